From an optimization exercise on the open Yosys and OpenROAD flow, aimed at a short achievable clock period and few clock cycles; shortcuts taken in it are not production practice. At most, simulation tests tie the RTL to the original design; equivalence was not proved. Runs are listed by start time; runs that overlapped did not see each other's results, and the first one shown may already differ from the original design. Not every run is shown, and edits may drop behaviour that the tests do not exercise. For run 2, only the layout was checked, not whether the RTL still works.

==> flow/run.sh <==
#!/bin/bash
# synth_recipe.tcl (not shown) runs the flow's synth.tcl, then flattens the netlist and writes it again
# the make line also repeats each setting of config.mk as NAME=value (left out here)
make -C /OpenROAD-flow-scripts/flow DESIGN_CONFIG=/design/flow/config.mk WORK_HOME=/design/flow/orfs CLKGATE_MAP_FILE= SYNTH_SCRIPT=/design/flow/synth_recipe.tcl finish
==> flow/config.mk <==
export PLATFORM = sky130hd
export DESIGN_NAME = dcache
export DESIGN_NICKNAME = dcache
export VERILOG_FILES = /design/flow/design.v
export SDC_FILE = /design/flow/constraint.sdc
export NUM_CORES = 4
export LEC_CHECK = 0
export CAP_MARGIN = 20
export CORE_MARGIN = 2
export CORE_UTILIZATION = 40
export SLEW_MARGIN = 20
==> flow/constraint.sdc <==
create_clock -name core_clock -period 7.5 [get_ports {CLK}]
set_input_delay 1.5000 -clock core_clock [delete_from_list [all_inputs] [get_ports {CLK}]]
set_output_delay 1.5000 -clock core_clock [all_outputs]
set_load 0.01 [all_outputs]
==> flow/design.v <==
package dcache_pkg;
  typedef logic [31:0] word_t;
  typedef logic [31:0] addr_t;
  typedef logic [26-1:0] tag_t;
  typedef logic [3-1:0] idx_t;
  typedef logic [31:0] hit_cnt_t;
  typedef enum logic [3:0] {
    idle,
    wb0,           
    wb1,           
    ld0,           
    ld1,           
    flush_scan,    
    flush_wb0,
    flush_wb1,
    cnt_wr,        
    done           
  } ctrl_state_t;
endpackage
`timescale 1ns/1ps
module dcache_way (
  input  logic              CLK,
  input  logic              rst,
  input  dcache_pkg::idx_t  idx,
  input  logic              offset,
  input  dcache_pkg::tag_t  req_tag,
  input  logic              wen,
  input  logic              fill,
  input  logic              clean,
  input  dcache_pkg::word_t wdata,
  input  dcache_pkg::tag_t  new_tag,
  output logic              hit,
  output logic              valid,
  output logic              dirty,
  output dcache_pkg::tag_t  tag,
  output dcache_pkg::word_t rdata
);
  dcache_pkg::tag_t                    tag_mem  [8];
  dcache_pkg::word_t                   data_mem [8][2];
  logic [8-1:0] valid_q;
  logic [8-1:0] dirty_q;
  assign valid = valid_q[idx];
  assign dirty = dirty_q[idx];
  assign tag   = tag_mem[idx];
  assign rdata = data_mem[idx][offset];
  assign hit   = valid_q[idx] && (tag_mem[idx] == req_tag);
  always_ff @(posedge CLK) begin
    if (rst) begin
      valid_q <= '0;
      dirty_q <= '0;
    end else begin
      if (fill) begin
        valid_q[idx] <= 1'b1;
        dirty_q[idx] <= 1'b0;       
      end else if (wen) begin
        dirty_q[idx] <= 1'b1;       
      end else if (clean) begin
        dirty_q[idx] <= 1'b0;       
      end
    end
  end
  always_ff @(posedge CLK) begin
    if (fill) begin
      tag_mem[idx] <= new_tag;
    end
  end
  always_ff @(posedge CLK) begin
    if (wen) begin
      data_mem[idx][offset] <= wdata;
    end
  end
endmodule
`timescale 1ns/1ps
module dcache_ctrl (
  input  logic                CLK,
  input  logic                rst,
  input  logic                dmem_ren,
  input  logic                dmem_wen,
  input  logic                halt,
  input  dcache_pkg::addr_t   dmem_addr,
  input  dcache_pkg::word_t   dmem_store,
  output dcache_pkg::word_t   dmem_load,
  output logic                dhit,
  output logic                flushed,
  output logic                dread,
  output logic                dwrite,
  output dcache_pkg::addr_t   daddr,
  output dcache_pkg::word_t   dstore,
  input  logic                dwait,
  input  dcache_pkg::word_t   dload,
  input  logic                hit0,
  input  logic                hit1,
  input  logic                valid0,
  input  logic                valid1,
  input  logic                dirty0,
  input  logic                dirty1,
  input  dcache_pkg::tag_t    tag0,
  input  dcache_pkg::tag_t    tag1,
  input  dcache_pkg::word_t   rdata0,
  input  dcache_pkg::word_t   rdata1,
  output dcache_pkg::idx_t    idx,
  output logic                offset,
  output logic                wen0,
  output logic                wen1,
  output logic                fill0,
  output logic                fill1,
  output logic                clean0,
  output logic                clean1,
  output dcache_pkg::word_t   wdata,
  output dcache_pkg::tag_t    new_tag
);
  dcache_pkg::ctrl_state_t             state;
  dcache_pkg::ctrl_state_t             state_nxt;
  logic [8-1:0] lru;             
  logic                    vict_way;
  logic                    vict_nxt;
  logic                    vict_dirty;
  logic [3:0]  flush_ptr;       
  dcache_pkg::idx_t                    flush_idx;
  logic                    flush_last;
  logic                    flush_st;
  dcache_pkg::hit_cnt_t                hit_cnt;
  logic                    retry;           
  dcache_pkg::tag_t                    req_tag;
  dcache_pkg::idx_t                    req_idx;
  logic                    req_off;
  logic                    req;
  logic                    sel_way;
  dcache_pkg::tag_t                    sel_tag;
  dcache_pkg::word_t                   sel_data;
  logic                    sel_dirty;
  assign req_tag = dmem_addr[31 -: 26];
  assign req_idx = dmem_addr[3 +: 3];
  assign req_off = dmem_addr[2];
  assign req     = dmem_ren || dmem_wen;
  assign new_tag = req_tag;
  assign flush_idx  = flush_ptr[3:1];
  assign flush_last = &flush_ptr;
  assign flush_st   = (state == dcache_pkg::flush_scan) || (state == dcache_pkg::flush_wb0) ||
                      (state == dcache_pkg::flush_wb1);
  assign vict_nxt   = !valid0 ? 1'b0 : (!valid1 ? 1'b1 : lru[req_idx]);
  assign vict_dirty = vict_nxt ? dirty1 : dirty0;
  assign sel_way   = flush_st ? flush_ptr[0] : vict_way;
  assign sel_tag   = sel_way ? tag1 : tag0;
  assign sel_data  = sel_way ? rdata1 : rdata0;
  assign sel_dirty = sel_way ? dirty1 : dirty0;
  assign dhit      = (state == dcache_pkg::idle) && !halt && req && (hit0 || hit1);
  assign dmem_load = hit1 ? rdata1 : rdata0;
  assign flushed   = (state == dcache_pkg::done);
  always_comb begin
    state_nxt = state;
    case (state)
      dcache_pkg::idle: begin
        if (halt) begin
          state_nxt = dcache_pkg::flush_scan;
        end else if (req && !(hit0 || hit1)) begin
          state_nxt = vict_dirty ? dcache_pkg::wb0 : dcache_pkg::ld0;
        end
      end
      dcache_pkg::wb0:        if (!dwait) state_nxt = dcache_pkg::wb1;
      dcache_pkg::wb1:        if (!dwait) state_nxt = dcache_pkg::ld0;
      dcache_pkg::ld0:        if (!dwait) state_nxt = dcache_pkg::ld1;
      dcache_pkg::ld1:        if (!dwait) state_nxt = dcache_pkg::idle;     
      dcache_pkg::flush_scan: begin
        if (sel_dirty) begin
          state_nxt = dcache_pkg::flush_wb0;
        end else if (flush_last) begin
          state_nxt = dcache_pkg::cnt_wr;
        end
      end
      dcache_pkg::flush_wb0:  if (!dwait) state_nxt = dcache_pkg::flush_wb1;
      dcache_pkg::flush_wb1:  if (!dwait) state_nxt = flush_last ? dcache_pkg::cnt_wr : dcache_pkg::flush_scan;
      dcache_pkg::cnt_wr:     if (!dwait) state_nxt = dcache_pkg::done;
      dcache_pkg::done:       state_nxt = dcache_pkg::done;
      default:    state_nxt = dcache_pkg::idle;
    endcase
  end
  always_comb begin
    dread  = 1'b0;
    dwrite = 1'b0;
    daddr  = '0;
    dstore = sel_data;
    idx    = flush_st ? flush_idx : req_idx;
    offset = req_off;
    wdata  = dmem_store;
    wen0   = 1'b0;
    wen1   = 1'b0;
    fill0  = 1'b0;
    fill1  = 1'b0;
    clean0 = 1'b0;
    clean1 = 1'b0;
    case (state)
      dcache_pkg::idle: begin
        if (dhit && dmem_wen) begin
          wen0 = hit0;
          wen1 = hit1;
        end
      end
      dcache_pkg::wb0, dcache_pkg::flush_wb0: begin
        dwrite = 1'b1;
        offset = 1'b0;
        daddr  = {sel_tag, idx, 1'b0, 2'b00};
      end
      dcache_pkg::wb1, dcache_pkg::flush_wb1: begin
        dwrite = 1'b1;
        offset = 1'b1;
        daddr  = {sel_tag, idx, 1'b1, 2'b00};
        clean0 = !dwait && !sel_way;
        clean1 = !dwait && sel_way;
      end
      dcache_pkg::ld0, dcache_pkg::ld1: begin
        dread  = 1'b1;
        offset = (state == dcache_pkg::ld1);
        daddr  = {req_tag, req_idx, offset, 2'b00};
        wdata  = dload;
        wen0   = !dwait && !sel_way;
        wen1   = !dwait && sel_way;
        fill0  = (state == dcache_pkg::ld1) && !dwait && !sel_way;     
        fill1  = (state == dcache_pkg::ld1) && !dwait && sel_way;
      end
      dcache_pkg::cnt_wr: begin
        dwrite = 1'b1;
        daddr  = 32'h3100;
        dstore = hit_cnt;
      end
      default: ;
    endcase
  end
  always_ff @(posedge CLK) begin
    if (rst) begin
      state     <= dcache_pkg::idle;
      lru       <= '0;
      vict_way  <= 1'b0;
      flush_ptr <= '0;
      hit_cnt   <= 32'h0000_0000;
      retry     <= 1'b0;
    end else begin
      state <= state_nxt;
      if (state == dcache_pkg::idle) begin
        vict_way <= vict_nxt;     
      end
      if (dhit) begin
        lru[req_idx] <= hit0;     
        retry        <= 1'b0;
        if (!retry) begin
          hit_cnt <= hit_cnt + 1'b1;
        end
      end
      if ((state == dcache_pkg::ld1) && !dwait) begin
        retry <= 1'b1;
      end
      if (((state == dcache_pkg::flush_scan) && !sel_dirty) || ((state == dcache_pkg::flush_wb1) && !dwait)) begin
        if (!flush_last) begin
          flush_ptr <= flush_ptr + 1'b1;
        end
      end
    end
  end
endmodule
`timescale 1ns/1ps
module dcache (
  input  logic              CLK,
  input  logic              rst,
  input  logic              halt,
  input  logic              dmem_ren,
  input  logic              dmem_wen,
  input  dcache_pkg::addr_t dmem_addr,
  input  dcache_pkg::word_t dmem_store,
  output logic              dhit,
  output logic              flushed,
  output dcache_pkg::word_t dmem_load,
  output logic              dread,
  output logic              dwrite,
  output dcache_pkg::addr_t daddr,
  output dcache_pkg::word_t dstore,
  input  logic              dwait,
  input  dcache_pkg::word_t dload
);
  dcache_pkg::tag_t  req_tag;               
  dcache_pkg::idx_t  idx;
  logic  offset;
  dcache_pkg::word_t wdata;
  dcache_pkg::tag_t  new_tag;
  logic  hit0, hit1;
  logic  valid0, valid1;
  logic  dirty0, dirty1;
  dcache_pkg::tag_t  tag0, tag1;
  dcache_pkg::word_t rdata0, rdata1;
  logic  wen0, wen1;
  logic  fill0, fill1;
  logic  clean0, clean1;
  assign req_tag = dmem_addr[31 -: 26];
  dcache_way way0_i (
    .CLK(CLK), .rst(rst),
    .idx(idx), .offset(offset), .req_tag(req_tag),
    .wen(wen0), .fill(fill0), .clean(clean0),
    .wdata(wdata), .new_tag(new_tag),
    .hit(hit0), .valid(valid0), .dirty(dirty0),
    .tag(tag0), .rdata(rdata0)
  );
  dcache_way way1_i (
    .CLK(CLK), .rst(rst),
    .idx(idx), .offset(offset), .req_tag(req_tag),
    .wen(wen1), .fill(fill1), .clean(clean1),
    .wdata(wdata), .new_tag(new_tag),
    .hit(hit1), .valid(valid1), .dirty(dirty1),
    .tag(tag1), .rdata(rdata1)
  );
  dcache_ctrl ctrl_i (
    .CLK(CLK), .rst(rst),
    .dmem_ren(dmem_ren), .dmem_wen(dmem_wen), .halt(halt),
    .dmem_addr(dmem_addr), .dmem_store(dmem_store),
    .dmem_load(dmem_load), .dhit(dhit), .flushed(flushed),
    .dread(dread), .dwrite(dwrite), .daddr(daddr), .dstore(dstore),
    .dwait(dwait), .dload(dload),
    .hit0(hit0), .hit1(hit1),
    .valid0(valid0), .valid1(valid1),
    .dirty0(dirty0), .dirty1(dirty1),
    .tag0(tag0), .tag1(tag1),
    .rdata0(rdata0), .rdata1(rdata1),
    .idx(idx), .offset(offset),
    .wen0(wen0), .wen1(wen1),
    .fill0(fill0), .fill1(fill1),
    .clean0(clean0), .clean1(clean1),
    .wdata(wdata), .new_tag(new_tag)
  );
endmodule
==> impl_metrics.ini, run 1 <==
[placed_design]
port_buffers = 197
dpl_cell_area_um2 = 72300
place_congestion = 0.947
place_hpwl_um = 134000
preCtsSetupSlack_ns = -0.204

[synth]
synth-compound-area-share_pct = 7.86
netlist_top_cells_area = edfxtp_1 67%, nand2_1 7.4%, nand3_1 5.2%
yosys_register_bits = 1522
synth_edf_count = 1440
synth.most_common_cell = edfxtp_1
netlist_instances = 5266
synth-xor-area-share_pct = 0.756
synth_top_area_share_pct = 66.6
ys.flop_type = edfxtp_1
postSynthAreaPerCell_um2 = 12.3
synth_simple_gate_area_share_pct = 16.5
async_flop_share_pct = 0
yosys.area_share.adder_pct = 0.173
yosys_warnings = 2
synth.mux.area_fraction_pct = 3.27
synthTopCellsByCount = 1440 x edfxtp_1, 1284 x nand2_1, 673 x nand3_1
yosys.area.top_type = edfxtp_1
synth_area_um2 = 64900
ys_seq_area_share_pct = 69.1
synth_comb_area_leader = simple AND/OR/NAND/NOR gates
yosys.cell_types.count = 87

[cts]
hold_buffers = 0
cts_tree = built
htreeDepth = 4
clkSinkCount = 1522
clock_latency_ns = 0.83
numCtsBuffers = 161
clk_pin_slew_ns = 0.06
clock_path_buffers = 3
cts-root-buf = clkbuf_16

[layout]
nFillCells = 14000
drive_gt1_share_pct = 14.1
design_area_um2 = 77700
syn_to_final_growth_pct = 19.7
fin_nets = 5775

[critical_path]
worstSetupStartpointType = primary input
critPathKind = in2out
r2r_start = ctrl_i.flush_ptr[3]
cp-end-kind = output port
critPathRequiredTime_ns = 6.00
critical_path.startpoint = dmem_addr[3]
rrSetupSlack_ns = 1.73
worstPathMaxFanout = 14
critPathArrivalTime_ns = 5.93

[sta]
fin_crit_ns = 7.43
finalWorstSetupSlack_ns = 0.0721
maxSlewViolCount = 0
setup_viol = 0
rsz0062_at_grt = no
finalClockSkew_ns = 0.0640
finalHoldViolations = 0
setup_tns_ns = 0
fin_crit_sh_pct = 99.0
tightest_slew_ns = 1.04
fmax_mhz = 135
fin_hold_ws_ns = 0.468
maxSlewHeadroom_pct = 30.8

[global_routing]
grt_first_pass_wirelength_um = 314000
grt_usage_pct = 26.3
overflow = 0
antenna_found_initial = 7
grt_pass1_vias = 44700
grt_max_degree = 113

[job]
cap_violations = 0

[floorplanning]
die-area_um2 = 166000
die_y_um = 407
initial_core_util_pct = 40.3
ios = 202
die_x_um = 407
row_count = 147
placeableCoreArea_um2 = 161000

[route]
firstDrtPassIters = 5
drtIter0Drc = 6293
drc = 0
vias_per_cell = 5.98
ant_nets = 0
wl_per_cell_um = 27.8
wl_um = 221000
num_vias = 47500

[run_status]
outcome = complete, no violations

[min_path]
worstHoldPathType = reg2reg
hp-start = way1_i.valid_q[3]
[kinds of logic (layout without fill, tap and decap cells)]
| family | Yosys count | in the layout |
|---|---|---|
| AO/OA/AOI/OAI | 725 | 725 |
| buffers and inverters | 384 | 913 |
| flip-flops | 1522 | 1522 |
| adder cells (fa/ha/maj) | 9 | 9 |
| XOR/XNOR | 56 | 56 |
| multiplexers | 170 | 170 |
| AND/OR/NAND/NOR | 2399 | 2399 |
| other | 1 | 3 |
[stage by stage]
stage / instances / util [%]
floorplan: 5267 / -
global placement: 7656 / 44.9
detailed placement: 7656 / 44.9
CTS: 7951 / 48.2
global route: 7956 / 48.3
finish: 7957 / 48.3
[path summary, 6_finish.rpt]
path / end / depth (start not counted)
setup / recovery: dhit / 15
hold reg to reg: way1_i.valid_q[3] / 2
setup reg to reg: way1_i.data_mem[2][1] / 18
hold / removal: way1_i.valid_q[3] / 2
[registers in the layout, indices dropped and copies added, names as in the netlist, named ones only]
register / cells
way1_i.data_mem: 512
ctrl_i.hit_cnt: 32
ctrl_i.state: 4
way1_i.valid_q: 8
way0_i.tag_mem: 208
ctrl_i.vict_way: 1
way0_i.valid_q: 8
ctrl_i.retry: 1
way1_i.tag_mem: 208
way0_i.data_mem: 512
ctrl_i.lru: 8
ctrl_i.flush_ptr: 4
[layer usage]
layer / share of wire (%) / up-vias / GRT usage [%]
li1: - / 20500 / -
met1: 39 / 23700 / 35.7
met2: 46 / 2849 / 41.6
met3: 11 / 457 / 5.69
met4: 3.8 / 0 / 9.65
met5: 0 / - / 0
[layout make-up]
class	instances	area (um^2)	area share [%]
flip-flops and latches	1522	44900	57.8
multi-input cells	3361	19100	24.5
repair buffers	590	5630	7.24
clock buffers	209	4320	5.56
well taps	2160	2700	3.48
clock inverters	86	997	1.28
inverters	28	118	0.151
diodes	1	2.50	0.00322
[cell usage in the layout (no fill, tap or decap), drive strengths merged, types with 25 or more instances in the layout]
cell and instances:
edfxtp 1440, nand2 1285, nand3 675, buf 395, clkbuf 211, clkdlybuf4s50 193
nor2 147, o21ai 126, a21oi 95, and3 90, mux2i 87, o22ai 85
dfxtp 82, a31oi 71, a311oi 67, clkinv 65, mux2 55, o221ai 54
a211oi 36, inv 32, or3 31, xnor2 29, mux4 28, xor2 27
a22o 26, nor3 25
[critical path, stage by stage]
cell and delay, ns:
clkbuf_4 0.33, nor2b_1 0.18, a22oi_2 0.72, buf_4 0.36, o221ai_1 0.15, o22a_1 0.30
xnor2_1 0.18, or4_1 0.47, nor4_1 0.37, and4_1 0.25, buf_4 0.15, nor2_1 0.07
nor2_1 0.13, buf_4 0.18, clkdlybuf4s50_1 0.55
[repair_timing]
| action | in CTS | in global routing |
|---|---|---|
| setup endpoints to repair | 33 | 33 |
| setup buffers | 0 | 4 |
| pin swaps | 0 | 1 |
| resized for setup | 1 | 17 |
Testbench counts, summed over its fixed seeds: cycles 58,308.
Power of run 1 is not shown: the default activity estimate is doubtful for this run.
==> inputs of run 2 (changes only) <==
==> flow/design.v (replaced) <==
package dcache_pkg;
  typedef logic [31:0] word_t;
  typedef logic [31:0] addr_t;
  typedef logic [26-1:0] tag_t;
  typedef logic [3-1:0] idx_t;
  typedef logic [31:0] hit_cnt_t;
  typedef enum logic [3:0] {
    idle,
    wb0,           
    wb1,           
    ld0,           
    ld1,           
    flush_scan,    
    flush_wb0,
    flush_wb1,
    cnt_wr,        
    done           
  } ctrl_state_t;
endpackage
`timescale 1ns/1ps
module dcache (
  input  logic              CLK,
  input  logic              rst,
  input  logic              halt,
  input  logic              dmem_ren,
  input  logic              dmem_wen,
  input  dcache_pkg::addr_t dmem_addr,
  input  dcache_pkg::word_t dmem_store,
  output logic              dhit,
  output logic              flushed,
  output dcache_pkg::word_t dmem_load,
  output logic              dread,
  output logic              dwrite,
  output dcache_pkg::addr_t daddr,
  output dcache_pkg::word_t dstore,
  input  logic              dwait,
  input  dcache_pkg::word_t dload
);
  localparam int NS          = 8;
  localparam int NE          = 2 * NS;              
  localparam int TW          = 26;
  localparam int NWB         = 8;                   
  localparam int WB_HI       = 6;                   
  localparam bit STORE_FAST  = 1'b1;                
  localparam bit LOAD_BYPASS = 1'b1;                
  localparam logic [1:0] SRC_FETCH = 2'd0;
  localparam logic [1:0] SRC_WB    = 2'd1;
  localparam logic [1:0] SRC_CLEAN = 2'd2;
  localparam logic [1:0] SRC_CNT   = 2'd3;
  logic [NE-1:0]             valid_q;
  logic [NE-1:0][TW-1:0]     tag_q;
  logic [NE-1:0][1:0]        pres_q;      
  logic [NE-1:0][1:0]        dirty_q;     
  logic [NE-1:0][1:0][31:0]  data_q;
  logic [NS-1:0]             lru_q;       
  logic [NWB-1:0]            wv_q;
  logic [NWB-1:0][28:0]      wa_q;        
  logic [NWB-1:0][1:0]       wd_q;        
  logic [NWB-1:0][1:0]       wp_q;        
  logic [NWB-1:0][1:0][31:0] wdat_q;
  logic                      urg_q;       
  logic                      okst_q;      
  logic                      pv_q;        
  logic                      dread_q;
  logic                      dwrite_q;
  logic                      pwant_q;     
  logic [1:0]                psrc_q;
  logic [29:0]               pa_q;        
  logic [31:0]               pdat_q;
  logic [NE-1:0]             pe_q;
  logic                      pk_q;
  logic [NWB-1:0]            ps_q;
  logic                      cnt_sent_q;
  logic                      cand_v_q;
  logic                      cand_rd_q;
  logic [1:0]                cand_src_q;
  logic [29:0]               cand_a_q;
  logic [31:0]               cand_d_q;
  logic [NE-1:0]             cand_e_q;
  logic                      cand_k_q;
  logic [NWB-1:0]            cand_s_q;
  logic                      acc_q;       
  logic [NE-1:0]             acc_e_q;
  logic                      rdy_q;       
  logic [31:0]               ld_q;
  logic                      fwd_arm_q;   
  dcache_pkg::hit_cnt_t      hit_cnt_q;
  logic                      flushed_q;
  logic                      halted_q;    
  dcache_pkg::tag_t rtag;
  dcache_pkg::idx_t rset;
  logic             roff;
  logic             req;
  logic             hlt;
  assign rtag = dmem_addr[31 -: TW];
  assign rset = dmem_addr[3 +: 3];
  assign roff = dmem_addr[2];
  assign req  = dmem_ren || dmem_wen;
  assign hlt  = halt || halted_q;
  logic [NS-1:0] rdec;
  logic [NE-1:0] match, pres_k, vsel, tsel;
  logic [NS-1:0] vw_s;
  always_comb begin
    for (int s = 0; s < NS; s++) begin
      rdec[s] = (rset == 3'(s));
      vw_s[s] = !valid_q[2*s] ? 1'b0 : (!valid_q[2*s+1] ? 1'b1 : lru_q[s]);
    end
    for (int e = 0; e < NE; e++) begin
      match[e]  = valid_q[e] && rdec[e/2] && (tag_q[e] == rtag);
      pres_k[e] = roff ? pres_q[e][1] : pres_q[e][0];
      vsel[e]   = rdec[e/2] && (vw_s[e/2] == 1'(e % 2));
    end
  end
  logic hit, hw, hit_pres, vw;
  assign hit      = |match;
  assign hit_pres = |(match & pres_k);
  assign hw       = |(match & {NS{2'b10}});
  assign vw       = |(rdec & vw_s);
  assign tsel     = match | (hit ? '0 : vsel);
  logic [1:0]        vdirty, vpres;
  logic [TW-1:0]     vtag;
  logic [1:0][31:0]  vdata;
  always_comb begin
    vdirty = '0;
    vpres  = '0;
    vtag   = '0;
    vdata  = '0;
    for (int e = 0; e < NE; e++) begin
      if (vsel[e]) begin
        vdirty = vdirty | dirty_q[e];
        vpres  = vpres | pres_q[e];
        vtag   = vtag | tag_q[e];
        vdata  = vdata | data_q[e];
      end
    end
  end
  logic [NWB-1:0]    wbm, fs;
  logic              wbhit, wb_full;
  logic [1:0]        wsel_d, wsel_p;
  logic [1:0][31:0]  wsel_dat;
  always_comb begin
    wsel_d   = '0;
    wsel_p   = '0;
    wsel_dat = '0;
    for (int n = 0; n < NWB; n++) begin
      wbm[n] = wv_q[n] && (wa_q[n] == dmem_addr[31:3]);
      fs[n]  = !wv_q[n];
      for (int m = 0; m < n; m++) begin
        if (!wv_q[m]) fs[n] = 1'b0;
      end
      if (wbm[n]) begin
        wsel_d   = wsel_d | wd_q[n];
        wsel_p   = wsel_p | wp_q[n];
        wsel_dat = wsel_dat | wdat_q[n];
      end
    end
  end
  assign wbhit   = |wbm;
  assign wb_full = &wv_q;
  logic vok, first, accept_st, accept_ld, accept, alloc, reclaim, push;
  assign vok       = (vdirty == 2'b00) || !wb_full;
  assign first     = req && !acc_q && !rdy_q && !hlt;
  assign accept_st = first && dmem_wen && (STORE_FAST ? okst_q : (hit || vok));
  assign accept_ld = first && dmem_ren && (hit || vok);
  assign accept    = accept_st || accept_ld;
  assign alloc     = accept && !hit;
  assign reclaim   = alloc && wbhit;
  assign push      = alloc && (vdirty != 2'b00);
  logic comp, comp_ok, free;
  assign comp    = pv_q && !dwait;               
  assign comp_ok = comp && pwant_q;
  assign free    = !pv_q || !dwait;              
  logic fl_fetch, fl_wb, fl_clean;
  assign fl_fetch = pv_q && pwant_q && (psrc_q == SRC_FETCH);
  assign fl_wb    = pv_q && pwant_q && (psrc_q == SRC_WB);
  assign fl_clean = pv_q && pwant_q && (psrc_q == SRC_CLEAN);
  logic first_fl, arrive, first_inflight;
  assign first_fl       = fl_fetch && (pk_q == roff) && (|(pe_q & match));
  assign arrive         = first_fl && !dwait;
  assign first_inflight = first_fl && dwait;
  logic acc_fl, acc_arrive, acc_inflight, acc_pres, fwd;
  logic [31:0] acc_data;
  assign acc_fl       = acc_q && fl_fetch && (pk_q == roff) && (|(pe_q & acc_e_q));
  assign acc_arrive   = acc_fl && !dwait;
  assign acc_inflight = acc_fl && dwait;
  assign acc_pres     = |(acc_e_q & pres_k);
  assign fwd          = LOAD_BYPASS && fwd_arm_q && !dwait;
  assign dhit      = !halt && ((STORE_FAST && dmem_wen && okst_q) || rdy_q || fwd);
  assign dmem_load = (LOAD_BYPASS && fwd_arm_q) ? dload : ld_q;
  assign flushed   = flushed_q;
  assign dread     = dread_q;
  assign dwrite    = dwrite_q;
  assign daddr     = {pa_q, 2'b00};
  assign dstore    = pdat_q;
  logic [31:0] way_data, d0, d1;
  always_comb begin
    d0       = '0;
    d1       = '0;
    acc_data = '0;
    for (int s = 0; s < NS; s++) begin
      if (rdec[s]) begin
        d0 = d0 | data_q[2*s][roff];
        d1 = d1 | data_q[2*s+1][roff];
      end
    end
    for (int e = 0; e < NE; e++) begin
      if (acc_e_q[e]) acc_data = acc_data | data_q[e][roff];
    end
  end
  assign way_data = hw ? d1 : d0;
  logic          demand_c, demand_r, demand;
  logic [NE-1:0] dem_e;
  assign demand_c = first && dmem_ren && !hit_pres && !first_fl && (hit || (vok && !wbhit));
  assign demand_r = acc_q && !acc_pres && !acc_fl;
  assign demand   = free && (demand_c || demand_r);
  assign dem_e    = acc_q ? acc_e_q : tsel;
  logic [NE-1:0][1:0]  f_need, c_need;
  logic [NWB-1:0][1:0] w_need;
  logic [NE-1:0]       f_e, c_e;
  logic [NWB-1:0]      w_s;
  always_comb begin
    for (int e = 0; e < NE; e++) begin
      for (int k = 0; k < 2; k++) begin
        f_need[e][k] = valid_q[e] && !pres_q[e][k] && !(fl_fetch && pe_q[e] && (pk_q == 1'(k)));
        c_need[e][k] = dirty_q[e][k] && !(fl_clean && pe_q[e] && (pk_q == 1'(k)));
      end
    end
    for (int n = 0; n < NWB; n++) begin
      for (int k = 0; k < 2; k++) begin
        w_need[n][k] = wv_q[n] && wd_q[n][k] && !(fl_wb && ps_q[n] && (pk_q == 1'(k)));
      end
    end
    for (int e = 0; e < NE; e++) begin
      f_e[e] = |f_need[e];
      c_e[e] = |c_need[e];
      for (int j = 0; j < e; j++) begin
        if (|f_need[j]) f_e[e] = 1'b0;
        if (|c_need[j]) c_e[e] = 1'b0;
      end
    end
    for (int n = 0; n < NWB; n++) begin
      w_s[n] = |w_need[n];
      for (int j = 0; j < n; j++) begin
        if (|w_need[j]) w_s[n] = 1'b0;
      end
    end
  end
  logic          f_any, c_any, wb_any;
  logic          fk, ck, bk;
  logic [TW-1:0] f_tag, c_tag;
  logic [2:0]    f_set, c_set;
  logic [28:0]   w_blk;
  logic [31:0]   c_dat, w_dat;
  always_comb begin
    f_any = |f_e;
    c_any = |c_e;
    wb_any = |w_s;
    fk    = 1'b0;
    ck    = 1'b0;
    bk    = 1'b0;
    f_tag = '0;
    c_tag = '0;
    f_set = '0;
    c_set = '0;
    w_blk = '0;
    for (int e = 0; e < NE; e++) begin
      if (f_e[e]) begin
        fk    = fk | !f_need[e][0];
        f_tag = f_tag | tag_q[e];
        f_set = f_set | 3'(e / 2);
      end
      if (c_e[e]) begin
        ck    = ck | !c_need[e][0];
        c_tag = c_tag | tag_q[e];
        c_set = c_set | 3'(e / 2);
      end
    end
    c_dat = '0;
    for (int e = 0; e < NE; e++) begin
      if (c_e[e]) c_dat = c_dat | data_q[e][ck];
    end
    for (int n = 0; n < NWB; n++) begin
      if (w_s[n]) begin
        bk    = bk | !w_need[n][0];
        w_blk = w_blk | wa_q[n];
      end
    end
    w_dat = '0;
    for (int n = 0; n < NWB; n++) begin
      if (w_s[n]) w_dat = w_dat | wdat_q[n][bk];
    end
  end
  logic          bg_go, bg_rd;
  logic [1:0]    bg_src;
  logic [29:0]   bg_a;
  logic [31:0]   bg_d;
  logic [NE-1:0] bg_e;
  logic          bg_k;
  always_comb begin
    bg_go  = 1'b0;
    bg_rd  = 1'b0;
    bg_src = SRC_FETCH;
    bg_a   = {f_tag, f_set, fk};
    bg_d   = c_dat;
    bg_e   = f_e;
    bg_k   = fk;
    if (wb_any && (urg_q || hlt || !f_any)) begin
      bg_go  = 1'b1;
      bg_src = SRC_WB;
      bg_a   = {w_blk, bk};
      bg_d   = w_dat;
      bg_k   = bk;
    end else if (f_any && !hlt) begin
      bg_go  = 1'b1;
      bg_rd  = 1'b1;
    end else if (c_any && hlt) begin
      bg_go  = 1'b1;
      bg_src = SRC_CLEAN;
      bg_a   = {c_tag, c_set, ck};
      bg_e   = c_e;
      bg_k   = ck;
    end else if (hlt && !cnt_sent_q && !acc_q) begin
      bg_go  = 1'b1;
      bg_src = SRC_CNT;
      bg_a   = 32'h3100 >> 2;
      bg_d   = hit_cnt_q;
    end
  end
  function automatic logic killed(input logic [1:0] src, input logic [NE-1:0] e, input logic k,
                                  input logic [NWB-1:0] s);
    killed = 1'b0;
    if ((src == SRC_FETCH) || (src == SRC_CLEAN)) begin
      if (alloc && (|(e & vsel))) killed = 1'b1;
      if (accept_st && (|(e & tsel)) && (k == roff)) killed = 1'b1;
    end
    if ((src == SRC_WB) && reclaim && (|(s & wbm))) killed = 1'b1;
  endfunction
  logic start;
  assign start = free && !demand && cand_v_q && !(hlt && (cand_src_q == SRC_FETCH)) &&
                 !killed(cand_src_q, cand_e_q, cand_k_q, cand_s_q);
  logic [NE-1:0][1:0] st_w, fl_w, cl_w;
  logic [NE-1:0]      al_e;
  always_comb begin
    for (int e = 0; e < NE; e++) begin
      al_e[e] = alloc && vsel[e];
      for (int k = 0; k < 2; k++) begin
        st_w[e][k] = accept_st && tsel[e] && (roff == 1'(k));
        fl_w[e][k] = comp_ok && (psrc_q == SRC_FETCH) && pe_q[e] && (pk_q == 1'(k));
        cl_w[e][k] = comp_ok && (psrc_q == SRC_CLEAN) && pe_q[e] && (pk_q == 1'(k));
      end
    end
  end
  logic [1:0] wb_pop;    
  assign wb_pop = {comp_ok && (psrc_q == SRC_WB) && pk_q, comp_ok && (psrc_q == SRC_WB) && !pk_q};
  logic [$clog2(NWB+1)-1:0] wb_cnt;
  always_comb begin
    wb_cnt = '0;
    for (int n = 0; n < NWB; n++) wb_cnt = wb_cnt + ($clog2(NWB+1))'(wv_q[n]);
  end
  always_ff @(posedge CLK) begin
    if (rst) begin
      valid_q    <= '0;
      dirty_q    <= '0;
      lru_q      <= '0;
      wv_q       <= '0;
      urg_q      <= 1'b0;
      okst_q     <= 1'b0;
      pv_q       <= 1'b0;
      dread_q    <= 1'b0;
      dwrite_q   <= 1'b0;
      pwant_q    <= 1'b0;
      cnt_sent_q <= 1'b0;
      cand_v_q   <= 1'b0;
      acc_q      <= 1'b0;
      rdy_q      <= 1'b0;
      fwd_arm_q  <= 1'b0;
      hit_cnt_q  <= 32'h0000_0000;
      flushed_q  <= 1'b0;
      halted_q   <= 1'b0;
    end else begin
      if (halt) halted_q <= 1'b1;
      for (int e = 0; e < NE; e++) begin
        if (al_e[e]) valid_q[e] <= 1'b1;
        for (int k = 0; k < 2; k++) begin
          if (st_w[e][k])      dirty_q[e][k] <= 1'b1;
          else if (al_e[e])    dirty_q[e][k] <= reclaim && wsel_d[k];
          else if (cl_w[e][k]) dirty_q[e][k] <= 1'b0;
        end
      end
      for (int s = 0; s < NS; s++) begin
        if (accept && rdec[s]) lru_q[s] <= hit ? !hw : !vw;
      end
      if (accept && hit) hit_cnt_q <= hit_cnt_q + 1'b1;
      for (int n = 0; n < NWB; n++) begin
        if (push && fs[n])                                       wv_q[n] <= 1'b1;
        else if (reclaim && wbm[n])                              wv_q[n] <= 1'b0;
        else if (ps_q[n] && (|wb_pop) && !(|(wd_q[n] & ~wb_pop))) wv_q[n] <= 1'b0;
      end
      urg_q  <= (32'(wb_cnt) >= WB_HI);
      okst_q <= !hlt && (32'(wb_cnt) <= NWB - 2);
      if (demand || start) begin
        pv_q       <= 1'b1;
        dread_q    <= demand || cand_rd_q;
        dwrite_q   <= !(demand || cand_rd_q);
        pwant_q    <= 1'b1;
        if (!demand && (cand_src_q == SRC_CNT)) cnt_sent_q <= 1'b1;
      end else begin
        if (comp) begin
          pv_q     <= 1'b0;
          dread_q  <= 1'b0;
          dwrite_q <= 1'b0;
        end
        pwant_q <= pwant_q && !killed(psrc_q, pe_q, pk_q, ps_q);
      end
      if (comp && (psrc_q == SRC_CNT)) flushed_q <= 1'b1;
      cand_v_q <= bg_go && !killed(bg_src, bg_e, bg_k, w_s);
      rdy_q <= (accept_st && !STORE_FAST) ||
               (accept_ld && (hit_pres || arrive)) ||
               (acc_q && !fwd && (acc_pres || acc_arrive));
      if (accept_ld && !hit_pres && !arrive) acc_q <= 1'b1;
      else if (acc_q && (fwd || acc_pres || acc_arrive)) acc_q <= 1'b0;
      fwd_arm_q <= LOAD_BYPASS &&
                   ((acc_q && !fwd && (acc_inflight || (demand && demand_r))) ||
                    (accept_ld && !hit_pres && !arrive && (demand_c ? demand : first_inflight)));
    end
  end
  always_ff @(posedge CLK) begin
    for (int e = 0; e < NE; e++) begin
      if (al_e[e]) tag_q[e] <= rtag;
      for (int k = 0; k < 2; k++) begin
        if (st_w[e][k])      pres_q[e][k] <= 1'b1;
        else if (al_e[e])    pres_q[e][k] <= reclaim && wsel_p[k];
        else if (fl_w[e][k]) pres_q[e][k] <= 1'b1;
        if (st_w[e][k])                data_q[e][k] <= dmem_store;
        else if (al_e[e] && reclaim)   data_q[e][k] <= wsel_dat[k];
        else if (fl_w[e][k])           data_q[e][k] <= dload;
      end
    end
    for (int n = 0; n < NWB; n++) begin
      if (push && fs[n]) begin
        wa_q[n]   <= {vtag, rset};
        wd_q[n]   <= vdirty;
        wp_q[n]   <= vpres;
        wdat_q[n] <= vdata;
      end else if (ps_q[n]) begin
        wd_q[n] <= wd_q[n] & ~wb_pop;
      end
    end
    if (demand || start) begin
      psrc_q <= demand ? SRC_FETCH : cand_src_q;
      pa_q   <= demand ? dmem_addr[31:2] : cand_a_q;
      pdat_q <= cand_d_q;
      pe_q   <= demand ? dem_e : cand_e_q;
      pk_q   <= demand ? roff : cand_k_q;
      ps_q   <= cand_s_q;
    end
    cand_rd_q  <= bg_rd;
    cand_src_q <= bg_src;
    cand_a_q   <= bg_a;
    cand_d_q   <= bg_d;
    cand_e_q   <= bg_e;
    cand_k_q   <= bg_k;
    cand_s_q   <= w_s;
    if (accept_ld) acc_e_q <= tsel;
    ld_q <= (arrive || acc_arrive) ? dload : (acc_q ? acc_data : way_data);
  end
endmodule
--- a/flow/config.mk
+++ b/flow/config.mk
@@ -6,6 +6,8 @@
 export NUM_CORES = 4
 export LEC_CHECK = 0
+export ABC_CLOCK_PERIOD_IN_PS = 2500
 export CAP_MARGIN = 20
 export CORE_MARGIN = 2
 export CORE_UTILIZATION = 40
+export SETUP_SLACK_MARGIN = 4.5
 export SLEW_MARGIN = 20
==> run 2 against run 1 <==
Effect of this change: the run now fails in 5_1_grt; synthesized area increased by 140%; synthesized cell count rose to 2.9 times the previous value.
==> impl_metrics.ini, run 2 <==
[synth]
synthTopCellsByCount = 2321 x edfxtp_1, 1639 x mux2i_1, 1316 x nand2_1
yosys.cell_types.count = 109
synth.most_common_cell = edfxtp_1
yosys_warnings = 1
ys.flop_type = edfxtp_1
synth_area_um2 = 156000
synth_top_area_share_pct = 44.7
async_flop_share_pct = 0
ys_seq_area_share_pct = 48.1
netlist_top_cells_area = edfxtp_1 45%, mux2i_1 11%, dfxtp_1 3.4%
postSynthAreaPerCell_um2 = 10.3
netlist_instances = 15100
synth_edf_count = 2321
yosys.area.top_type = edfxtp_1
yosys_register_bits = 2584

[global_routing]
overflow = 821
grt_max_degree = 117
grt_first_pass_wirelength_um = 2060000
grt_pass1_vias = 191000
grt_usage_pct = 76.7

[run_status]
haltStage = 5_1_grt
outcome = aborted with a tool error
stop_error = [ERROR GRT-0116] Global routing finished with congestion. Check the congestion regions in the DRC Viewer.

[cts]
hold_buffers = 0
clock_path_buffers = 4
numCtsBuffers = 310
clkSinkCount = 2584
cts-root-buf = clkbuf_16
htreeDepth = 5

[placed_design]
place_hpwl_um = 644000
port_buffers = 197
place_congestion = 1.13
dpl_cell_area_um2 = 169000

[floorplanning]
die_y_um = 628
die_x_um = 628
initial_core_util_pct = 40.1
row_count = 229
ios = 202
run 2: cell count changes after synthesis, moves of 306 or more:
cell	previous run	this run
nand3_1	673	254
a22oi_1	12	318
mux2i_1	87	1639
o22ai_1	85	704
a221oi_1	10	597
a22o_1	26	453
a21oi_1	95	977
edfxtp_1	1440	2321
nor2_1	146	1123
o21ai_0	119	760
xnor2_1	29	522
clkbuf_1	271	1060
run 2: worst max-delay path by stage:
| stage | startpoint | endpoint | slack [ns] | cells past startpoint |
|---|---|---|---|---|
| 4_1_cts | dmem_addr[11] | data_q[140] | 2.99 | 23 |
| 3_5_place_dp | dmem_addr[3] | data_q[89] | 0.60 | 14 |
| 3_3_place_gp | dmem_addr[4] | data_q[935] | 0.65 | 15 |
| 2_1_floorplan | dmem_addr[4] | wd_q[6] | 0.77 | 12 |
run 2: through the flow:
stage          cells  worst slack [ns]
2_1_floorplan  15100             0.774
3_3_place_gp   19900             0.645
4_1_cts        22500              2.99
3_5_place_dp   19900             0.596
run 2: metal layers:
| metal | global-route usage, % | GRT overflow |
|---|---|---|
| met5 | 50.0 | 21 |
| met4 | 68.7 | 294 |
| met3 | 70.5 | 87 |
| met1 | 77.5 | 66 |
| met2 | 86.8 | 353 |
run 2: kinds of logic after synthesis:
| family | count (synthesis) | synth area share [%] |
|---|---|---|
| fa+ha+maj | 10 | 0.0996 |
| buf+inv | 1685 | 4.69 |
| other cells | 1 | 0.00241 |
| simple gates | 3651 | 10.8 |
| compound gates | 4634 | 20.3 |
| xor+xnor | 672 | 3.78 |
| mux | 1868 | 12.2 |
| flops | 2584 | 48.1 |
run 2: timing repair:
item,4_1_cts
gates resized for setup,5121
endpoints found under the setup margin,4520
setup buffers,1378
gates cloned,664
pin swaps,1094
==> inputs of run 3 (changes only) <==
--- a/flow/design.v
+++ b/flow/design.v
@@ -42,4 +42,5 @@
   localparam int NWB         = 8;                   
   localparam int WB_HI       = 6;                   
+  localparam int WCW         = 4;                   
   localparam bit STORE_FAST  = 1'b1;                
   localparam bit LOAD_BYPASS = 1'b1;                
@@ -72,4 +73,7 @@
   logic [NWB-1:0]            ps_q;
   logic                      cnt_sent_q;
+  logic [NE-1:0][1:0]        xf_q;        
+  logic [NE-1:0][1:0]        xc_q;        
+  logic [NWB-1:0][1:0]       xw_q;        
   logic                      cand_v_q;
   logic                      cand_rd_q;
@@ -86,4 +90,5 @@
   logic                      fwd_arm_q;   
   dcache_pkg::hit_cnt_t      hit_cnt_q;
+  logic                      cnt_inc_q;   
   logic                      flushed_q;
   logic                      halted_q;    
@@ -118,4 +123,5 @@
   assign vw       = |(rdec & vw_s);
   assign tsel     = match | (hit ? '0 : vsel);
+  logic [NE-1:0]     c_e;
   logic [1:0]        vdirty, vpres;
   logic [TW-1:0]     vtag;
@@ -131,6 +137,6 @@
         vpres  = vpres | pres_q[e];
         vtag   = vtag | tag_q[e];
-        vdata  = vdata | data_q[e];
       end
+      if (hlt ? c_e[e] : vsel[e]) vdata = vdata | data_q[e];
     end
   end
@@ -171,15 +177,14 @@
   assign comp_ok = comp && pwant_q;
   assign free    = !pv_q || !dwait;              
-  logic fl_fetch, fl_wb, fl_clean;
-  assign fl_fetch = pv_q && pwant_q && (psrc_q == SRC_FETCH);
-  assign fl_wb    = pv_q && pwant_q && (psrc_q == SRC_WB);
-  assign fl_clean = pv_q && pwant_q && (psrc_q == SRC_CLEAN);
+  logic [NE-1:0] xf_k;
+  always_comb begin
+    for (int e = 0; e < NE; e++) xf_k[e] = roff ? xf_q[e][1] : xf_q[e][0];
+  end
   logic first_fl, arrive, first_inflight;
-  assign first_fl       = fl_fetch && (pk_q == roff) && (|(pe_q & match));
+  assign first_fl       = pwant_q && (|(xf_k & match));
   assign arrive         = first_fl && !dwait;
   assign first_inflight = first_fl && dwait;
   logic acc_fl, acc_arrive, acc_inflight, acc_pres, fwd;
-  logic [31:0] acc_data;
-  assign acc_fl       = acc_q && fl_fetch && (pk_q == roff) && (|(pe_q & acc_e_q));
+  assign acc_fl       = acc_q && pwant_q && (|(xf_k & acc_e_q));
   assign acc_arrive   = acc_fl && !dwait;
   assign acc_inflight = acc_fl && dwait;
@@ -197,5 +202,4 @@
     d0       = '0;
     d1       = '0;
-    acc_data = '0;
     for (int s = 0; s < NS; s++) begin
       if (rdec[s]) begin
@@ -205,5 +209,4 @@
     end
     for (int e = 0; e < NE; e++) begin
-      if (acc_e_q[e]) acc_data = acc_data | data_q[e][roff];
     end
   end
@@ -211,5 +214,7 @@
   logic          demand_c, demand_r, demand;
   logic [NE-1:0] dem_e;
-  assign demand_c = first && dmem_ren && !hit_pres && !first_fl && (hit || (vok && !wbhit));
+  logic ldsel;
+  assign ldsel    = (first && dmem_ren && vok) || (acc_q && !acc_pres && !acc_fl);
+  assign demand_c = first && dmem_ren && vok && !hit_pres && !first_fl && (hit || !wbhit);
   assign demand_r = acc_q && !acc_pres && !acc_fl;
   assign demand   = free && (demand_c || demand_r);
@@ -217,16 +222,16 @@
   logic [NE-1:0][1:0]  f_need, c_need;
   logic [NWB-1:0][1:0] w_need;
-  logic [NE-1:0]       f_e, c_e;
+  logic [NE-1:0]       f_e;
   logic [NWB-1:0]      w_s;
   always_comb begin
     for (int e = 0; e < NE; e++) begin
       for (int k = 0; k < 2; k++) begin
-        f_need[e][k] = valid_q[e] && !pres_q[e][k] && !(fl_fetch && pe_q[e] && (pk_q == 1'(k)));
-        c_need[e][k] = dirty_q[e][k] && !(fl_clean && pe_q[e] && (pk_q == 1'(k)));
+        f_need[e][k] = valid_q[e] && !pres_q[e][k] && !xf_q[e][k];
+        c_need[e][k] = dirty_q[e][k] && !xc_q[e][k];
       end
     end
     for (int n = 0; n < NWB; n++) begin
       for (int k = 0; k < 2; k++) begin
-        w_need[n][k] = wv_q[n] && wd_q[n][k] && !(fl_wb && ps_q[n] && (pk_q == 1'(k)));
+        w_need[n][k] = wv_q[n] && wd_q[n][k] && !xw_q[n][k];
       end
     end
@@ -276,8 +281,5 @@
       end
     end
-    c_dat = '0;
-    for (int e = 0; e < NE; e++) begin
-      if (c_e[e]) c_dat = c_dat | data_q[e][ck];
-    end
+    c_dat = ck ? vdata[1] : vdata[0];
     for (int n = 0; n < NWB; n++) begin
       if (w_s[n]) begin
@@ -288,5 +290,5 @@
     w_dat = '0;
     for (int n = 0; n < NWB; n++) begin
-      if (w_s[n]) w_dat = w_dat | wdat_q[n][bk];
+      if (w_s[n]) w_dat = w_dat | (w_need[n][0] ? wdat_q[n][0] : wdat_q[n][1]);
     end
   end
@@ -320,5 +322,5 @@
       bg_e   = c_e;
       bg_k   = ck;
-    end else if (hlt && !cnt_sent_q && !acc_q) begin
+    end else if (halted_q && !cnt_sent_q && !acc_q && !cnt_inc_q) begin
       bg_go  = 1'b1;
       bg_src = SRC_CNT;
@@ -337,7 +339,7 @@
   endfunction
   logic start;
-  assign start = free && !demand && cand_v_q && !(hlt && (cand_src_q == SRC_FETCH)) &&
+  assign start = free && !ldsel && cand_v_q && !(hlt && (cand_src_q == SRC_FETCH)) &&
                  !killed(cand_src_q, cand_e_q, cand_k_q, cand_s_q);
-  logic [NE-1:0][1:0] st_w, fl_w, cl_w;
+  logic [NE-1:0][1:0] st_w, fl_w, cl_w, d_st, d_fl, fl_ok;
   logic [NE-1:0]      al_e;
   always_comb begin
@@ -346,15 +348,20 @@
       for (int k = 0; k < 2; k++) begin
         st_w[e][k] = accept_st && tsel[e] && (roff == 1'(k));
-        fl_w[e][k] = comp_ok && (psrc_q == SRC_FETCH) && pe_q[e] && (pk_q == 1'(k));
-        cl_w[e][k] = comp_ok && (psrc_q == SRC_CLEAN) && pe_q[e] && (pk_q == 1'(k));
+        fl_w[e][k] = comp_ok && xf_q[e][k];
+        cl_w[e][k] = comp_ok && xc_q[e][k];
+        d_st[e][k]  = first && dmem_wen && rdec[e/2] && (roff == 1'(k));
+        d_fl[e][k]  = fl_w[e][k] && !(first && vsel[e]);
+        fl_ok[e][k] = d_fl[e][k] && !d_st[e][k];
       end
     end
   end
-  logic [1:0] wb_pop;    
-  assign wb_pop = {comp_ok && (psrc_q == SRC_WB) && pk_q, comp_ok && (psrc_q == SRC_WB) && !pk_q};
-  logic [$clog2(NWB+1)-1:0] wb_cnt;
+  logic [NWB-1:0][1:0] wb_pop;    
+  always_comb begin
+    for (int n = 0; n < NWB; n++) wb_pop[n] = comp_ok ? xw_q[n] : 2'b00;
+  end
+  logic [WCW-1:0] wb_cnt;
   always_comb begin
     wb_cnt = '0;
-    for (int n = 0; n < NWB; n++) wb_cnt = wb_cnt + ($clog2(NWB+1))'(wv_q[n]);
+    for (int n = 0; n < NWB; n++) wb_cnt = wb_cnt + (WCW)'(wv_q[n]);
   end
   always_ff @(posedge CLK) begin
@@ -372,8 +379,12 @@
       cnt_sent_q <= 1'b0;
       cand_v_q   <= 1'b0;
+      xf_q       <= '0;
+      xc_q       <= '0;
+      xw_q       <= '0;
       acc_q      <= 1'b0;
       rdy_q      <= 1'b0;
       fwd_arm_q  <= 1'b0;
       hit_cnt_q  <= 32'h0000_0000;
+      cnt_inc_q  <= 1'b0;
       flushed_q  <= 1'b0;
       halted_q   <= 1'b0;
@@ -391,9 +402,10 @@
         if (accept && rdec[s]) lru_q[s] <= hit ? !hw : !vw;
       end
-      if (accept && hit) hit_cnt_q <= hit_cnt_q + 1'b1;
+      cnt_inc_q <= accept && hit;
+      if (cnt_inc_q) hit_cnt_q <= hit_cnt_q + 1'b1;
       for (int n = 0; n < NWB; n++) begin
         if (push && fs[n])                                       wv_q[n] <= 1'b1;
         else if (reclaim && wbm[n])                              wv_q[n] <= 1'b0;
-        else if (ps_q[n] && (|wb_pop) && !(|(wd_q[n] & ~wb_pop))) wv_q[n] <= 1'b0;
+        else if ((|wb_pop[n]) && !(|(wd_q[n] & ~wb_pop[n])))    wv_q[n] <= 1'b0;
       end
       urg_q  <= (32'(wb_cnt) >= WB_HI);
@@ -405,6 +417,23 @@
         pwant_q    <= 1'b1;
         if (!demand && (cand_src_q == SRC_CNT)) cnt_sent_q <= 1'b1;
+        for (int e = 0; e < NE; e++) begin
+          for (int k = 0; k < 2; k++) begin
+            xf_q[e][k] <= demand ? (dem_e[e] && (roff == 1'(k)))
+                                 : ((cand_src_q == SRC_FETCH) && cand_e_q[e] && (cand_k_q == 1'(k)));
+            xc_q[e][k] <= !demand && (cand_src_q == SRC_CLEAN) && cand_e_q[e] && (cand_k_q == 1'(k));
+          end
+        end
+        for (int n = 0; n < NWB; n++) begin
+          for (int k = 0; k < 2; k++) begin
+            xw_q[n][k] <= !demand && (cand_src_q == SRC_WB) && cand_s_q[n] && (cand_k_q == 1'(k));
+          end
+        end
       end else begin
         if (comp) begin
+          xf_q <= '0;
+          xc_q <= '0;
+          xw_q <= '0;
+        end
+        if (comp) begin
           pv_q     <= 1'b0;
           dread_q  <= 1'b0;
@@ -431,26 +460,25 @@
         if (st_w[e][k])      pres_q[e][k] <= 1'b1;
         else if (al_e[e])    pres_q[e][k] <= reclaim && wsel_p[k];
-        else if (fl_w[e][k]) pres_q[e][k] <= 1'b1;
-        if (st_w[e][k])                data_q[e][k] <= dmem_store;
-        else if (al_e[e] && reclaim)   data_q[e][k] <= wsel_dat[k];
-        else if (fl_w[e][k])           data_q[e][k] <= dload;
+        else if (fl_ok[e][k]) pres_q[e][k] <= 1'b1;
+        if (st_w[e][k] || (al_e[e] && reclaim) || fl_ok[e][k])
+          data_q[e][k] <= d_st[e][k] ? dmem_store : (d_fl[e][k] ? dload : wsel_dat[k]);
       end
     end
     for (int n = 0; n < NWB; n++) begin
-      if (push && fs[n]) begin
+      if (first && fs[n]) begin
         wa_q[n]   <= {vtag, rset};
         wd_q[n]   <= vdirty;
         wp_q[n]   <= vpres;
         wdat_q[n] <= vdata;
-      end else if (ps_q[n]) begin
-        wd_q[n] <= wd_q[n] & ~wb_pop;
+      end else begin
+        wd_q[n] <= wd_q[n] & ~wb_pop[n];
       end
     end
-    if (demand || start) begin
-      psrc_q <= demand ? SRC_FETCH : cand_src_q;
-      pa_q   <= demand ? dmem_addr[31:2] : cand_a_q;
+    if (free) begin
+      psrc_q <= ldsel ? SRC_FETCH : cand_src_q;
+      pa_q   <= ldsel ? dmem_addr[31:2] : cand_a_q;
       pdat_q <= cand_d_q;
-      pe_q   <= demand ? dem_e : cand_e_q;
-      pk_q   <= demand ? roff : cand_k_q;
+      pe_q   <= ldsel ? dem_e : cand_e_q;
+      pk_q   <= ldsel ? roff : cand_k_q;
       ps_q   <= cand_s_q;
     end
@@ -463,5 +491,5 @@
     cand_s_q   <= w_s;
     if (accept_ld) acc_e_q <= tsel;
-    ld_q <= (arrive || acc_arrive) ? dload : (acc_q ? acc_data : way_data);
+    ld_q <= (arrive || acc_arrive) ? dload : way_data;
   end
 endmodule
--- a/flow/config.mk
+++ b/flow/config.mk
@@ -9,5 +9,7 @@
 export CAP_MARGIN = 20
 export CORE_MARGIN = 2
-export CORE_UTILIZATION = 40
+export CORE_UTILIZATION = 25
+export GPL_ROUTABILITY_DRIVEN = 1
 export SETUP_SLACK_MARGIN = 4.5
 export SLEW_MARGIN = 20
+export TNS_END_PERCENT = 10
==> run 3 against run 2 <==
Effect of this change: the run now finishes clean; synthesized cell count is 11% lower; synthesized area is 6.4% lower.
==> impl_metrics.ini, run 3 <==
[critical_path]
cp_slowest_cell = o21ai_2
critPathArrivalTime_ns = 5.40
reg2reg_to = cand_v_q
cp_num_buf_inv = 7
crit_family = buffers and inverters
critPathRequiredTime_ns = 8.40
critPathKind = in2reg
worstSetupStartpointType = primary input
cp_common_cell = buf_4
crit_path_end = ld_q[31]
rrSetupSlack_ns = 3.04
cp-end-kind = flip-flop
rr_worst_depth = 12
worstPathMaxFanout = 65
crit_cells = 15
max_stage_delay_ns = 0.78
critical_path.startpoint = dmem_addr[17]
r2r_start = xf_q[0]
crit_chain = buf_12 > bufbuf_16 > xnor2_4 > nand4_1 > buf_6 > nor4_4 > buf_4 > and2_4 > nor4_2 > and4_4 > buf_4 > buf_12 > o21ai_2 > o21ai_0 > buf_4

[synth]
netlist_instances = 13400
synth_top_area_share_pct = 47.5
synth_edf_count = 2305
synthTopCellsByCount = 2305 x edfxtp_1, 1689 x mux2i_1, 1431 x nand2_1
yosys.cell_types.count = 93
netlist_top_cells_area = edfxtp_1 47%, mux2i_1 12%, dfxtp_1 4.9%
ys.flop_type = edfxtp_1
postSynthAreaPerCell_um2 = 10.9
yosys_register_bits = 2665
yosys.area.top_type = edfxtp_1
yosys_warnings = 1
synth_area_um2 = 146000
async_flop_share_pct = 0
synth.most_common_cell = edfxtp_1
ys_seq_area_share_pct = 52.4

[global_routing]
overflow = 0
grt_pass1_vias = 127000
grt_usage_pct = 28.2
grt_first_pass_wirelength_um = 1150000
antenna_found_initial = 116
grt_max_degree = 125

[layout]
largest_reg_flops = 1024
multi_input_area_um2 = 70000
utilization_pct = 32.2
regArea_um2 = 76400
fin_nets = 14000
design_area_um2 = 187000
syn_to_final_growth_pct = 28.3
layout_commonest_cell = edfxtp_1
largest-register = data_q
most-common-layout-cells = 2305 x edfxtp_1, 1678 x mux2i_1, 1346 x o21ai_0
drive_gt1_share_pct = 19.1
nFillCells = 57800
largestRegisters = data_q: 1024 flops, wdat_q: 512 flops, tag_q: 416 flops

[route]
ant_nets = 0
wl_um = 895000
num_vias = 140000
vias_per_cell = 6.36
wl_per_cell_um = 40.6
drc = 0
firstDrtPassIters = 17
drtIter0Drc = 30100

[placed_design]
dpl_cell_area_um2 = 161000
place_hpwl_um = 536000
place_congestion = 1.06
port_buffers = 197

[sta]
setup_viol = 0
rsz0062_at_grt = yes
maxSlewHeadroom_pct = 15.8
tightest_slew_ns = 1.26
fmax_mhz = 222
fin_crit_ns = 4.50
finalHoldViolations = 0
setup_tns_ns = 0
finalClockSkew_ns = 0.192
fin_crit_sh_pct = 60.0
maxSlewViolCount = 0

[cts]
cts_tree = built
clock_latency_ns = 1.10
clkSinkCount = 2665
cts-root-buf = clkbuf_16
clock_path_buffers = 4
numCtsBuffers = 324
clk_pin_slew_ns = 0.06
htreeDepth = 5
hold_buffers = 0

[floorplanning]
placeableCoreArea_um2 = 581000
die_x_um = 768
die_y_um = 768
row_count = 280
initial_core_util_pct = 25.1
die-area_um2 = 589000
ios = 202

[min_path]
worstHoldPathType = reg2reg

[run_status]
outcome = complete, no violations

[job]
cap_violations = 0
==> run 3: cell types whose count changed after synthesis, sizes merged, moves of 97 or more <==
| cell | delta |
|---|---|
| a22o | -353 |
| mux2 | -129 |
| o22ai | -392 |
| o21ai | +635 |
| nand2 | +112 |
| a21oi | -733 |
| nor2 | -784 |
| dfxtp | +97 |
| a222oi | +255 |
| a221oi | -373 |
| buf | -146 |
| a22oi | +232 |
==> run 3: area by class of cell <==
| type | instances | share of cell area, % |
|---|---|---|
| Timing Repair Buffer | 1462 | 10.3 |
| Inverter | 116 | 0.262 |
| Sequential cell | 2665 | 40.9 |
| Antenna cell | 90 | 0.120 |
| Clock inverter | 200 | 1.24 |
| Multi-Input combinational cell | 9323 | 37.4 |
| Clock buffer | 396 | 4.60 |
| Tap cell | 7755 | 5.19 |
==> run 3: worst min path at each step <==
stage,startpoint,endpoint,slack (ns),cells after the start
floorplan,cand_d_q[0],pdat_q[0],0.39,0
global placement,cand_d_q[17],pdat_q[17],0.39,0
detailed placement,cand_d_q[11],pdat_q[11],0.39,0
CTS,cand_d_q[24],pdat_q[24],0.40,0
global route,cand_d_q[22],pdat_q[22],0.41,0
finish,cand_d_q[1],pdat_q[1],0.40,0
==> run 3: stage by stage <==
stage | setup slack, ns | hold WS [ns] | cells
after floorplan | 2.13 | 0.386 | 13400
after global placement | 0.683 | 0.390 | 20800
after detailed placement | 0.660 | 0.389 | 20800
after CTS | 3.20 | 0.403 | 21800
after global routing | 3.11 | 0.415 | 22000
final | 3.00 | 0.402 | 22000
==> run 3: metal layers <==
metal | track usage, % | up-vias | routed length, um
met3 | 12.2 | 3916 | 147000
li1 | - | 53400 | -
met2 | 39.6 | 14100 | 355000
met1 | 33.7 | 68500 | 301000
met4 | 22.1 | 66 | 90600
met5 | 0.235 | - | 1280
==> run 3: what timing repair did <==
action	CTS	global route
gates resized for setup	1157	373
endpoints found under the setup margin	4537	4444
pin swaps	147	101
setup buffers	292	109
gates cloned	112	46
==> run 3: logic make-up after synthesis <==
logic type / Yosys count / share of synthesized area, %
and+or+nand+nor: 3201 / 10.6
AOI/OAI and AO/OA: 3647 / 16.8
xor gates and xnor gates: 664 / 3.99
buffers and inverters: 1400 / 3.77
muxes: 1788 / 12.4
other: 1 / 0.00257
adders and majority gates: 10 / 0.106
DFF: 2665 / 52.4
Testbench counts for the RTL of run 3, summed over its fixed seeds: cycles 30,891.
Power of run 3 is not shown: the default activity estimate is doubtful for this run.
==> inputs of run 4 (changes only) <==
--- a/flow/design.v
+++ b/flow/design.v
@@ -79,6 +79,4 @@
   logic                      cand_rd_q;
   logic [1:0]                cand_src_q;
-  logic [29:0]               cand_a_q;
-  logic [31:0]               cand_d_q;
   logic [NE-1:0]             cand_e_q;
   logic                      cand_k_q;
@@ -89,4 +87,10 @@
   logic [31:0]               ld_q;
   logic                      fwd_arm_q;   
+  logic [NE-1:0][1:0]        pend_w_q;    
+  logic [31:0]               pend_d_q;
+  logic [NE-1:0][1:0]        pend_rc_q;   
+  logic [NE-1:0]             ev_al_q;     
+  logic [NE-1:0][1:0]        ev_st_q;     
+  logic [NWB-1:0]            ev_rc_q;     
   dcache_pkg::hit_cnt_t      hit_cnt_q;
   logic                      cnt_inc_q;   
@@ -120,7 +124,19 @@
   assign hit      = |match;
   assign hit_pres = |(match & pres_k);
+  logic [NE-1:0] rc_k;
+  logic          hit_rdy;
+  always_comb begin
+    for (int e = 0; e < NE; e++) rc_k[e] = roff ? pend_rc_q[e][1] : pend_rc_q[e][0];
+  end
+  assign hit_rdy  = |(match & pres_k & ~rc_k);
   assign hw       = |(match & {NS{2'b10}});
   assign vw       = |(rdec & vw_s);
-  assign tsel     = match | (hit ? '0 : vsel);
+  logic [NE-1:0] oth;
+  always_comb begin
+    for (int e = 0; e < NE; e++) oth[e] = match[e ^ 1];
+  end
+  assign tsel     = match | (vsel & ~oth);
+  logic [NE-1:0][1:0] st_w, fl_w, cl_w, d_fl, fl_ok;
+  logic [NE-1:0]      al_e;
   logic [NE-1:0]     c_e;
   logic [1:0]        vdirty, vpres;
@@ -138,5 +154,5 @@
         vtag   = vtag | tag_q[e];
       end
-      if (hlt ? c_e[e] : vsel[e]) vdata = vdata | data_q[e];
+      if (vsel[e]) vdata = vdata | data_q[e];
     end
   end
@@ -144,9 +160,7 @@
   logic              wbhit, wb_full;
   logic [1:0]        wsel_d, wsel_p;
-  logic [1:0][31:0]  wsel_dat;
   always_comb begin
     wsel_d   = '0;
     wsel_p   = '0;
-    wsel_dat = '0;
     for (int n = 0; n < NWB; n++) begin
       wbm[n] = wv_q[n] && (wa_q[n] == dmem_addr[31:3]);
@@ -158,5 +172,4 @@
         wsel_d   = wsel_d | wd_q[n];
         wsel_p   = wsel_p | wp_q[n];
-        wsel_dat = wsel_dat | wdat_q[n];
       end
     end
@@ -190,4 +203,6 @@
   assign acc_inflight = acc_fl && dwait;
   assign acc_pres     = |(acc_e_q & pres_k);
+  logic acc_rdy;
+  assign acc_rdy      = |(acc_e_q & pres_k & ~rc_k);
   assign fwd          = LOAD_BYPASS && fwd_arm_q && !dwait;
   assign dhit      = !halt && ((STORE_FAST && dmem_wen && okst_q) || rdy_q || fwd);
@@ -212,4 +227,17 @@
   end
   assign way_data = hw ? d1 : d0;
+  logic [1:0][31:0] rc_dat;
+  always_comb begin
+    rc_dat = '0;
+    for (int n = 0; n < NWB; n++) begin
+      if (ev_rc_q[n]) rc_dat = rc_dat | wdat_q[n];
+    end
+  end
+  logic [NE-1:0] pend_k;
+  logic          fwd_st;
+  always_comb begin
+    for (int e = 0; e < NE; e++) pend_k[e] = roff ? pend_w_q[e][1] : pend_w_q[e][0];
+  end
+  assign fwd_st = |(match & pend_k);
   logic          demand_c, demand_r, demand;
   logic [NE-1:0] dem_e;
@@ -251,50 +279,23 @@
     end
   end
-  logic          f_any, c_any, wb_any;
-  logic          fk, ck, bk;
-  logic [TW-1:0] f_tag, c_tag;
-  logic [2:0]    f_set, c_set;
-  logic [28:0]   w_blk;
-  logic [31:0]   c_dat, w_dat;
+  logic f_any, c_any, wb_any;
+  logic fk, ck, bk;
   always_comb begin
-    f_any = |f_e;
-    c_any = |c_e;
+    f_any  = |f_e;
+    c_any  = |c_e;
     wb_any = |w_s;
-    fk    = 1'b0;
-    ck    = 1'b0;
-    bk    = 1'b0;
-    f_tag = '0;
-    c_tag = '0;
-    f_set = '0;
-    c_set = '0;
-    w_blk = '0;
+    fk     = 1'b0;
+    ck     = 1'b0;
+    bk     = 1'b0;
     for (int e = 0; e < NE; e++) begin
-      if (f_e[e]) begin
-        fk    = fk | !f_need[e][0];
-        f_tag = f_tag | tag_q[e];
-        f_set = f_set | 3'(e / 2);
-      end
-      if (c_e[e]) begin
-        ck    = ck | !c_need[e][0];
-        c_tag = c_tag | tag_q[e];
-        c_set = c_set | 3'(e / 2);
-      end
-    end
-    c_dat = ck ? vdata[1] : vdata[0];
-    for (int n = 0; n < NWB; n++) begin
-      if (w_s[n]) begin
-        bk    = bk | !w_need[n][0];
-        w_blk = w_blk | wa_q[n];
-      end
+      if (f_e[e]) fk = fk | !f_need[e][0];
+      if (c_e[e]) ck = ck | !c_need[e][0];
     end
-    w_dat = '0;
     for (int n = 0; n < NWB; n++) begin
-      if (w_s[n]) w_dat = w_dat | (w_need[n][0] ? wdat_q[n][0] : wdat_q[n][1]);
+      if (w_s[n]) bk = bk | !w_need[n][0];
     end
   end
   logic          bg_go, bg_rd;
   logic [1:0]    bg_src;
-  logic [29:0]   bg_a;
-  logic [31:0]   bg_d;
   logic [NE-1:0] bg_e;
   logic          bg_k;
@@ -303,6 +304,4 @@
     bg_rd  = 1'b0;
     bg_src = SRC_FETCH;
-    bg_a   = {f_tag, f_set, fk};
-    bg_d   = c_dat;
     bg_e   = f_e;
     bg_k   = fk;
@@ -310,6 +309,4 @@
       bg_go  = 1'b1;
       bg_src = SRC_WB;
-      bg_a   = {w_blk, bk};
-      bg_d   = w_dat;
       bg_k   = bk;
     end else if (f_any && !hlt) begin
@@ -319,5 +316,4 @@
       bg_go  = 1'b1;
       bg_src = SRC_CLEAN;
-      bg_a   = {c_tag, c_set, ck};
       bg_e   = c_e;
       bg_k   = ck;
@@ -325,32 +321,77 @@
       bg_go  = 1'b1;
       bg_src = SRC_CNT;
-      bg_a   = 32'h3100 >> 2;
-      bg_d   = hit_cnt_q;
     end
   end
+  logic [TW-1:0] s_tag;
+  logic [2:0]    s_set;
+  logic [31:0]   s_cdat, s_wdat;
+  logic [28:0]   s_wblk;
+  logic [29:0]   s_addr;
+  logic [31:0]   s_data;
+  always_comb begin
+    s_tag  = '0;
+    s_set  = '0;
+    s_cdat = '0;
+    s_wblk = '0;
+    s_wdat = '0;
+    for (int e = 0; e < NE; e++) begin
+      if (cand_e_q[e]) begin
+        s_tag  = s_tag | tag_q[e];
+        s_set  = s_set | 3'(e / 2);
+        s_cdat = s_cdat | data_q[e][cand_k_q];
+      end
+    end
+    for (int n = 0; n < NWB; n++) begin
+      if (cand_s_q[n]) begin
+        s_wblk = s_wblk | wa_q[n];
+        s_wdat = s_wdat | wdat_q[n][cand_k_q];
+      end
+    end
+    case (cand_src_q)
+      SRC_WB: begin
+        s_addr = {s_wblk, cand_k_q};
+        s_data = s_wdat;
+      end
+      SRC_CNT: begin
+        s_addr = 32'h3100 >> 2;
+        s_data = hit_cnt_q;
+      end
+      default: begin
+        s_addr = {s_tag, s_set, cand_k_q};
+        s_data = s_cdat;
+      end
+    endcase
+  end
   function automatic logic killed(input logic [1:0] src, input logic [NE-1:0] e, input logic k,
                                   input logic [NWB-1:0] s);
     killed = 1'b0;
     if ((src == SRC_FETCH) || (src == SRC_CLEAN)) begin
-      if (alloc && (|(e & vsel))) killed = 1'b1;
+      if (|(e & al_e)) killed = 1'b1;
       if (accept_st && (|(e & tsel)) && (k == roff)) killed = 1'b1;
     end
     if ((src == SRC_WB) && reclaim && (|(s & wbm))) killed = 1'b1;
   endfunction
+  function automatic logic killed_before(input logic [1:0] src, input logic [NE-1:0] e,
+                                         input logic k, input logic [NWB-1:0] s);
+    killed_before = 1'b0;
+    for (int j = 0; j < NE; j++) begin
+      if (((src == SRC_FETCH) || (src == SRC_CLEAN)) && e[j] && (ev_al_q[j] || ev_st_q[j][k]))
+        killed_before = 1'b1;
+    end
+    if ((src == SRC_WB) && (|(s & ev_rc_q))) killed_before = 1'b1;
+  endfunction
   logic start;
   assign start = free && !ldsel && cand_v_q && !(hlt && (cand_src_q == SRC_FETCH)) &&
-                 !killed(cand_src_q, cand_e_q, cand_k_q, cand_s_q);
-  logic [NE-1:0][1:0] st_w, fl_w, cl_w, d_st, d_fl, fl_ok;
-  logic [NE-1:0]      al_e;
+                 !killed(cand_src_q, cand_e_q, cand_k_q, cand_s_q) &&
+                 !killed_before(cand_src_q, cand_e_q, cand_k_q, cand_s_q);
   always_comb begin
     for (int e = 0; e < NE; e++) begin
-      al_e[e] = alloc && vsel[e];
+      al_e[e] = first && (STORE_FAST && dmem_wen ? okst_q : vok) && vsel[e] && !match[e] && !oth[e];
       for (int k = 0; k < 2; k++) begin
         st_w[e][k] = accept_st && tsel[e] && (roff == 1'(k));
         fl_w[e][k] = comp_ok && xf_q[e][k];
         cl_w[e][k] = comp_ok && xc_q[e][k];
-        d_st[e][k]  = first && dmem_wen && rdec[e/2] && (roff == 1'(k));
         d_fl[e][k]  = fl_w[e][k] && !(first && vsel[e]);
-        fl_ok[e][k] = d_fl[e][k] && !d_st[e][k];
+        fl_ok[e][k] = d_fl[e][k] && !pend_w_q[e][k] && !pend_rc_q[e][k];
       end
     end
@@ -387,4 +428,6 @@
       hit_cnt_q  <= 32'h0000_0000;
       cnt_inc_q  <= 1'b0;
+      pend_w_q   <= '0;
+      pend_rc_q  <= '0;
       flushed_q  <= 1'b0;
       halted_q   <= 1'b0;
@@ -403,4 +446,8 @@
       end
       cnt_inc_q <= accept && hit;
+      pend_w_q  <= st_w;
+      for (int e = 0; e < NE; e++) begin
+        pend_rc_q[e] <= (al_e[e] && reclaim) ? wsel_p : 2'b00;
+      end
       if (cnt_inc_q) hit_cnt_q <= hit_cnt_q + 1'b1;
       for (int n = 0; n < NWB; n++) begin
@@ -443,10 +490,10 @@
       end
       if (comp && (psrc_q == SRC_CNT)) flushed_q <= 1'b1;
-      cand_v_q <= bg_go && !killed(bg_src, bg_e, bg_k, w_s);
+      cand_v_q <= bg_go;
       rdy_q <= (accept_st && !STORE_FAST) ||
-               (accept_ld && (hit_pres || arrive)) ||
-               (acc_q && !fwd && (acc_pres || acc_arrive));
-      if (accept_ld && !hit_pres && !arrive) acc_q <= 1'b1;
-      else if (acc_q && (fwd || acc_pres || acc_arrive)) acc_q <= 1'b0;
+               (accept_ld && (hit_rdy || arrive)) ||
+               (acc_q && !fwd && (acc_rdy || acc_arrive));
+      if (accept_ld && !hit_rdy && !arrive) acc_q <= 1'b1;
+      else if (acc_q && (fwd || acc_rdy || acc_arrive)) acc_q <= 1'b0;
       fwd_arm_q <= LOAD_BYPASS &&
                    ((acc_q && !fwd && (acc_inflight || (demand && demand_r))) ||
@@ -461,6 +508,6 @@
         else if (al_e[e])    pres_q[e][k] <= reclaim && wsel_p[k];
         else if (fl_ok[e][k]) pres_q[e][k] <= 1'b1;
-        if (st_w[e][k] || (al_e[e] && reclaim) || fl_ok[e][k])
-          data_q[e][k] <= d_st[e][k] ? dmem_store : (d_fl[e][k] ? dload : wsel_dat[k]);
+        if (pend_w_q[e][k] || pend_rc_q[e][k] || fl_ok[e][k])
+          data_q[e][k] <= pend_w_q[e][k] ? pend_d_q : (pend_rc_q[e][k] ? rc_dat[k] : dload);
       end
     end
@@ -477,19 +524,21 @@
     if (free) begin
       psrc_q <= ldsel ? SRC_FETCH : cand_src_q;
-      pa_q   <= ldsel ? dmem_addr[31:2] : cand_a_q;
-      pdat_q <= cand_d_q;
+      pa_q   <= ldsel ? dmem_addr[31:2] : s_addr;
+      pdat_q <= s_data;
       pe_q   <= ldsel ? dem_e : cand_e_q;
       pk_q   <= ldsel ? roff : cand_k_q;
       ps_q   <= cand_s_q;
     end
+    ev_al_q    <= al_e;
+    ev_st_q    <= st_w;
+    ev_rc_q    <= reclaim ? wbm : '0;
     cand_rd_q  <= bg_rd;
     cand_src_q <= bg_src;
-    cand_a_q   <= bg_a;
-    cand_d_q   <= bg_d;
+    pend_d_q   <= dmem_store;
     cand_e_q   <= bg_e;
     cand_k_q   <= bg_k;
     cand_s_q   <= w_s;
     if (accept_ld) acc_e_q <= tsel;
-    ld_q <= (arrive || acc_arrive) ? dload : way_data;
+    ld_q <= (arrive || acc_arrive) ? dload : (fwd_st ? pend_d_q : way_data);
   end
 endmodule
==> flow/flow/run.sh (new file) <==
#!/bin/bash
# Layout: the standard ORFS flow (standard.sh, unchanged synthesis) with two resizer
# settings changed:
#  - MATCH_CELL_FOOTPRINT=0 lets repair_design and repair_timing choose any drive strength
#    (the platform default only swaps a cell for one with the same footprint);
#  - every input and output port is still buffered, with buf_4 instead of the default
#    clkdlybuf4s50_1 delay cell.
# make's full output goes to standard_finish.log; ORFS keeps each step's log under orfs/logs/.
set -euo pipefail
bash standard.sh MATCH_CELL_FOOTPRINT=0 "BUFFER_PORTS_ARGS=-buffer_cell sky130_fd_sc_hd__buf_4" finish \
  > standard_finish.log 2>&1
==> flow/standard.sh (new file) <==
#!/bin/bash
# synth_recipe.tcl (not shown) runs the flow's synth.tcl, then flattens the netlist and writes it again
# the make line also repeats each setting of config.mk as NAME=value (left out here)
make -C /OpenROAD-flow-scripts/flow DESIGN_CONFIG=/design/flow/config.mk WORK_HOME=/design/flow/orfs CLKGATE_MAP_FILE= SYNTH_SCRIPT=/design/flow/synth_recipe.tcl "${@:-finish}"
removed: flow/run.sh
==> run 4 against run 3 <==
Effect of this change: still clean; die area grew 8.7%; non-clock buffer count decreased by 264; register-to-register slack gained 0.16 ns; via count is 13% higher; setup slack better by 0.12 ns; critical path depth up 1; fmax up 2.8%; utilization down 2.0 points; routed wire length increased by 8.3%; sequential share of layout area rose by 0.33 points; highest routed layer unchanged.
==> impl_metrics.ini, run 4 <==
[global_routing]
grt_first_pass_wirelength_um = 1210000
overflow = 0
antenna_found_initial = 104
grt_pass1_vias = 138000
grt_max_degree = 138
grt_usage_pct = 27.1

[job]
cap_violations = 0

[floorplanning]
die-area_um2 = 641000
initial_core_util_pct = 25.1
die_y_um = 800
die_x_um = 800
placeableCoreArea_um2 = 632000
ios = 202
row_count = 292

[synth]
ys_seq_area_share_pct = 49.3
ys.flop_type = edfxtp_1
synth_edf_count = 2305
yosys_warnings = 1
synthTopCellsByCount = 3125 x nand2_1, 2339 x o21ai_0, 2305 x edfxtp_1
yosys.cell_types.count = 91
synth.most_common_cell = nand2_1
netlist_top_cells_area = edfxtp_1 44%, nand2_1 7.4%, o21ai_0 7.4%
synth_area_um2 = 159000
synth_top_area_share_pct = 43.6
postSynthAreaPerCell_um2 = 9.65
async_flop_share_pct = 0
yosys_register_bits = 2755
yosys.area.top_type = edfxtp_1
netlist_instances = 16400

[sta]
finalClockSkew_ns = 0.0988
maxSlewViolCount = 0
fin_crit_sh_pct = 58.3
rsz0062_at_grt = yes
setup_viol = 0
tightest_slew_ns = 1.36
fmax_mhz = 229
maxSlewHeadroom_pct = 9.18
finalHoldViolations = 0
fin_crit_ns = 4.38
setup_tns_ns = 0

[cts]
clk_pin_slew_ns = 0.06
numCtsBuffers = 298
cts_tree = built
clkSinkCount = 2755
cts-root-buf = clkbuf_16
htreeDepth = 5
clock_latency_ns = 1.03
clock_path_buffers = 4

[layout]
fin_nets = 16400
largestRegisters = data_q: 1024 flops, wdat_q: 512 flops, tag_q: 416 flops
layout_commonest_cell = nand2_1
drive_gt1_share_pct = 18.1
most-common-layout-cells = 3082 x nand2_1, 2329 x o21ai_0, 2305 x edfxtp_1
largest_reg_flops = 1024
syn_to_final_growth_pct = 20.3
largest-register = data_q

[critical_path]
rr_worst_depth = 14
crit_chain = buf_16 > buf_12 > xnor2_1 > nand4_1 > nor3_2 > buf_4 > a22o_4 > or3_4 > or4_4 > nor4b_4 > a311oi_4 > a21oi_4 > buf_12 > buf_6 > clkbuf_16 > mux2i_1
cp_slowest_cell = or4_4
crit_path_end = xf_q[28]
reg2reg_to = xf_q[28]
cp_common_cell = buf_12
r2r_start = tag_q[165]
max_stage_delay_ns = 0.64
critPathKind = in2reg
critPathArrivalTime_ns = 5.26
rrSetupSlack_ns = 3.20
critical_path.startpoint = dmem_addr[7]
crit_cells = 16
worstSetupStartpointType = primary input
cp_num_buf_inv = 6
worstPathMaxFanout = 15
critPathRequiredTime_ns = 8.38
cp-end-kind = flip-flop
crit_family = simple AND/OR/NAND/NOR gates

[route]
vias_per_cell = 6.32
firstDrtPassIters = 13
ant_nets = 0
wl_per_cell_um = 38.8
drtIter0Drc = 32300
num_vias = 158000
wl_um = 969000
drc = 0

[run_status]
outcome = complete, no violations

[placed_design]
port_buffers = 197
place_congestion = 1.05
place_hpwl_um = 566000

[min_path]
worstHoldPathType = reg2reg
[run 4: cell types whose count changed in the layout (fill, tap and decap cells not counted), sizes merged, moves of 214 or more]
cell,previous run,this run
a222oi,393,11
a21oi,244,605
a22oi,550,858
nand2,1431,3129
nand3,311,97
mux2,102,761
o21ai,1411,2347
mux2i,1689,763
[run 4: cell type report]
cell class | instances | area [um^2]
Fill cell | 64600 | 441000
Sequential cell | 2755 | 78600
Multi-Input combinational cell | 11900 | 76700
Timing Repair Buffer | 1198 | 14400
Tap cell | 8379 | 10500
Clock buffer | 368 | 8030
Clock inverter | 173 | 1840
Inverter | 138 | 627
Antenna cell | 74 | 185
[run 4: repair_timing]
action | in CTS | in global routing
endpoints found under the setup margin | 3003 | 3111
gates cloned | 65 | 73
gates resized for setup | 681 | 336
hold endpoints to repair | 0 | 0
pin swaps | 78 | 120
setup buffers | 231 | 167
hold buffers | 0 | 0
[run 4: kinds of logic after synthesis]
logic type,count (synthesis),synth area share (%)
AOI/OAI and AO/OA,4902,18.9
and+or+nand+nor,4755,13.3
muxes,1524,10.2
adders and majority gates,10,0.0978
buffers and inverters,1803,4.47
DFF,2755,49.3
other,1,0.00236
xor gates and xnor gates,675,3.73
[run 4: worst register-to-register path: cells and delay by family (launching register included)]
kind            cells  cell delay (ns)
compound gates      2             0.36
xor+xnor            1             0.21
buf+inv             4             0.67
flops               1             0.88
mux                 1             0.19
simple gates        6             1.83
[run 4: worst min path at each step]
stage	cells after the start	end	from
after floorplan	1	cand_rd_q	urg_q
after global placement	2	cnt_sent_q	cnt_sent_q
after detailed placement	2	lru_q[5]	lru_q[5]
after CTS	2	lru_q[5]	lru_q[5]
after global routing	2	lru_q[5]	lru_q[5]
final	2	lru_q[5]	lru_q[5]
[run 4: per-stage QoR]
stage	area [um^2]	util (%)	hold slack, ns	std cells	setup WS, ns
after floorplan	159000	-	0.403	16400	1.83
after global routing	191000	30.2	0.499	24900	3.17
after global placement	169000	26.7	0.453	23800	1.12
final	191000	30.2	0.478	25000	3.12
after CTS	186000	29.4	0.470	24600	3.22
after detailed placement	169000	26.8	0.462	23800	1.17
[run 4: routing by layer]
layer | wire length (um) | global-route usage [%]
met5 | 1570 | 0.669
met4 | 109000 | 21.4
met1 | 320000 | 32.3
met2 | 372000 | 37.6
met3 | 166000 | 12.3
Testbench counts for the RTL of run 4, summed over its fixed seeds: cycles 31,056.
Power of run 4 is not shown: the default activity estimate is doubtful for this run.
==> inputs of run 5 (changes only) <==
--- a/flow/design.v
+++ b/flow/design.v
@@ -206,5 +206,5 @@
   assign acc_rdy      = |(acc_e_q & pres_k & ~rc_k);
   assign fwd          = LOAD_BYPASS && fwd_arm_q && !dwait;
-  assign dhit      = !halt && ((STORE_FAST && dmem_wen && okst_q) || rdy_q || fwd);
+  assign dhit      = !halt && ((STORE_FAST && dmem_wen && okst_q) || (req && (rdy_q || fwd)));
   assign dmem_load = (LOAD_BYPASS && fwd_arm_q) ? dload : ld_q;
   assign flushed   = flushed_q;
==> flow/run.sh (new file) <==
#!/bin/bash
# synth_recipe.tcl (not shown) runs the flow's synth.tcl, then flattens the netlist and writes it again
# the make line also repeats each setting of config.mk as NAME=value (left out here)
make -C /OpenROAD-flow-scripts/flow DESIGN_CONFIG=/design/flow/config.mk WORK_HOME=/design/flow/orfs CLKGATE_MAP_FILE= SYNTH_SCRIPT=/design/flow/synth_recipe.tcl finish
removed: flow/flow/run.sh
removed: flow/standard.sh
==> run 5 against run 4 <==
Effect of this change: now fails the layout checks on max-capacitance violations, max-slew violations; first-iteration DRC count rose by 11%; via count rose by 3.2%; highest routed layer unchanged; synthesized cell count fell by 3.0%; critical path type unchanged; critical path depth fell by 1; utilization rose by 1.1 points; flip-flop and latch count did not move; register-to-register slack improved by 0.09 ns; non-clock buffer count rose by 152; clock skew rose by 0.081 ns; worst hold slack got worse by 0.048 ns; cell count fell by 0.67%; fmax rose by 1.9%; largest cell class unchanged.
==> impl_metrics.ini, run 5 <==
[run_status]
outcome = complete, but fails checks
so_faults = max-capacitance violations, max-slew violations

[global_routing]
grt_first_pass_wirelength_um = 1280000
busiest_layer = met2
grt_pass1_vias = 141000
grt_usage_pct = 29.3
overflow = 0
grt_max_degree = 152
antenna_found_initial = 130
use_met1_pct = 33.9
grt_use_met3_pct = 16.2
use_met2_pct = 38.8

[critical_path]
cp_num_buf_inv = 5
critPathKind = in2reg
cp-end-kind = flip-flop
cp_common_cell = buf_12
critPathArrivalTime_ns = 5.20
max_stage_delay_ns = 0.53
cp_slowest_cell = xnor2_2
critPathRequiredTime_ns = 8.41
worstSetupStartpointType = primary input
crit_chain = buf_12 > xnor2_2 > nand4_1 > nor3_2 > nand2_2 > a31oi_1 > nand4_1 > or3b_4 > a32oi_4 > buf_12 > a21o_4 > buf_12 > buf_12 > buf_16 > mux2_4
worstPathMaxFanout = 17
crit_family = simple AND/OR/NAND/NOR gates

[synth]
synthTopCellsByCount = 2640 x nand2_1, 2305 x edfxtp_1, 2214 x o21ai_0
yosys.area.top_type = edfxtp_1
async_flop_share_pct = 0
yosys_register_bits = 2755
synth.most_common_cell = nand2_1
synth_edf_count = 2305
yosys.cell_types.count = 102
netlist_instances = 15900
yosys_warnings = 1
ys_seq_area_share_pct = 49.5
postSynthAreaPerCell_um2 = 9.92
netlist_top_cells_area = edfxtp_1 44%, o21ai_0 7.0%, nand2_1 6.3%
synth_area_um2 = 158000
ys.flop_type = edfxtp_1
synth_top_area_share_pct = 43.8

[cts]
clock_latency_ns = 1.11
numCtsBuffers = 324
clk_pin_slew_ns = 0.06
clock_path_buffers = 4
cts-root-buf = clkbuf_16
hold_buffers = 0
htreeDepth = 5
clkSinkCount = 2755
cts_tree = built

[layout]
largestRegisters = data_q: 1024 flops, wdat_q: 512 flops, tag_q: 416 flops
instances_no_fill = 24800
fin_nets = 16100
most-common-layout-cells = 2577 x nand2_1, 2305 x edfxtp_1, 2169 x o21ai_0
largest-register = data_q
largest_reg_flops = 1024
layout_commonest_cell = nand2_1
syn_to_final_growth_pct = 24.9
drive_gt1_share_pct = 20.8
design_area_um2 = 198000

[route]
drtIter0Drc = 36000
ant_nets = 0
wl_um = 1020000
num_vias = 163000
wl_per_cell_um = 41.0
drc = 0
vias_per_cell = 6.57
firstDrtPassIters = 12

[sta]
finalClockSkew_ns = 0.180
setup_tns_ns = 0
tightest_slew_ns = 1.58
maxSlewViolCount = 4
fin_crit_ns = 4.29
maxSlewHeadroom_pct = -5.95
fin_crit_sh_pct = 57.2
finalHoldViolations = 0
setup_viol = 0
fmax_mhz = 233
rsz0062_at_grt = yes

[placed_design]
port_buffers = 197
dpl_cell_area_um2 = 170000
place_hpwl_um = 591000
dp.cells = 23400
place_congestion = 1.07

[min_path]
worstHoldPathType = reg2reg

[floorplanning]
placeableCoreArea_um2 = 631000
die_y_um = 799
die_x_um = 799
row_count = 292
initial_core_util_pct = 25.0
ios = 202
die-area_um2 = 639000

[job]
cap_violations = 1
run 5: layout make-up:
type	instances	area, um^2
clock inverter	179	2070
tap	8379	10500
inverter	126	601
clock buffer	419	8830
antenna	194	485
multi-input combinational	11400	78500
sequential	2755	78700
timing repair buffer	1350	18000
fill	63800	434000
run 5: cells by family (layout without fill, tap and decap cells):
logic type	after synthesis	after routing	share of synthesized area, %
compound gates	4881	4881	19.5
xor+xnor	679	679	3.76
fa+ha+maj	10	10	0.0981
buf+inv	1801	2074	4.51
flops	2755	2755	49.5
mux	1500	1500	10.1
other cells	1	196	0.00237
simple gates	4307	4317	12.5
run 5: path summary, 6_finish.rpt:
path	from	endpoint	slack, ns	depth (start not counted)
worst max-delay path	dmem_addr[29]	xw_q[9]	3.21	15
worst max register to register	tag_q[360]	xw_q[9]	3.29	14
worst min register to register	urg_q	cand_rd_q	0.43	1
worst min-delay path	urg_q	cand_rd_q	0.43	1
run 5: repair_timing:
| action | in CTS | in global routing |
|---|---|---|
| setup buffers | 277 | 195 |
| endpoints found under the setup margin | 3491 | 3863 |
| gates resized for setup | 1277 | 645 |
| pin swaps | 130 | 131 |
| endpoints found under the hold margin | 0 | 0 |
| gates cloned | 105 | 52 |
run 5: layer usage:
layer | part of all wire (%) | routed length (um)
met1 | 33 | 332000
met2 | 37 | 379000
met3 | 19 | 188000
met4 | 11 | 116000
met5 | 0.17 | 1730
run 5: worst register-to-register path, cell delays in order, from the launching register on:
cell and delay, ns:
edfxtp_1 0.48, xnor2_2 0.64, nand4_1 0.30, nor3b_2 0.44, nand2_2 0.14, nand4_1 0.22
nand4_1 0.16, or3_4 0.44, a32oi_4 0.26, buf_12 0.15, a21o_4 0.13, buf_12 0.16
buf_12 0.13, buf_16 0.12, mux2_4 0.29
run 5: per-stage QoR:
stage / hold WS, ns / utilization, % / worst slack [ns]
finish: 0.430 / 31.3 / 3.21
floorplan: 0.401 / - / 1.68
CTS: 0.429 / 30.3 / 3.31
detailed placement: 0.429 / 26.9 / 1.13
global placement: 0.418 / 26.9 / 1.12
global route: 0.438 / 31.2 / 3.29
Testbench counts for the RTL of run 5, summed over its fixed seeds: cycles 31,056.
Power of run 5 is not shown: the default activity estimate is doubtful for this run.
==> inputs of run 6 (changes only) <==
==> flow/flow/run.sh (new file) <==
#!/bin/bash
# Layout: the standard ORFS flow (standard.sh, unchanged synthesis) with two resizer
# settings changed:
#  - MATCH_CELL_FOOTPRINT=0 lets repair_design and repair_timing choose any drive strength
#    (the platform default only swaps a cell for one with the same footprint);
#  - every input and output port is still buffered, with buf_4 instead of the default
#    clkdlybuf4s50_1 delay cell.
# make's full output goes to standard_finish.log; ORFS keeps each step's log under orfs/logs/.
set -euo pipefail
bash standard.sh MATCH_CELL_FOOTPRINT=0 "BUFFER_PORTS_ARGS=-buffer_cell sky130_fd_sc_hd__buf_4" finish \
  > standard_finish.log 2>&1
==> flow/standard.sh (new file) <==
#!/bin/bash
# synth_recipe.tcl (not shown) runs the flow's synth.tcl, then flattens the netlist and writes it again
# the make line also repeats each setting of config.mk as NAME=value (left out here)
make -C /OpenROAD-flow-scripts/flow DESIGN_CONFIG=/design/flow/config.mk WORK_HOME=/design/flow/orfs CLKGATE_MAP_FILE= SYNTH_SCRIPT=/design/flow/synth_recipe.tcl "${@:-finish}"
removed: flow/run.sh
==> run 6 against run 5 <==
Effect of this change: setup slack lost 0.028 ns; via count down 0.99%; still fails the layout checks on max-capacitance violations, max-slew violations; synthesized area unchanged; highest routed layer unchanged.
==> impl_metrics.ini, run 6 <==
[floorplanning]
die-area_um2 = 639000
ios = 202
die_y_um = 799
die_x_um = 799
row_count = 292
placeableCoreArea_um2 = 631000
initial_core_util_pct = 25.0

[layout]
multi_input_area_um2 = 77900
instances_no_fill = 24700
regArea_um2 = 78700
utilization_pct = 30.6
most-common-layout-cells = 2561 x nand2_1, 2305 x edfxtp_1, 2171 x o21ai_0
nFillCells = 64100
largest_reg_flops = 1024
layout_commonest_cell = nand2_1
syn_to_final_growth_pct = 22.1
largest-register = data_q
fin_nets = 15900
drive_gt1_share_pct = 20.3
largestRegisters = data_q: 1024 flops, wdat_q: 512 flops, tag_q: 416 flops

[synth]
netlist_top_cells_area = edfxtp_1 44%, o21ai_0 7.0%, nand2_1 6.3%
ys.flop_type = edfxtp_1
async_flop_share_pct = 0
synth_area_um2 = 158000
yosys.area.top_type = edfxtp_1
synth_edf_count = 2305
yosys.cell_types.count = 102
yosys_warnings = 1
postSynthAreaPerCell_um2 = 9.92
yosys_register_bits = 2755
ys_seq_area_share_pct = 49.5
synthTopCellsByCount = 2640 x nand2_1, 2305 x edfxtp_1, 2214 x o21ai_0
netlist_instances = 15900
synth_top_area_share_pct = 43.8
synth.most_common_cell = nand2_1

[cts]
numCtsBuffers = 323
cts-root-buf = clkbuf_16
clock_latency_ns = 1.11
clock_path_buffers = 4
hold_buffers = 0
htreeDepth = 5
clkSinkCount = 2755
cts_tree = built
clk_pin_slew_ns = 0.07

[route]
ant_nets = 0
num_vias = 161000
drtIter0Drc = 37000
wl_um = 984000
firstDrtPassIters = 20
vias_per_cell = 6.54
wl_per_cell_um = 39.9
drc = 0

[global_routing]
grt_pass1_vias = 139000
grt_max_degree = 139
antenna_found_initial = 113
grt_usage_pct = 28.2
overflow = 0
grt_first_pass_wirelength_um = 1240000

[sta]
finalHoldViolations = 0
finalWorstSetupSlack_ns = 3.18
fin_crit_sh_pct = 57.6
fmax_mhz = 231
fin_crit_ns = 4.32
rsz0062_at_grt = yes
finalClockSkew_ns = 0.143
maxSlewViolCount = 30
maxSlewHeadroom_pct = -36.6
tightest_slew_ns = 2.04
setup_viol = 0
setup_tns_ns = 0

[critical_path]
cp_num_buf_inv = 3
worstSetupStartpointType = primary input
worstPathMaxFanout = 24
cp-end-kind = flip-flop
cp_common_cell = nand4_1
max_stage_delay_ns = 0.63
critPathArrivalTime_ns = 5.18
crit_family = simple AND/OR/NAND/NOR gates
critPathRequiredTime_ns = 8.36
rrSetupSlack_ns = 3.22
critPathKind = in2reg
cp_slowest_cell = nor4_4
crit_chain = buf_12 > xnor2_2 > nand4_1 > nor4_4 > nand2_2 > nand4_1 > nand4_1 > or3_4 > a32oi_4 > buf_12 > a21o_4 > clkbuf_16 > mux2_1

[placed_design]
place_hpwl_um = 575000
port_buffers = 197
dp.cells = 23300
preCtsSetupSlack_ns = 1.05
place_congestion = 1.09

[run_status]
outcome = complete, but fails checks
so_faults = max-capacitance violations, max-slew violations

[min_path]
worstHoldPathType = reg2reg

[job]
cap_violations = 3
==> run 6: routing by layer <==
layer / track usage, % / wire [um]
met5: 1.78 / 2340
met4: 22.5 / 110000
met3: 15.0 / 183000
met2: 37.7 / 369000
met1: 33.1 / 320000
==> run 6: worst paths after layout <==
| check | cells past startpoint | start | endpoint |
|---|---|---|---|
| max | 13 | dmem_addr[22] | xc_q[9] |
| min | 1 | urg_q | cand_rd_q |
| max reg2reg | 12 | tag_q[16] | xc_q[9] |
| min reg2reg | 1 | urg_q | cand_rd_q |
==> run 6: cells by family (layout without fill, tap and decap cells) <==
family | after synthesis | after routing | share of synthesized area [%]
AO/OA/AOI/OAI | 4881 | 4882 | 19.5
AND/OR/NAND/NOR | 4307 | 4322 | 12.5
flip-flops | 2755 | 2755 | 49.5
buffers and inverters | 1801 | 1912 | 4.51
multiplexers | 1500 | 1500 | 10.1
XOR/XNOR | 679 | 679 | 3.76
adder cells (fa/ha/maj) | 10 | 10 | 0.0981
other | 1 | 216 | 0.00237
==> run 6: repair_timing <==
action,4_1_cts,5_1_grt
gates resized for setup,920,431
hold endpoints to repair,0,0
cloned,68,43
pin swaps,145,96
setup buffers,235,203
endpoints found under the setup margin,3055,3404
==> run 6: area by class of cell <==
cell class / instances / area share, %
Sequential cell: 2755 / 40.7
Inverter: 126 / 0.336
Antenna cell: 214 / 0.277
Clock inverter: 167 / 0.986
Clock buffer: 424 / 4.54
Multi-Input combinational cell: 11400 / 40.3
Timing Repair Buffer: 1195 / 7.37
Tap cell: 8379 / 5.43
==> run 6: per-stage QoR <==
stage / cell area [um^2] / hold slack (ns)
2_1_floorplan: 158000 / 0.401
3_3_place_gp: 169000 / 0.431
3_5_place_dp: 169000 / 0.416
4_1_cts: 188000 / 0.398
5_1_grt: 193000 / 0.432
6_report: 193000 / 0.416
Power of run 6 is not shown: the default activity estimate is doubtful for this run.

-- port drivers added, routing unchanged --
How much do the figures lean on ideal ports? The routed layouts below were timed once more, with nothing changed but the port constraints.
Step 1 assumes that a clkbuf_16 drives the clock port and a buf_2 every other input.
Step 2 moves the port delays by t, midway between the first and last clock arrival at a register: inputs arrive t later, outputs are due t later. That takes back most of the time a late clock gives input paths.
Three values: ideal, step 1, step 2; two values: the first two.
run | t, ns | setup WS [ns] | worst setup path at the end | pins driven straight from the clock port
run 1 | 0.887 | 0.072 / 0.047 / 0.047 | input to output | 1
run 3 | 1.130 | 3.000 / 2.841 / 1.711 | input to register | 1
run 4 | 1.071 | 3.124 / 2.908 / 1.870 | input to register | 1
run 5 | 1.131 | 3.208 / 3.023 / 1.892 | input to register | 1
run 6 | 1.146 | 3.180 / 3.022 / 1.876 | input to register | 1
For run 5, which loses most, drivers alone change the setup slack by -0.185 ns; drivers and shift together by -1.316 ns.
